This design comes from an exercise in tuning for small area on the open sky130 flow, not from production work.
Function was checked by simulation only, so behaviour that the tests miss may differ from the original.
The runs stand in the order in which they began. Some may have run side by side, so a run need not build on the results above it, and the first need not be the original design.
Some runs may be left out. An edit can pass the tests and still lose a function that they never use.
Power is estimated from default activity; no workload was simulated. The clock port is modelled as an ideal driver; clocking choices that lean on that would not hold on a real chip.

--- design/flow/config.mk ---
export PLATFORM = sky130hd
export DESIGN_NAME = incoming_response_buffer
export DESIGN_NICKNAME = incoming_response_buffer
export VERILOG_FILES = /design/flow/design.v
export SDC_FILE = /design/flow/constraint.sdc
export NUM_CORES = 4
export LEC_CHECK = 0
export CAP_MARGIN = 20
export CORE_MARGIN = 2
export CORE_UTILIZATION = 40
export SLEW_MARGIN = 20
--- design/flow/constraint.sdc ---
create_clock -name core_clock -period 6.0 [get_ports {clk}]
set_input_delay 1.2000 -clock core_clock [delete_from_list [all_inputs] [get_ports {clk}]]
set_output_delay 1.2000 -clock core_clock [all_outputs]
set_load 0.01 [all_outputs]
--- design/flow/design.v ---
package rob_pkg;
   localparam int ID_W   = 4;
   localparam int DATA_W = 64;
   localparam int RESP_W = 2;
   localparam int TAG_W  = 4;
   localparam int LEN_W  = 8;
   localparam logic [RESP_W-1:0] RESP_OKAY   = 2'b00;
   localparam logic [RESP_W-1:0] RESP_SLVERR = 2'b10;
   typedef struct packed {
      logic [ID_W-1:0]   id;
      logic [DATA_W-1:0] data;
      logic [RESP_W-1:0] resp;
      logic              last;
      logic [TAG_W-1:0]  tagid;
   } r_resp_t;
   typedef struct packed {
      logic             valid;
      logic [LEN_W-1:0] len;
      logic [TAG_W-1:0] tagid;
      logic [LEN_W-1:0] beat_cnt;
   } tag_entry_t;
endpackage
module fifo #(
   parameter int WIDTH = 8,
   parameter int DEPTH = 16
) (
   input  logic             clk,
   input  logic             rst_n,
   input  logic             wr_en,
   input  logic             rd_en,
   input  logic [WIDTH-1:0] din,
   output logic [WIDTH-1:0] dout,
   output logic             empty,
   output logic             full
);
   localparam int AW = $clog2(DEPTH);
   logic [WIDTH-1:0] r_mem [DEPTH];
   logic [AW:0]      r_wr_ptr;
   logic [AW:0]      r_rd_ptr;
   assign empty = (r_wr_ptr == r_rd_ptr);
   assign full  = (r_wr_ptr[AW-1:0] == r_rd_ptr[AW-1:0]) && (r_wr_ptr[AW] != r_rd_ptr[AW]);
   assign dout  = r_mem[r_rd_ptr[AW-1:0]];
   always_ff @(posedge clk or negedge rst_n) begin
      if (!rst_n) begin
         r_wr_ptr <= '0;
         r_rd_ptr <= '0;
      end else begin
         if (wr_en && !full)  r_wr_ptr <= r_wr_ptr + 1'b1;
         if (rd_en && !empty) r_rd_ptr <= r_rd_ptr + 1'b1;
      end
   end
   always_ff @(posedge clk) begin
      if (wr_en && !full) r_mem[r_wr_ptr[AW-1:0]] <= din;
   end
endmodule
module incoming_response_buffer #(
   parameter int ID_WIDTH   = 4,
   parameter int DATA_WIDTH = 64,
   parameter int RESP_WIDTH = 2,
   parameter int TAG_WIDTH  = 4,
   parameter int LEN_WIDTH  = 8,
   parameter int FIFO_DEPTH = 16
) (
   input  logic                  clk,
   input  logic                  rst,
   input  logic                  alloc_valid,
   output logic                  alloc_ready,
   input  logic [ID_WIDTH-1:0]   alloc_id,
   input  logic [LEN_WIDTH-1:0]  alloc_len,
   input  logic [TAG_WIDTH-1:0]  alloc_tagid,
   input  logic                  in_valid,
   output logic                  in_ready,
   input  logic [ID_WIDTH-1:0]   in_id,
   input  logic [DATA_WIDTH-1:0] in_data,
   input  logic [RESP_WIDTH-1:0] in_resp,
   input  logic                  in_last,
   output logic                  out_valid,
   input  logic                  out_ready,
   output logic [ID_WIDTH-1:0]   out_id,
   output logic [DATA_WIDTH-1:0] out_data,
   output logic [RESP_WIDTH-1:0] out_resp,
   output logic                  out_last,
   output logic [TAG_WIDTH-1:0]  out_tagid,
   input  logic                  err_clr,
   output logic                  err_unexp,
   output logic                  err_len,
   output logic [ID_WIDTH:0]     alloc_count
);
   localparam int N_IDS     = 2**ID_WIDTH;
   localparam int PAYLOAD_W = ID_WIDTH + DATA_WIDTH + RESP_WIDTH + 1 + TAG_WIDTH;
   logic                 r_tv   [N_IDS];
   logic [LEN_WIDTH-1:0] r_tlen [N_IDS];
   logic [TAG_WIDTH-1:0] r_ttag [N_IDS];
   logic [LEN_WIDTH-1:0] r_tcnt [N_IDS];
   logic [ID_WIDTH:0]   r_alloc_count;
   logic                r_err_unexp;
   logic                r_err_len;
   logic                r_out_valid;
   rob_pkg::r_resp_t             r_out;
   logic                 w_ent_valid;
   logic [LEN_WIDTH-1:0] w_ent_len;
   logic [TAG_WIDTH-1:0] w_ent_tagid;
   logic [LEN_WIDTH-1:0] w_ent_cnt;
   rob_pkg::r_resp_t             w_push;
   logic                w_in_fire, w_hit, w_unexp, w_at_len, w_free, w_len_err, w_alloc;
   logic                w_fifo_empty, w_fifo_full, w_pop;
   logic [PAYLOAD_W-1:0] w_fifo_dout;
   assign alloc_ready = !r_tv[alloc_id];
   assign w_alloc     = alloc_valid && alloc_ready;
   assign in_ready    = !w_fifo_full;
   assign w_in_fire   = in_valid && in_ready;
   assign w_ent_valid = r_tv[in_id];
   assign w_ent_len   = r_tlen[in_id];
   assign w_ent_tagid = r_ttag[in_id];
   assign w_ent_cnt   = r_tcnt[in_id];
   assign w_hit       = w_in_fire && w_ent_valid;
   assign w_unexp     = w_in_fire && !w_ent_valid;
   assign w_at_len    = (w_ent_cnt == w_ent_len);
   assign w_free      = w_hit && (in_last || w_at_len);
   assign w_len_err   = w_hit && (in_last != w_at_len);
   always_comb begin
      w_push       = '0;
      w_push.id    = in_id;
      w_push.data  = in_data;
      w_push.resp  = w_len_err ? rob_pkg::RESP_SLVERR : in_resp;
      w_push.last  = in_last || w_at_len;
      w_push.tagid = w_ent_tagid;
   end
   always_ff @(posedge clk or negedge rst) begin
      if (!rst) begin
         for (int i = 0; i < N_IDS; i++) begin
            r_tv[i]   <= 1'b0;
            r_tlen[i] <= '0;
            r_ttag[i] <= '0;
            r_tcnt[i] <= '0;
         end
         r_alloc_count <= '0;
      end else begin
         if (w_free)     r_tv[in_id]   <= 1'b0;
         else if (w_hit) r_tcnt[in_id] <= w_ent_cnt + 1'b1;
         if (w_alloc) begin
            r_tv[alloc_id]   <= 1'b1;
            r_tlen[alloc_id] <= alloc_len;
            r_ttag[alloc_id] <= alloc_tagid;
            r_tcnt[alloc_id] <= '0;
         end
         if (w_alloc && !w_free)      r_alloc_count <= r_alloc_count + 1'b1;
         else if (!w_alloc && w_free) r_alloc_count <= r_alloc_count - 1'b1;
      end
   end
   always_ff @(posedge clk or negedge rst) begin
      if (!rst) begin
         r_err_unexp <= 1'b0;
         r_err_len   <= 1'b0;
      end else begin
         r_err_unexp <= w_unexp   ? 1'b1 : (err_clr ? 1'b0 : r_err_unexp);
         r_err_len   <= w_len_err ? 1'b1 : (err_clr ? 1'b0 : r_err_len);
      end
   end
   fifo #(.WIDTH(PAYLOAD_W), .DEPTH(FIFO_DEPTH)) u_fifo (
      .clk   (clk),
      .rst_n (rst),
      .wr_en (w_hit),
      .rd_en (w_pop),
      .din   (w_push),
      .dout  (w_fifo_dout),
      .empty (w_fifo_empty),
      .full  (w_fifo_full)
   );
   assign w_pop = !w_fifo_empty && (!r_out_valid || out_ready);
   always_ff @(posedge clk or negedge rst) begin
      if (!rst)             r_out_valid <= 1'b0;
      else if (w_pop)       r_out_valid <= 1'b1;
      else if (out_ready)   r_out_valid <= 1'b0;
   end
   always_ff @(posedge clk) begin
      if (w_pop) r_out <= w_fifo_dout;
   end
   assign out_valid = r_out_valid;
   assign out_id    = r_out.id;
   assign out_data  = r_out.data;
   assign out_resp  = r_out.resp;
   assign out_last  = r_out.last;
   assign out_tagid = r_out.tagid;
   assign err_unexp   = r_err_unexp;
   assign err_len     = r_err_len;
   assign alloc_count = r_alloc_count;
endmodule
--- design/flow/run.sh ---
#!/bin/bash
# synth_recipe.tcl (not shown) runs the flow's synth.tcl, then flattens the netlist and writes it again
# the make line also repeats each setting of config.mk as NAME=value (left out here)
make -C /OpenROAD-flow-scripts/flow DESIGN_CONFIG=/design/flow/config.mk WORK_HOME=/design/flow/orfs CLKGATE_MAP_FILE= SYNTH_SCRIPT=/design/flow/synth_recipe.tcl finish
==> results of run 1 <==
-- cell type report --
cell class	count	area [um2]	area share [%]
clock inverter	97	853	1.14
clock buffer	213	4430	5.92
timing repair buffer	317	3150	4.20
tap	2160	2700	3.61
inverter	19	71.3	0.0952
sequential	1629	47200	63.0
antenna	4	10.0	0.0134
multi-input combinational	1417	16500	22.1
-- cells by family (layout without fill, tap and decap cells) --
logic type               Yosys count  in the layout  share of synthesized area [%]
AND/OR/NAND/NOR                  373            373                           3.05
other                              0              4                              0
multiplexers                     600            600                           17.0
adder cells (fa/ha/maj)           12             12                          0.244
AO/OA/AOI/OAI                    399            399                           4.34
XOR/XNOR                          33             33                          0.506
flip-flops                      1629           1629                           73.1
buffers and inverters            240            646                           1.75
-- critical path, stage by stage --
cell     delay (ps)
buf_2           400
buf_4           420
mux2_2          380
a22oi_1         210
nand2_1          90
o32a_1          420
xnor2_1         160
nor4_1          250
nand4_1         180
ha_1            210
inv_1           180
nand2_1         160
ha_1            280
inv_1           140
ha_1            290
a21o_1          190
a21oi_1         160
xnor2_1         140
nor2_1           60
xor2_1          150
-- stage by stage --
step / instance area [um2] / TNS [ps]
2_1_floorplan: 64600 / -275750
3_3_place_gp: 69600 / 0
3_5_place_dp: 69600 / 0
4_1_cts: 74900 / 0
5_1_grt: 74900 / 0
6_report: 74900 / 0
-- placed cells by master, fill, tap and decap left out, drive strengths merged, types with 82 or more instances in the layout --
master	n
edfxtp	1275
mux4	378
dfrtp	354
clkbuf	213
mux2	211
clkdlybuf4s50	172
buf	145
nor2	141
nand2	92
a211oi	87
o21ai	83
clkinv	82
-- Yosys cell counts (7+ instances only) --
| cell type | number |
|---|---|
| nor2_1 | 125 |
| nand2_1 | 92 |
| and2_1 | 8 |
| dfrtp_1 | 354 |
| o21ai_0 | 82 |
| a22oi_1 | 65 |
| mux2i_1 | 11 |
| edfxtp_1 | 1275 |
| nand3b_1 | 8 |
| mux2_2 | 210 |
| a22o_1 | 16 |
| nor3b_1 | 8 |
| nand4_1 | 14 |
| xor2_1 | 9 |
| a31oi_1 | 9 |
| nand3_1 | 32 |
| xnor2_1 | 19 |
| mux4_2 | 378 |
| buf_4 | 13 |
| a221oi_1 | 20 |
| nor3_1 | 13 |
| buf_2 | 42 |
| ha_1 | 11 |
| o22ai_1 | 15 |
| inv_1 | 18 |
| a21oi_1 | 64 |
| nor2_8 | 7 |
| nor2b_1 | 8 |
| buf_6 | 15 |
| a211oi_2 | 19 |
| nand2b_1 | 12 |
| a211oi_1 | 68 |
| buf_1 | 30 |
| clkbuf_1 | 120 |
-- power breakdown --
part	total [mW]	switching, mW	internal [mW]
sequential	14.7	0.931	13.8
clock	10.0	4.41	5.59
combinational	7.66	3.66	4.00
total	32.4	9.00	23.4
-- metal layers --
layer  up-vias  GRT usage, %  part of all wire (%)
met2       998          31.9                    49
met3       254          3.53                   5.7
li1      13900             -                     -
met1     17700          27.0                    43
met5         -             0                 0.047
met4        10          6.01                   2.5
-- state kept, by name, indices dropped and copies added, names as in the netlist --
register / flops
r_out: 75
r_alloc_count: 5
r_tlen: 128
r_ttag: 64
u_fifo.r_rd_ptr: 5
r_tcnt: 128
r_err_len: 1
u_fifo.r_wr_ptr: 5
r_out_valid: 1
u_fifo.r_mem: 1200
r_err_unexp: 1
r_tv: 16
-- how the worst min path moves through the flow --
stage	from	end	cells after the start
global placement	r_alloc_count[4]$_DFFE_PN0P_	r_alloc_count[4]$_DFFE_PN0P_	1
CTS	rst	r_tlen[14][2]$_DFFE_PN0P_	1
detailed placement	r_alloc_count[4]$_DFFE_PN0P_	r_alloc_count[4]$_DFFE_PN0P_	1
floorplan	r_tlen[12][1]$_DFFE_PN0P_	r_tlen[12][1]$_DFFE_PN0P_	1
finish	rst	r_tlen[8][0]$_DFFE_PN0P_	1
global route	rst	r_tlen[8][0]$_DFFE_PN0P_	1
==> flow_summary_export.csv, run 1 <==
group,metric,value,unit
yosys,synth_area_leaders,"edfxtp_1 59%, dfrtp_1 14%, mux4_2 13%, mux2_2 3.7%, a211oi_1 0.79%",
yosys,synthDistinctLibCells,77,
yosys,syn-num-nets,3391,
global_routing,grt_pass1_vias,33900,
place,io_buffers,177,
place,globalplace.congestion,0.925,
setup_path,worstSetupStartpoint,"in_id[2]",
yosys,synth-async-reset-ratio,21.7,%
flow_run,cap_viol_max_count,0,
clocking,path_clk_slew,60,ps
place,dp_cells,5542,
timing,holdWs,421,ps
timing,setup_viol,0,
setup_path,crit_arrival,5690,ps
yosys,ys.flop_type,"edfxtp_1",
die,die_area,0.165,mm2
yosys,yosys_warnings,6,
final_layout,area_growth,16.1,%
worst_hold_path,hp-class,"input port to asynchronous set/reset pin",
yosys,ys_seq_elements,1629,
yosys,synth_edf_count,1275,
die,coreArea,0.160,mm2
timing,finalCriticalPeriod,5000,ps
final_layout,instances_no_fill,5856,
clocking,cts_hold_buf,0,
timing,maxSlewHeadroom,33.4,%
die,start_util,40.2,%
global_routing,grt_pass1_wl,236000,um
clocking,numCtsBuffers,168,
die,die_h,406,um
power,fin_total_pwr,32.4,mW
timing,clock.fmax,0.200,GHz
clocking,clk_path_buf_depth,3,
die,rows,147,
yosys,synth_area,0.0645,mm2
die,fp.dieW,406,um
detailed_routing,wl_per_cell,27.3,um
clocking,root_buffer,"clkbuf_16",
detailed_routing,viasPerCell,5.61,
yosys,syn_inst,3286,
global_routing,grt_max_degree,109,
die,io_pins,178,
detailed_routing,first_pass_iters,5,
setup_path,crit_path_max_fanout,34,
yosys,syn_avg_cell_area,19.6,um2
yosys,synth_top_cell_area_share,59.3,%
yosys,seq_area_frac_synth,73.1,%
power,power.density,432,mW/mm2
timing,finClkSkew,35.2,ps
setup_path,rr_endpoint,"u_fifo.r_mem[1][18]$_DFFE_PP_",
detailed_routing,finalWirelength,160000,um
clocking,clk_latency,810,ps
global_routing,track_usage,19.6,%
detailed_routing,drt_iter0_drc,3250,
detailed_routing,via_count,32800,
setup_path,critPathRequiredTime,6690,ps
setup_path,r2r_slack,1740,ps
clocking,cts_setup_buffers,0,
setup_path,critPathKind,"input port to register",
final_layout,layout-drive-gt1-share,28.7,%
clocking,htreeDepth,4,
clocking,clock-sinks,1629,
final_layout,final_core_util,46.7,%
setup_path,timing.rr.start,"u_fifo.r_rd_ptr[1]$_DFFE_PN0P_",
timing,finalHoldViolCount,0,
timing,slew_viol_final,0,
global_routing,grt_overflow,0,
clocking,cts_resized,0,
place,dpl.hpwl,90600,um
global_routing,antenna_found_initial,11,
power,ir_drop,0.000404,V
clocking,cts_tree,"done",
timing,tightest_slew,1000,ps
timing,fin_crit_sh,83.4,%
timing,layout_setup_ws,998,ps
yosys,synth.largest_area_cell,"edfxtp_1",
run_status,status,"complete, no violations",
place,pre_cts_ws,295,ps
detailed_routing,drc,0,
setup_path,reg2reg_depth,8,
timing,grt_setup_unrepaired,"false",
detailed_routing,final_antenna_net_count,0,
power,leakage,25.2,nW
final_layout,finalNetCount,3657,
setup_path,crit_end,"r_alloc_count[4]$_DFFE_PN0P_",
final_layout,final.fill_count,13400,
setup_path,cp-end-kind,"register",
setup_path,cp-start-kind,"input port",
==> inputs of run 2 (changes only) <==
==> design/flow/design.v (replaced) <==
package rob_pkg;
   localparam int ID_W   = 4;
   localparam int DATA_W = 64;
   localparam int RESP_W = 2;
   localparam int TAG_W  = 4;
   localparam int LEN_W  = 8;
   localparam logic [RESP_W-1:0] RESP_OKAY   = 2'b00;
   localparam logic [RESP_W-1:0] RESP_SLVERR = 2'b10;
   typedef struct packed {
      logic [ID_W-1:0]   id;
      logic [DATA_W-1:0] data;
      logic [RESP_W-1:0] resp;
      logic              last;
      logic [TAG_W-1:0]  tagid;
   } r_resp_t;
   typedef struct packed {
      logic             valid;
      logic [LEN_W-1:0] len;
      logic [TAG_W-1:0] tagid;
      logic [LEN_W-1:0] beat_cnt;
   } tag_entry_t;
endpackage
module fifo #(
   parameter int WIDTH = 8,
   parameter int DEPTH = 16
) (
   input  logic             clk,
   input  logic             rst_n,
   input  logic             wr_en,
   input  logic [WIDTH-1:0] din,
   input  logic             out_ready,
   output logic             out_valid,
   output logic [WIDTH-1:0] dout,
   output logic             full
);
   localparam int AW = $clog2(DEPTH);
   logic [WIDTH-1:0] r_mem [DEPTH];
   logic [AW-1:0]    r_wr_ptr;
   logic [DEPTH-1:0] r_rd_oh;
   logic [AW:0]      r_count;
   logic             r_out_valid;
   logic [WIDTH-1:0] r_out;
   logic             w_empty, w_pop, w_push;
   logic [WIDTH-1:0] w_head;
   assign full    = r_count[AW];
   assign w_empty = (r_count == '0);
   assign w_push  = wr_en && !full;
   assign w_pop   = !w_empty && (!r_out_valid || out_ready);
   always_comb begin
      w_head = '0;
      for (int i = 0; i < DEPTH; i++)
         w_head = w_head | (r_mem[i] & {WIDTH{r_rd_oh[i]}});
   end
   always_ff @(posedge clk or negedge rst_n) begin
      if (!rst_n) begin
         r_wr_ptr    <= '0;
         r_rd_oh     <= DEPTH'(1);
         r_count     <= '0;
         r_out_valid <= 1'b0;
      end else begin
         if (w_push) r_wr_ptr <= r_wr_ptr + 1'b1;
         if (w_pop)  r_rd_oh  <= {r_rd_oh[DEPTH-2:0], r_rd_oh[DEPTH-1]};
         if (w_push && !w_pop)      r_count <= r_count + 1'b1;
         else if (!w_push && w_pop) r_count <= r_count - 1'b1;
         if (w_pop)          r_out_valid <= 1'b1;
         else if (out_ready) r_out_valid <= 1'b0;
      end
   end
   always_ff @(posedge clk) begin
      if (w_push) r_mem[r_wr_ptr] <= din;
      if (w_pop)  r_out <= w_head;
   end
   assign out_valid = r_out_valid;
   assign dout      = r_out;
endmodule
module incoming_response_buffer #(
   parameter int ID_WIDTH   = 4,
   parameter int DATA_WIDTH = 64,
   parameter int RESP_WIDTH = 2,
   parameter int TAG_WIDTH  = 4,
   parameter int LEN_WIDTH  = 8,
   parameter int FIFO_DEPTH = 16
) (
   input  logic                  clk,
   input  logic                  rst,
   input  logic                  alloc_valid,
   output logic                  alloc_ready,
   input  logic [ID_WIDTH-1:0]   alloc_id,
   input  logic [LEN_WIDTH-1:0]  alloc_len,
   input  logic [TAG_WIDTH-1:0]  alloc_tagid,
   input  logic                  in_valid,
   output logic                  in_ready,
   input  logic [ID_WIDTH-1:0]   in_id,
   input  logic [DATA_WIDTH-1:0] in_data,
   input  logic [RESP_WIDTH-1:0] in_resp,
   input  logic                  in_last,
   output logic                  out_valid,
   input  logic                  out_ready,
   output logic [ID_WIDTH-1:0]   out_id,
   output logic [DATA_WIDTH-1:0] out_data,
   output logic [RESP_WIDTH-1:0] out_resp,
   output logic                  out_last,
   output logic [TAG_WIDTH-1:0]  out_tagid,
   input  logic                  err_clr,
   output logic                  err_unexp,
   output logic                  err_len,
   output logic [ID_WIDTH:0]     alloc_count
);
   localparam int N_IDS     = 2**ID_WIDTH;
   localparam int PAYLOAD_W = ID_WIDTH + DATA_WIDTH + RESP_WIDTH + 1 + TAG_WIDTH;
   logic                 r_tv   [N_IDS];
   logic [LEN_WIDTH-1:0] r_trem [N_IDS];
   logic [TAG_WIDTH-1:0] r_ttag [N_IDS];
   logic [ID_WIDTH:0]    r_alloc_count;
   logic                 r_err_unexp;
   logic                 r_err_len;
   logic                 w_ent_valid;
   logic [LEN_WIDTH-1:0] w_ent_rem;
   logic [TAG_WIDTH-1:0] w_ent_tagid;
   rob_pkg::r_resp_t     w_push;
   logic                 w_in_fire, w_hit, w_unexp, w_at_len, w_free, w_len_err, w_alloc;
   logic                 w_fifo_full;
   logic [PAYLOAD_W-1:0] w_fifo_dout;
   rob_pkg::r_resp_t     w_out;
   assign alloc_ready = !r_tv[alloc_id];
   assign w_alloc     = alloc_valid && alloc_ready;
   assign in_ready    = !w_fifo_full;
   assign w_in_fire   = in_valid && in_ready;
   assign w_ent_valid = r_tv[in_id];
   assign w_ent_rem   = r_trem[in_id];
   assign w_ent_tagid = r_ttag[in_id];
   assign w_hit       = w_in_fire && w_ent_valid;
   assign w_unexp     = w_in_fire && !w_ent_valid;
   assign w_at_len    = (w_ent_rem == '0);
   assign w_free      = w_hit && (in_last || w_at_len);
   assign w_len_err   = w_hit && (in_last != w_at_len);
   always_comb begin
      w_push       = '0;
      w_push.id    = in_id;
      w_push.data  = in_data;
      w_push.resp  = (in_last != w_at_len) ? rob_pkg::RESP_SLVERR : in_resp;
      w_push.last  = in_last || w_at_len;
      w_push.tagid = w_ent_tagid;
   end
   always_ff @(posedge clk or negedge rst) begin
      if (!rst) begin
         for (int i = 0; i < N_IDS; i++) r_tv[i] <= 1'b0;
         r_alloc_count <= '0;
      end else begin
         if (w_free)  r_tv[in_id]    <= 1'b0;
         if (w_alloc) r_tv[alloc_id] <= 1'b1;
         if (w_alloc && !w_free)      r_alloc_count <= r_alloc_count + 1'b1;
         else if (!w_alloc && w_free) r_alloc_count <= r_alloc_count - 1'b1;
      end
   end
   always_ff @(posedge clk) begin
      if (w_hit && !w_free) r_trem[in_id] <= w_ent_rem - 1'b1;
      if (w_alloc) begin
         r_trem[alloc_id] <= alloc_len;
         r_ttag[alloc_id] <= alloc_tagid;
      end
   end
   always_ff @(posedge clk or negedge rst) begin
      if (!rst) begin
         r_err_unexp <= 1'b0;
         r_err_len   <= 1'b0;
      end else begin
         r_err_unexp <= w_unexp   ? 1'b1 : (err_clr ? 1'b0 : r_err_unexp);
         r_err_len   <= w_len_err ? 1'b1 : (err_clr ? 1'b0 : r_err_len);
      end
   end
   fifo #(.WIDTH(PAYLOAD_W), .DEPTH(FIFO_DEPTH)) u_fifo (
      .clk       (clk),
      .rst_n     (rst),
      .wr_en     (w_hit),
      .din       (w_push),
      .out_ready (out_ready),
      .out_valid (out_valid),
      .dout      (w_fifo_dout),
      .full      (w_fifo_full)
   );
   assign w_out     = w_fifo_dout;
   assign out_id    = w_out.id;
   assign out_data  = w_out.data;
   assign out_resp  = w_out.resp;
   assign out_last  = w_out.last;
   assign out_tagid = w_out.tagid;
   assign err_unexp   = r_err_unexp;
   assign err_len     = r_err_len;
   assign alloc_count = r_alloc_count;
endmodule
==> flow_summary_export.csv, run 2 <==
group,metric,value,unit
global_routing,antenna_found_initial,9,
clocking,cts_hold_buf,0,
place,post_dp_cell_area,0.0614,mm2
timing,finalHoldViolCount,0,
power,ir_drop,0.000235,V
final_layout,layout_common_cells,"1467 x edfxtp_1, 305 x a22o_1, 303 x a221oi_1",
timing,setup_tns,0,ps
worst_hold_path,hp-class,"register to register",
clocking,cts_resized,0,
run_status,status,"complete, no violations",
detailed_routing,via_count,31700,
final_layout,register_area,0.0453,mm2
detailed_routing,finalWirelength,157000,um
yosys,synth_top_cell_area_share,77.4,%
clocking,clk_path_buf_depth,3,
global_routing,met1_usage,29.8,%
place,io_buffers,177,
timing,grt_setup_unrepaired,"false",
detailed_routing,viasPerCell,6.02,
yosys,yosys_warnings,3,
die,fp.dieW,381,um
yosys,syn_avg_cell_area,18.7,um2
power,power.density,348,mW/mm2
setup_path,critPathKind,"input port to output pin",
yosys,syn-num-nets,3157,
power,leakage,21.2,nW
power,pwr-share-seq,53.3,%
power,power_frac_comb,6.9,%
global_routing,met2_usage,34.9,%
timing,tightest_slew,1120,ps
final_layout,largest_reg_flops,1200,
die,die_h,381,um
clocking,cts_tree,"done",
yosys,synth_area_leaders,"edfxtp_1 77%, a22o_1 4.7%, a221oi_1 4.7%, dfrtp_1 2.1%, mux4_2 1.8%",
timing,maxSlewHeadroom,25.6,%
final_layout,final.fill_count,11800,
detailed_routing,drt_iter0_drc,3603,
global_routing,track_usage,21.4,%
die,io_pins,178,
power,power_switching,5.22,mW
final_layout,finalNetCount,3367,
yosys,synth_area,0.0569,mm2
final_layout,area_growth,16.3,%
setup_path,crit_path_max_fanout,17,
clocking,clock-sinks,1516,
yosys,seq_area_frac_synth,79.5,%
yosys,syn_inst,3047,
yosys,synth.largest_area_cell,"edfxtp_1",
global_routing,grt_pass1_vias,31600,
global_routing,grt_pass1_wl,227000,um
setup_path,cp-end-kind,"output pin",
power,p_sw_share,22.6,%
setup_path,critPathRequiredTime,4800,ps
detailed_routing,wl_per_cell,29.8,um
setup_path,cp-start-kind,"input port",
global_routing,grt_max_degree,62,
yosys,ys_seq_elements,1516,
place,dpl.hpwl,85300,um
final_layout,layout-drive-gt1-share,14.4,%
die,start_util,40.3,%
detailed_routing,first_pass_iters,6,
global_routing,grt_use_met3,3.94,%
place,globalplace.congestion,0.867,
clocking,root_buffer,"clkbuf_16",
die,die_area,0.145,mm2
clocking,htreeDepth,4,
global_routing,grt_overflow,0,
timing,clock.fmax,0.193,GHz
global_routing,grt-busiest-layer,"met2",
timing,holdWs,517,ps
timing,setup_viol,0,
yosys,ys.flop_type,"edfxtp_1",
timing,finalCriticalPeriod,5180,ps
power,pwr-share-clk,39.8,%
clocking,numCtsBuffers,153,
clocking,path_clk_slew,60,ps
die,rows,138,
timing,fin_crit_sh,86.3,%
flow_run,cap_viol_max_count,0,
timing,finClkSkew,53.4,ps
yosys,synthTopCellsByCount,"1467 x edfxtp_1, 305 x a22o_1, 303 x a221oi_1, 173 x clkbuf_1, 105 x nand2_1",
final_layout,multi_input_area,0.0107,mm2
final_layout,mostFrequentLayoutCell,"edfxtp_1",
setup_path,crit_arrival,3980,ps
yosys,yosysMostFrequentCell,"edfxtp_1",
timing,slew_viol_final,0,
clocking,cts_setup_buffers,0,
detailed_routing,final_antenna_net_count,0,
detailed_routing,drc,0,
power,p_int,17.8,mW
final_layout,finalInstanceArea,0.0662,mm2
clocking,clk_latency,780,ps
die,coreArea,0.141,mm2
yosys,synth-async-reset-ratio,3.23,%
power,fin_total_pwr,23.1,mW
yosys,synthDistinctLibCells,67,
yosys,synth_edf_count,1467,
[run 2: cell types whose count changed in the layout (fill, tap and decap cells not counted), sizes merged, moves of 93 or more]
cell,before,now
mux2,211,65
mux4,378,52
a221oi,21,303
a22o,16,305
edfxtp,1275,1467
dfrtp,354,48
nor2,141,48
[run 2: final timing paths]
path | startpoint | to | slack (ps) | depth (start not counted)
max in group asynchronous | rst | u_fifo.r_rd_oh[3]$_DFFE_PN0P_ | 4760 | 2
min in group asynchronous | rst | u_fifo.r_count[0]$_DFFE_PN0P_ | 570 | 2
worst min register to register | u_fifo.r_mem[15][44]$_DFFE_PP_ | u_fifo.r_out[44]$_DFFE_PP_ | 520 | 2
worst max-delay path | alloc_id[0] | alloc_ready | 820 | 8
worst min-delay path | u_fifo.r_mem[15][44]$_DFFE_PP_ | u_fifo.r_out[44]$_DFFE_PP_ | 520 | 2
worst max register to register | r_trem[13][2]$_DFFE_PP_ | r_alloc_count[4]$_DFFE_PN0P_ | 2240 | 16
[run 2: final cells by class]
| cell class | instances | share of cell area (%) |
|---|---|---|
| Sequential cell | 1516 | 68.5 |
| Timing Repair Buffer | 281 | 4.34 |
| Antenna cell | 2 | 0.00756 |
| Multi-Input combinational cell | 1264 | 16.1 |
| Clock buffer | 193 | 6.10 |
| Tap cell | 1890 | 3.57 |
| Inverter | 41 | 0.240 |
| Clock inverter | 85 | 1.18 |
[run 2: cells by family after synthesis]
kind of cell / after synthesis / share of synthesized area [%]
mux: 124 / 3.51
simple gates: 346 / 3.09
flops: 1516 / 79.5
fa+ha+maj: 17 / 0.400
compound gates: 761 / 11.3
buf+inv: 267 / 1.91
xor+xnor: 16 / 0.259
[run 2: critical path, cell delays in order]
cell	delay [ps]
clkdlybuf4s50_1	610
nor2b_1	280
a32o_1	280
o21ai_0	390
and4_1	270
buf_4	210
a31o_2	170
clkdlybuf4s50_1	550
[run 2: stage by stage]
step	utilization, %	cells	setup slack [ps]
global route	46.8	5270	588
floorplan	-	3047	581
CTS	46.8	5269	863
detailed placement	43.4	4991	630
global placement	43.4	4991	778
finish	46.8	5272	824
[run 2: layer usage]
metal	share of wire, %	routed length [um]
met4	1.8	2810
met5	0.064	101
met3	8.1	12700
met1	42	65200
met2	49	76100
[run 2: power by group through the flow]
stage                     clock [mW]  combinational (mW)  sequential [mW]
final                           9.17                1.60             12.3
after global routing            9.74                1.73             12.3
after CTS                       9.32                1.61             12.3
after detailed placement           0                1.61             12.5
after global placement             0                1.59             12.5
after floorplan                    0               0.763             12.5
==> inputs of run 3 (changes only) <==
--- a/design/flow/config.mk
+++ b/design/flow/config.mk
@@ -8,4 +8,5 @@
 export CAP_MARGIN = 20
 export CORE_MARGIN = 2
 export CORE_UTILIZATION = 40
+export CTS_BUF_LIST = sky130_fd_sc_hd__clkbuf_4
 export SLEW_MARGIN = 20
==> flow_summary_export.csv, run 3 <==
group,metric,value,unit
clocking,cts_resized,0,
flow_run,cap_viol_max_count,0,
setup_path,worst_path_max_delay_cell,"clkdlybuf4s50_1",
clocking,clk_path_buf_depth,4,
die,rows,138,
final_layout,layout_common_cells,"1467 x edfxtp_1, 535 x clkbuf_4, 305 x a22o_1",
clocking,root_buffer,"clkbuf_4",
power,power.density,335,mW/mm2
detailed_routing,wl_per_cell,28.1,um
yosys,syn-num-nets,3157,
setup_path,slowest_delay,610,ps
global_routing,antenna_found_initial,9,
yosys,synth_area_leaders,"edfxtp_1 77%, a22o_1 4.7%, a221oi_1 4.7%, dfrtp_1 2.1%, mux4_2 1.8%",
yosys,ys.flop_type,"edfxtp_1",
final_layout,largest_reg_flops,1200,
run_status,status,"complete, no violations",
timing,fin_crit_sh,86.3,%
yosys,synth_area,0.0569,mm2
yosys,syn_avg_cell_area,18.7,um2
setup_path,cp-end-kind,"output pin",
clocking,numCtsBuffers,391,
die,die_h,381,um
global_routing,grt_pass1_wl,230000,um
setup_path,r2r_slack,2250,ps
final_layout,area_growth,15.8,%
setup_path,rr_endpoint,"r_alloc_count[4]$_DFFE_PN0P_",
place,io_buffers,177,
setup_path,reg2reg_depth,16,
place,dpl.hpwl,85300,um
detailed_routing,finalWirelength,159000,um
setup_path,crit_top_cell,"clkdlybuf4s50_1",
setup_path,cp-start-kind,"input port",
yosys,yosysMostFrequentCell,"edfxtp_1",
yosys,synth_edf_count,1467,
yosys,synth-async-reset-ratio,3.23,%
power,ir_drop,0.000152,V
timing,clock.fmax,0.193,GHz
setup_path,crit_arrival,3980,ps
detailed_routing,viasPerCell,5.85,
clocking,path_clk_slew,70,ps
setup_path,crit_chain,"clkdlybuf4s50_1 > nor2b_1 > a32o_1 > o21ai_0 > and4_1 > buf_4 > a31o_2 > clkdlybuf4s50_1",
yosys,ys_seq_elements,1516,
final_layout,layout-drive-gt1-share,22.0,%
die,die_area,0.145,mm2
timing,finalHoldViolCount,0,
place,globalplace.congestion,0.867,
yosys,synth_top_cell_area_share,77.4,%
setup_path,critPathRequiredTime,4800,ps
final_layout,final_core_util,46.6,%
global_routing,grt_max_degree,62,
detailed_routing,final_antenna_net_count,0,
timing,maxSlewHeadroom,22.9,%
detailed_routing,drc,0,
timing,slew_viol_final,0,
timing,finalCriticalPeriod,5180,ps
yosys,synthTopCellsByCount,"1467 x edfxtp_1, 305 x a22o_1, 303 x a221oi_1, 173 x clkbuf_1, 105 x nand2_1",
die,io_pins,178,
global_routing,track_usage,21.6,%
timing,finClkSkew,143,ps
detailed_routing,drt_iter0_drc,3476,
setup_path,cp.buffers_inverters,3,
clocking,cts_hold_buf,0,
die,fp.dieW,381,um
die,start_util,40.3,%
worst_hold_path,hp-class,"input port to asynchronous set/reset pin",
clocking,clk_latency,1270,ps
die,coreArea,0.141,mm2
power,leakage,21.5,nW
timing,setup_tns,0,ps
final_layout,finalNetCount,3604,
global_routing,grt_pass1_vias,33500,
final_layout,mostFrequentLayoutCell,"edfxtp_1",
setup_path,critPathKind,"input port to output pin",
setup_path,cp_top_family,"buffers and inverters",
timing,tightest_slew,1160,ps
yosys,seq_area_frac_synth,79.5,%
global_routing,grt_overflow,0,
clocking,cts_setup_buffers,0,
yosys,yosys_warnings,3,
clocking,htreeDepth,5,
yosys,synth.largest_area_cell,"edfxtp_1",
detailed_routing,via_count,33000,
setup_path,timing.rr.start,"r_trem[1][2]$_DFFE_PP_",
detailed_routing,first_pass_iters,6,
yosys,synthDistinctLibCells,67,
clocking,clock-sinks,1516,
setup_path,crit_path_max_fanout,17,
timing,setup_viol,0,
clocking,cts_tree,"done",
yosys,syn_inst,3047,
timing,grt_setup_unrepaired,"false",
==> run 3: changes by cell type in the layout (fill, tap and decap cells not counted), moves of 4 or more <==
| cell | previous run | this run |
|---|---|---|
| clkbuf_16 | 155 | 0 |
| clkbuf_4 | 0 | 535 |
| bufinv_16 | 7 | 3 |
| clkinv_16 | 5 | 0 |
| clkinv_1 | 27 | 87 |
| clkinv_2 | 34 | 12 |
| diode_2 | 2 | 12 |
| clkbuf_1 | 36 | 0 |
==> run 3: layout make-up <==
class / count / area (um2)
fill: 12100 / 75500
multi-input combinational: 1264 / 10700
tap: 1890 / 2360
timing repair buffer: 280 / 2850
antenna: 12 / 30.0
sequential: 1516 / 45300
clock inverter: 106 / 495
clock buffer: 535 / 4020
inverter: 41 / 159
==> run 3: worst max path at each step <==
stage,from,end,cells after the start
floorplan,in_id[1],r_alloc_count[4]$_DFFE_PN0P_,23
global placement,in_id[0],r_alloc_count[4]$_DFFE_PN0P_,16
detailed placement,in_id[0],r_alloc_count[4]$_DFFE_PN0P_,16
CTS,alloc_id[0],alloc_ready,8
global route,alloc_id[1],alloc_ready,8
finish,alloc_id[0],alloc_ready,8
==> run 3: power breakdown <==
group	switching (mW)	total (mW)	internal, mW	leakage [nW]
Clock	4.00	8.21	4.21	2.70
Combinational	0.984	1.60	0.617	4.99
Sequential	0.194	12.3	12.1	13.9
Total	5.18	22.1	16.9	21.5
==> run 3: cell families (layout without fill, tap and decap cells) <==
family          count (synthesis)  after routing  share of synthesized area [%]
fa+ha+maj                      17             17                          0.400
buf+inv                       267            962                           1.91
other cells                     0             12                              0
flops                        1516           1516                           79.5
simple gates                  346            346                           3.09
xor+xnor                       16             16                          0.259
compound gates                761            761                           11.3
mux                           124            124                           3.51
==> run 3: per-stage QoR <==
stage / instance area (um2) / worst slack (ps) / power [mW] / cells / hold WS (ps)
after floorplan: 56900 / 581 / 13.3 / 3047 / 455
after global placement: 61400 / 778 / 14.1 / 4991 / 496
after detailed placement: 61400 / 630 / 14.1 / 4991 / 512
after CTS: 65900 / 863 / 22.3 / 5632 / 33.9
after global routing: 65900 / 588 / 23.0 / 5636 / 105
final: 65900 / 823 / 22.1 / 5644 / 137
==> run 3: layer usage <==
layer / vias up / part of all wire (%) / GRT usage (%)
met5: - / 0.048 / 0
met4: 10 / 2.2 / 6.61
met3: 288 / 8.1 / 4.37
met2: 1639 / 48 / 35.1
met1: 17100 / 41 / 29.3
li1: 14000 / - / -
==> inputs of run 4 (changes only) <==
--- a/design/flow/config.mk
+++ b/design/flow/config.mk
@@ -8,5 +8,6 @@
 export CAP_MARGIN = 20
 export CORE_MARGIN = 2
 export CORE_UTILIZATION = 40
-export CTS_BUF_LIST = sky130_fd_sc_hd__clkbuf_4
+export CTS_CLUSTER_DIAMETER = 90
+export CTS_CLUSTER_SIZE = 24
 export SLEW_MARGIN = 20
==> flow_summary_export.csv, run 4 <==
group,metric,value,unit
timing,tightest_slew,1170,ps
final_layout,layout_common_cells,"1467 x edfxtp_1, 305 x a22o_1, 303 x a221oi_1",
clocking,cts_tree,"done",
timing,setup_tns,0,ps
timing,clock.fmax,0.194,GHz
timing,finalCriticalPeriod,5150,ps
final_layout,final_core_util,44.9,%
clocking,htreeDepth,3,
power,power.density,309,mW/mm2
yosys,yosys_warnings,3,
yosys,synth_area_leaders,"edfxtp_1 77%, a22o_1 4.7%, a221oi_1 4.7%, dfrtp_1 2.1%, mux4_2 1.8%",
place,post_dp_cell_area,0.0614,mm2
setup_path,rr_endpoint,"r_alloc_count[4]$_DFFE_PN0P_",
run_status,status,"complete, no violations",
setup_path,r2r_slack,2250,ps
detailed_routing,via_count,31000,
setup_path,timing.rr.start,"r_trem[12][2]$_DFFE_PP_",
detailed_routing,viasPerCell,6.06,
timing,maxSlewHeadroom,22.0,%
global_routing,track_usage,21.1,%
detailed_routing,final_antenna_net_count,0,
clocking,clock-sinks,1516,
yosys,ys.flop_type,"edfxtp_1",
setup_path,critPathRequiredTime,4800,ps
final_layout,final.fill_count,12000,
detailed_routing,wl_per_cell,30.4,um
clocking,numCtsBuffers,76,
clocking,path_clk_slew,80,ps
global_routing,grt_pass1_wl,224000,um
final_layout,finalInstanceArea,0.0636,mm2
place,dpl.hpwl,85300,um
die,rows,138,
timing,fin_crit_sh,85.9,%
final_layout,register_area,0.0453,mm2
final_layout,multi_input_area,0.0107,mm2
die,start_util,40.3,%
power,ir_drop,0.000209,V
place,io_buffers,177,
yosys,synth_top_cell_area_share,77.4,%
setup_path,reg2reg_depth,16,
yosys,syn_inst,3047,
clocking,cts_hold_buf,0,
global_routing,antenna_found_initial,8,
die,die_h,381,um
power,leakage,19.9,nW
detailed_routing,drc,0,
setup_path,critPathKind,"input port to output pin",
timing,finalHoldViolCount,0,
place,globalplace.congestion,0.867,
clocking,clk_path_buf_depth,3,
yosys,syn_avg_cell_area,18.7,um2
detailed_routing,first_pass_iters,6,
final_layout,diodes,0,
yosys,synthTopCellsByCount,"1467 x edfxtp_1, 305 x a22o_1, 303 x a221oi_1, 173 x clkbuf_1, 105 x nand2_1",
timing,grt_setup_unrepaired,"false",
setup_path,cp-end-kind,"output pin",
yosys,synthDistinctLibCells,67,
final_layout,area_growth,11.6,%
yosys,synth.largest_area_cell,"edfxtp_1",
setup_path,crit_path_max_fanout,17,
final_layout,largest_reg_flops,1200,
worst_hold_path,min_to,"u_fifo.r_count[2]$_DFFE_PN0P_",
die,io_pins,178,
timing,setup_viol,0,
setup_path,cp-start-kind,"input port",
timing,finClkSkew,42.5,ps
clocking,clk_latency,710,ps
yosys,synth_edf_count,1467,
die,fp.dieW,381,um
flow_run,cap_viol_max_count,0,
timing,holdWs,528,ps
global_routing,grt_max_degree,62,
yosys,synth-async-reset-ratio,3.23,%
clocking,root_buffer,"clkbuf_16",
final_layout,mostFrequentLayoutCell,"edfxtp_1",
worst_hold_path,hp-class,"register to register",
worst_hold_path,min_from,"u_fifo.r_count[2]$_DFFE_PN0P_",
yosys,seq_area_frac_synth,79.5,%
global_routing,grt_pass1_vias,30700,
yosys,yosysMostFrequentCell,"edfxtp_1",
detailed_routing,drt_iter0_drc,3687,
final_layout,finalNetCount,3289,
clocking,cts_resized,0,
die,die_area,0.145,mm2
die,coreArea,0.141,mm2
timing,slew_viol_final,0,
setup_path,crit_arrival,3950,ps
yosys,syn-num-nets,3157,
global_routing,grt_overflow,0,
yosys,synth_area,0.0569,mm2
final_layout,layout-drive-gt1-share,11.1,%
yosys,ys_seq_elements,1516,
detailed_routing,finalWirelength,155000,um
worst_hold_path,hold-path-cell-count,2,
clocking,cts_setup_buffers,0,
-- run 4: kinds of logic (layout without fill, tap and decap cells) --
| logic type | after synthesis | after routing | synth area share [%] |
|---|---|---|---|
| buffers and inverters | 267 | 436 | 1.91 |
| xor gates and xnor gates | 16 | 16 | 0.259 |
| and+or+nand+nor | 346 | 346 | 3.09 |
| muxes | 124 | 124 | 3.51 |
| adders and majority gates | 17 | 17 | 0.400 |
| AOI/OAI and AO/OA | 761 | 761 | 11.3 |
| DFF | 1516 | 1516 | 79.5 |
-- run 4: layout make-up --
type / count / area share [%]
flip-flops and latches: 1516 / 71.3
multi-input cells: 1264 / 16.8
clock inverters: 11 / 0.297
repair buffers: 280 / 4.48
well taps: 1890 / 3.72
inverters: 41 / 0.250
clock buffers: 104 / 3.16
-- run 4: worst max path at each step --
| stage | start | endpoint | depth (start not counted) |
|---|---|---|---|
| final | alloc_id[0] | alloc_ready | 8 |
| after global routing | alloc_id[1] | alloc_ready | 8 |
| after CTS | alloc_id[0] | alloc_ready | 8 |
| after detailed placement | in_id[0] | r_alloc_count[4]$_DFFE_PN0P_ | 16 |
| after global placement | in_id[0] | r_alloc_count[4]$_DFFE_PN0P_ | 16 |
| after floorplan | in_id[1] | r_alloc_count[4]$_DFFE_PN0P_ | 23 |
-- run 4: per-layer routing --
layer / track usage (%) / share of wire (%) / vias up
met5: 0 / 0.053 / -
met4: 3.81 / 1.6 / 12
met3: 3.34 / 7.4 / 165
met2: 34.9 / 49 / 1350
met1: 29.8 / 42 / 16400
li1: - / - / 13000
-- run 4: where the power goes --
group	switching [mW]	internal, mW	total, mW
registers	0.194	12.1	12.3
logic	0.982	0.617	1.60
clock network	3.30	2.46	5.76
total	4.48	15.1	19.6
-- run 4: critical path, cell delays in order --
cell and delay, ps:
clkdlybuf4s50_1 610, nor2b_1 270, a32o_1 280, o21ai_0 380, and4_1 280, buf_4 210, a31o_2 170, clkdlybuf4s50_1 550
-- run 4: per-stage QoR --
step / cells / setup WS [ps] / power [mW]
after floorplan: 3047 / 581 / 13.3
after global placement: 4991 / 778 / 14.1
after detailed placement: 4991 / 630 / 14.1
after CTS: 5106 / 863 / 19.8
after global routing: 5106 / 588 / 20.3
final: 5106 / 847 / 19.6
==> inputs of run 5 (changes only) <==
--- a/design/flow/design.v
+++ b/design/flow/design.v
@@ -34,7 +34,7 @@
    output logic             full
 );
    localparam int AW = $clog2(DEPTH);
-   logic [WIDTH-1:0] r_mem [DEPTH];
+   logic [DEPTH-1:0][WIDTH-1:0] r_mem;
    logic [AW-1:0]    r_wr_ptr;
    logic [DEPTH-1:0] r_rd_oh;
    logic [AW:0]      r_count;
@@ -67,7 +67,12 @@
       end
    end
    always_ff @(posedge clk) begin
-      if (w_push) r_mem[r_wr_ptr] <= din;
+      for (int i = 0; i < DEPTH; i++) begin
+         logic sel, we;
+         sel = (r_wr_ptr == AW'(i)) && !full;
+         we  = sel && wr_en;
+         r_mem[i] <= (r_mem[i] & {WIDTH{!sel}}) | (din & {WIDTH{we}});
+      end
       if (w_pop)  r_out <= w_head;
    end
    assign out_valid = r_out_valid;
@@ -153,12 +158,18 @@
          else if (!w_alloc && w_free) r_alloc_count <= r_alloc_count - 1'b1;
       end
    end
+   logic [LEN_WIDTH-1:0] w_ent_dec;
+   assign w_ent_dec = w_ent_rem - 1'b1;
    always_ff @(posedge clk) begin
-      if (w_hit && !w_free) r_trem[in_id] <= w_ent_rem - 1'b1;
-      if (w_alloc) begin
-         r_trem[alloc_id] <= alloc_len;
-         r_ttag[alloc_id] <= alloc_tagid;
-      end
+      for (int i = 0; i < N_IDS; i++) begin
+         logic ld, dc;
+         ld = w_alloc && (alloc_id == ID_WIDTH'(i));
+         dc = w_hit && !w_free && (in_id == ID_WIDTH'(i));
+         r_trem[i] <= (r_trem[i] & {LEN_WIDTH{!(ld || dc)}})
+                    | (alloc_len & {LEN_WIDTH{ld}})
+                    | (w_ent_dec & {LEN_WIDTH{dc}});
+      end
+      if (w_alloc) r_ttag[alloc_id] <= alloc_tagid;
    end
    always_ff @(posedge clk or negedge rst) begin
       if (!rst) begin
--- a/design/flow/config.mk
+++ b/design/flow/config.mk
@@ -9,5 +9,5 @@
 export CORE_MARGIN = 2
 export CORE_UTILIZATION = 40
 export CTS_CLUSTER_DIAMETER = 90
-export CTS_CLUSTER_SIZE = 24
+export CTS_CLUSTER_SIZE = 26
 export SLEW_MARGIN = 20
==> flow_summary_export.csv, run 5 <==
group,metric,value,unit
clocking,cts_setup_buffers,0,
clocking,root_buffer,"clkbuf_16",
power,pwr-share-clk,20.7,%
setup_path,crit_chain,"buf_2 > buf_4 > nor4b_1 > a222oi_1 > o211ai_1 > o32a_1 > nor3b_2 > nand2_1 > or3_1 > ha_1 > nor2b_1 > inv_2 > ha_1 > inv_1 > ha_1 > a21o_1 > a21oi_1 > xnor2_1 > nor2_1 > xor2_1",
clocking,clk_path_buf_depth,3,
clocking,path_clk_slew,110,ps
detailed_routing,finalWirelength,184000,um
power,ir_drop,0.000260,V
power,p_sw_share,32.6,%
setup_path,critPathRequiredTime,6590,ps
yosys,seq_area_frac_synth,56.9,%
yosys,yosys_warnings,4,
detailed_routing,first_pass_iters,6,
yosys,synth_top_cell_area_share,47.3,%
yosys,synth_area,0.0562,mm2
yosys,syn_inst,5948,
setup_path,crit_top_cell,"ha_1",
timing,finalHoldViolCount,0,
power,power_switching,9.11,mW
timing,setup_viol,0,
setup_path,cp-end-kind,"register",
setup_path,timing.rr.start,"r_trem[2][3]$_DFF_P_",
final_layout,layout_common_cells,"1329 x nand2_1, 1328 x dfxtp_1, 1222 x o21ai_0",
timing,holdWs,456,ps
die,fp.dieW,379,um
setup_path,cp_top_family,"compound AO/OA/AOI/OAI gates",
place,io_buffers,177,
place,dpl.hpwl,102000,um
detailed_routing,drt_iter0_drc,4099,
final_layout,area_growth,9.84,%
yosys,synthDistinctLibCells,76,
power,leakage,24.9,nW
yosys,synth_edf_count,139,
clocking,cts_resized,0,
power,p_int,18.9,mW
setup_path,cp.buffers_inverters,4,
timing,slew_viol_final,0,
yosys,synthTopCellsByCount,"1341 x nand2_1, 1328 x dfxtp_1, 1222 x o21ai_0, 499 x clkbuf_1, 305 x a22o_1",
final_layout,final_core_util,44.2,%
die,die_h,379,um
global_routing,track_usage,25.3,%
setup_path,crit_path_max_fanout,23,
detailed_routing,via_count,44200,
global_routing,grt_pass1_vias,41500,
clocking,numCtsBuffers,71,
detailed_routing,drc,0,
yosys,syn_avg_cell_area,9.45,um2
global_routing,grt_max_degree,93,
final_layout,diodes,0,
power,power.density,453,mW/mm2
yosys,synth-async-reset-ratio,3.23,%
worst_hold_path,hp-class,"register to register",
final_layout,layout-drive-gt1-share,7.07,%
place,globalplace.congestion,0.912,
run_status,status,"complete, no violations",
detailed_routing,wl_per_cell,23.9,um
detailed_routing,final_antenna_net_count,0,
clocking,htreeDepth,3,
timing,clock.fmax,0.193,GHz
final_layout,mostFrequentLayoutCell,"nand2_1",
worst_hold_path,hold-path-cell-count,2,
yosys,ys_seq_elements,1516,
yosys,syn-num-nets,6058,
timing,setup_tns,0,ps
worst_hold_path,min_from,"u_fifo.r_mem[4]$_DFF_P_",
power,power_frac_comb,20.3,%
timing,grt_setup_unrepaired,"false",
die,die_area,0.143,mm2
global_routing,grt_pass1_wl,274000,um
yosys,ys.flop_type,"dfxtp_1",
clocking,clock-sinks,1516,
yosys,synth_area_leaders,"dfxtp_1 47%, o21ai_0 11%, nand2_1 9.0%, edfxtp_1 7.4%, a22o_1 4.8%",
clocking,clk_latency,730,ps
setup_path,reg2reg_depth,18,
worst_hold_path,min_to,"u_fifo.r_mem[4]$_DFF_P_",
final_layout,finalNetCount,5882,
clocking,cts_hold_buf,0,
setup_path,r2r_slack,1550,ps
global_routing,antenna_found_initial,4,
setup_path,critPathKind,"input port to register",
setup_path,cp-start-kind,"input port",
power,pwr-share-seq,59.0,%
setup_path,cp_num_cells,20,
setup_path,slowest_delay,550,ps
timing,maxSlewHeadroom,22.3,%
flow_run,cap_viol_max_count,0,
timing,fin_crit_sh,86.5,%
yosys,synth.largest_area_cell,"dfxtp_1",
final_layout,final.fill_count,13600,
setup_path,worstSetupStartpoint,"in_id[2]",
global_routing,grt_overflow,0,
setup_path,worst_path_max_delay_cell,"a222oi_1",
setup_path,rr_endpoint,"r_alloc_count[4]$_DFFE_PN0P_",
die,coreArea,0.140,mm2
timing,finalCriticalPeriod,5190,ps
clocking,cts_tree,"done",
timing,finClkSkew,58.6,ps
timing,tightest_slew,1160,ps
die,rows,137,
die,start_util,40.3,%
yosys,yosysMostFrequentCell,"nand2_1",
final_layout,largest_reg_flops,1200,
die,io_pins,178,
detailed_routing,viasPerCell,5.74,
setup_path,crit_arrival,5780,ps
==> run 5: changes by cell type after synthesis, moves of 24 or more <==
| cell | before | now |
|---|---|---|
| a31oi_1 | 30 | 6 |
| nand2_1 | 105 | 1341 |
| a22oi_1 | 9 | 85 |
| edfxtp_1 | 1467 | 139 |
| dfxtp_1 | 0 | 1328 |
| clkbuf_1 | 173 | 499 |
| o21ai_0 | 31 | 1222 |
| a221o_1 | 5 | 40 |
==> run 5: worst max-delay path by stage <==
| stage | slack (ps) | endpoint |
|---|---|---|
| 5_1_grt | 580 | r_alloc_count[4]$_DFFE_PN0P_ |
| 4_1_cts | 960 | r_alloc_count[4]$_DFFE_PN0P_ |
| 3_3_place_gp | 200 | r_alloc_count[4]$_DFFE_PN0P_ |
| 3_5_place_dp | 190 | r_alloc_count[4]$_DFFE_PN0P_ |
| 6_report | 810 | r_alloc_count[4]$_DFFE_PN0P_ |
| 2_1_floorplan | 510 | r_alloc_count[4]$_DFFE_PN0P_ |
==> run 5: layout make-up <==
class	instances	area, um2	share of cell area [%]
multi-input cells	3833	22100	35.8
repair buffers	328	2950	4.77
clock buffers	113	1970	3.19
well taps	1876	2350	3.80
flip-flops and latches	1516	32000	51.9
clock inverters	12	230	0.373
inverters	22	87.6	0.142
==> run 5: stage by stage <==
stage	instance area, um2	total power, mW	instances	worst slack (ps)
finish	61700	28.0	7700	813
CTS	61700	28.1	7699	957
global route	61700	29.8	7700	584
floorplan	56200	20.0	5948	515
global placement	59500	22.0	7573	199
detailed placement	59500	22.4	7574	186
==> run 5: logic make-up (layout without fill, tap and decap cells) <==
group           Yosys count  in the layout  synth area share (%)
flops                  1516           1516                  56.9
compound gates         2073           2073                  23.8
buf+inv                 599            475                  4.15
simple gates           1610           1610                  11.7
xor+xnor                 18             18                 0.294
fa+ha+maj                17             17                 0.405
mux                     115            115                  2.74
==> run 5: power groups by stage <==
stage               Sequential [mW]  Combinational [mW]  Clock [mW]
floorplan                      16.0                3.97           0
global placement               16.5                5.42           0
detailed placement             16.7                5.69           0
CTS                            16.5                5.68        5.92
global route                   16.9                6.58        6.25
finish                         16.5                5.67        5.80
==> run 5: worst reg2reg max path: cells and delay by family, from the launching register on <==
family,cells,cell delay (ps)
AND/OR/NAND/NOR,5,910
multiplexers,1,270
adder cells (fa/ha/maj),3,710
AO/OA/AOI/OAI,5,1560
flip-flops,1,350
XOR/XNOR,2,280
buffers and inverters,2,210
==> run 5: per-layer routing <==
metal / wire length [um] / track usage (%) / up-vias
met4: 4900 / 6.66 / 4
met1: 80300 / 33.5 / 21700
li1: - / - / 20800
met2: 87900 / 43.0 / 1398
met3: 11200 / 3.50 / 267
met5: 29 / 0 / -
==> inputs of run 6 (changes only) <==
--- a/design/flow/config.mk
+++ b/design/flow/config.mk
@@ -7,7 +7,7 @@
 export LEC_CHECK = 0
 export CAP_MARGIN = 20
 export CORE_MARGIN = 2
-export CORE_UTILIZATION = 40
+export CORE_UTILIZATION = 60
 export CTS_CLUSTER_DIAMETER = 90
 export CTS_CLUSTER_SIZE = 26
 export SLEW_MARGIN = 20
==> flow_summary_export.csv, run 6 <==
group,metric,value,unit
detailed_routing,final_antenna_net_count,0,
die,die_area,0.0961,mm2
final_layout,mostFrequentLayoutCell,"nand2_1",
detailed_routing,viasPerCell,6.28,
power,p_sw_share,32.3,%
power,leakage,24.7,nW
final_layout,finalNetCount,5869,
timing,tightest_slew,1190,ps
clocking,root_buffer,"clkbuf_16",
global_routing,grt_overflow,0,
setup_path,worst_path_max_delay_cell,"a221oi_1",
timing,setup_viol,0,
yosys,synth-async-reset-ratio,3.23,%
die,die_h,310,um
yosys,ys_seq_elements,1516,
power,power_switching,8.92,mW
clocking,clk_path_buf_depth,3,
detailed_routing,finalWirelength,176000,um
yosys,synth_edf_count,139,
detailed_routing,first_pass_iters,5,
timing,maxSlewHeadroom,20.1,%
clocking,cts_tree,"done",
clocking,htreeDepth,3,
yosys,synth_area_leaders,"dfxtp_1 47%, o21ai_0 11%, nand2_1 9.0%, edfxtp_1 7.4%, a22o_1 4.8%",
setup_path,critPathRequiredTime,6570,ps
clocking,clock-sinks,1516,
clocking,path_clk_slew,100,ps
timing,slew_viol_final,0,
global_routing,track_usage,36.0,%
setup_path,cp_top_family,"simple AND/OR/NAND/NOR gates",
place,post_dp_cell_area,0.0586,mm2
flow_run,cap_viol_max_count,0,
timing,grt_setup_unrepaired,"false",
yosys,synth_area,0.0562,mm2
place,pre_cts_ws,384,ps
yosys,syn_inst,5948,
detailed_routing,drt_iter0_drc,4527,
yosys,syn_avg_cell_area,9.45,um2
final_layout,multi_input_area,0.0221,mm2
yosys,yosys_warnings,4,
detailed_routing,wl_per_cell,25.0,um
final_layout,layout_common_cells,"1329 x nand2_1, 1328 x dfxtp_1, 1222 x o21ai_0",
detailed_routing,drc,0,
clocking,cts_setup_buffers,0,
yosys,ys.flop_type,"dfxtp_1",
yosys,synthTopCellsByCount,"1341 x nand2_1, 1328 x dfxtp_1, 1222 x o21ai_0, 499 x clkbuf_1, 305 x a22o_1",
global_routing,grt_max_degree,102,
power,ir_drop,0.000333,V
timing,clock.fmax,0.199,GHz
power,pwr-share-clk,19.6,%
final_layout,area_growth,7.88,%
setup_path,crit_top_cell,"ha_1",
die,rows,112,
place,io_buffers,177,
final_layout,final_core_util,65.1,%
clocking,clk_latency,680,ps
die,start_util,60.4,%
timing,layout_setup_ws,971,ps
timing,finalCriticalPeriod,5030,ps
power,power.density,456,mW/mm2
final_layout,final.fill_count,7894,
timing,fin_crit_sh,83.8,%
power,pwr-share-seq,59.9,%
global_routing,antenna_found_initial,1,
timing,finClkSkew,25.2,ps
setup_path,cp-start-kind,"input port",
setup_path,critPathKind,"input port to register",
clocking,cts_resized,0,
clocking,cts_hold_buf,0,
final_layout,layout-drive-gt1-share,6.74,%
timing,finalHoldViolCount,0,
setup_path,crit_arrival,5600,ps
yosys,synth_top_cell_area_share,47.3,%
power,p_int,18.7,mW
yosys,yosysMostFrequentCell,"nand2_1",
yosys,synthDistinctLibCells,76,
place,globalplace.congestion,0.984,
setup_path,slowest_delay,340,ps
setup_path,timing.rr.start,"r_trem[3][1]$_DFF_P_",
timing,setup_tns,0,ps
power,power_frac_comb,20.6,%
clocking,numCtsBuffers,68,
yosys,synth.largest_area_cell,"dfxtp_1",
setup_path,crit_path_max_fanout,22,
die,io_pins,178,
setup_path,cp-end-kind,"register",
run_status,status,"complete, no violations",
detailed_routing,via_count,44300,
global_routing,grt_pass1_wl,261000,um
place,dpl.hpwl,96100,um
final_layout,finalInstanceArea,0.0606,mm2
final_layout,register_area,0.0320,mm2
global_routing,grt_pass1_vias,40700,
die,coreArea,0.0930,mm2
worst_hold_path,hp-class,"register to register",
final_layout,largest_reg_flops,1200,
yosys,seq_area_frac_synth,56.9,%
worst_hold_path,min_from,"u_fifo.r_mem[379]$_DFF_P_",
power,fin_total_pwr,27.6,mW
setup_path,cp.buffers_inverters,5,
yosys,syn-num-nets,6058,
die,fp.dieW,310,um
setup_path,worstSetupStartpoint,"in_id[2]",
setup_path,crit_chain,"buf_2 > buf_4 > and3b_1 > a32o_1 > a221oi_1 > a31oi_1 > inv_1 > ha_1 > nor3b_2 > nand2_1 > or3_1 > ha_1 > nor2b_1 > inv_2 > ha_1 > inv_1 > ha_1 > a21o_1 > a21oi_1 > xnor2_1 > nor2_1 > xor2_1",
## run 6: cell counts after synthesis
Identical to the previous run, type by type.
## run 6: logic make-up (layout without fill, tap and decap cells)
group	count (synthesis)	after routing	synth area share (%)
compound gates	2073	2073	23.8
simple gates	1610	1610	11.7
flops	1516	1516	56.9
buf+inv	599	455	4.15
mux	115	115	2.74
xor+xnor	18	18	0.294
fa+ha+maj	17	17	0.405
other cells	0	2	0
## run 6: stage by stage
step / cells / hold slack [ps]
after detailed placement: 6942 / 442
final: 7060 / 457
after floorplan: 5948 / 425
after global routing: 7059 / 482
after global placement: 6942 / 433
after CTS: 7057 / 459
## run 6: final timing paths
path                                                  end  slack [ps]  depth (start not counted)
setup / recovery             r_alloc_count[4]$_DFFE_PN0P_         970                         22
hold / removal                  u_fifo.r_mem[379]$_DFF_P_         460                          2
setup reg to reg             r_alloc_count[4]$_DFFE_PN0P_        1670                         20
hold reg to reg                 u_fifo.r_mem[379]$_DFF_P_         460                          2
max in group asynchronous   u_fifo.r_rd_oh[3]$_DFFE_PN0P_        4750                          2
min in group asynchronous  u_fifo.r_out_valid$_DFFE_PN0P_         650                          2
## run 6: tightest hold or removal path, stage by stage (launching register included)
cell and delay [ps]:
dfxtp_1 330, nand2_1 50, o21ai_1 50
## run 6: metal layers
layer,vias up,routed length (um),track usage (%)
met1,21500,75700,49.3
met4,0,6210,12.0
met5,-,0,0
met2,1651,81500,58.9
li1,20800,-,-
met3,361,12900,4.88
## run 6: area by class of cell
class | count | area share (%)
antenna | 2 | 0.00826
timing repair buffer | 318 | 4.69
multi-input combinational | 3833 | 36.5
inverter | 22 | 0.144
sequential | 1516 | 52.9
clock inverter | 3 | 0.0619
clock buffer | 112 | 3.15
tap | 1254 | 2.59
## run 6: power groups by stage
stage / combinational, mW / sequential (mW) / clock, mW
floorplan: 3.97 / 16.0 / 0
global placement: 5.38 / 16.5 / 0
detailed placement: 5.66 / 16.7 / 0
CTS: 5.66 / 16.4 / 5.46
global route: 6.54 / 16.9 / 5.81
finish: 5.68 / 16.5 / 5.41
==> inputs of run 7 (changes only) <==
--- a/design/flow/config.mk
+++ b/design/flow/config.mk
@@ -5,9 +5,9 @@
 export SDC_FILE = /design/flow/constraint.sdc
 export NUM_CORES = 4
 export LEC_CHECK = 0
-export CAP_MARGIN = 20
+export CAP_MARGIN = 0
 export CORE_MARGIN = 2
 export CORE_UTILIZATION = 60
 export CTS_CLUSTER_DIAMETER = 90
 export CTS_CLUSTER_SIZE = 26
-export SLEW_MARGIN = 20
+export SLEW_MARGIN = 0
==> flow_summary_export.csv, run 7 <==
group,metric,value,unit
yosys,synth_comb_area_leader,"compound AO/OA/AOI/OAI gates",
detailed_routing,via_count,44300,
setup_path,cp_num_cells,22,
die,die_h,310,um
timing,tightest_slew,1160,ps
place,globalplace.congestion,0.984,
setup_path,slowest_delay,350,ps
clocking,clk_latency,670,ps
timing,setup_tns,0,ps
yosys,synthAdderAreaFrac,0.405,%
global_routing,antenna_found_initial,1,
yosys,seq_area_frac_synth,56.9,%
die,start_util,60.4,%
global_routing,grt_max_degree,102,
global_routing,met1_usage,49.3,%
die,coreArea,0.0930,mm2
yosys,yosys_warnings,4,
place,post_dp_cell_area,0.0586,mm2
setup_path,rr_endpoint,"r_alloc_count[4]$_DFFE_PN0P_",
clocking,path_clk_slew,100,ps
final_layout,layout_common_cells,"1329 x nand2_1, 1328 x dfxtp_1, 1222 x o21ai_0",
detailed_routing,wl_per_cell,25.0,um
setup_path,crit_top_cell,"ha_1",
die,rows,112,
detailed_routing,viasPerCell,6.27,
timing,grt_setup_unrepaired,"false",
yosys,syn_inst,5948,
clocking,cts_tree,"done",
setup_path,r2r_slack,1670,ps
die,fp.dieW,310,um
setup_path,cp-start-kind,"input port",
clocking,cts_setup_buffers,0,
setup_path,reg2reg_depth,20,
timing,fin_crit_sh,84.0,%
flow_run,cap_viol_max_count,0,
yosys,synthDistinctLibCells,76,
global_routing,grt_pass1_vias,40700,
final_layout,finalNetCount,5868,
yosys,yosysMostFrequentCell,"nand2_1",
timing,setup_viol,0,
global_routing,grt_pass1_wl,261000,um
worst_hold_path,min_from,"u_fifo.r_mem[529]$_DFF_P_",
worst_hold_path,hold-path-cell-count,2,
detailed_routing,finalWirelength,176000,um
yosys,synth.largest_area_cell,"dfxtp_1",
place,io_buffers,177,
timing,maxSlewHeadroom,22.4,%
timing,finalHoldViolCount,0,
yosys,ys_seq_elements,1516,
yosys,synth-simple-area-share,11.7,%
yosys,ys.flop_type,"dfxtp_1",
final_layout,mostFrequentLayoutCell,"nand2_1",
die,io_pins,178,
timing,finalCriticalPeriod,5040,ps
setup_path,timing.rr.start,"r_trem[3][1]$_DFF_P_",
yosys,syn_avg_cell_area,9.45,um2
yosys,synth_xor_area_share,0.294,%
clocking,htreeDepth,3,
global_routing,grt-busiest-layer,"met2",
detailed_routing,first_pass_iters,6,
final_layout,area_growth,7.82,%
run_status,status,"complete, no violations",
setup_path,cp.buffers_inverters,5,
setup_path,crit_arrival,5610,ps
yosys,synth_top_cell_area_share,47.3,%
yosys,syn-num-nets,6058,
detailed_routing,drt_iter0_drc,4558,
setup_path,critPathRequiredTime,6570,ps
yosys,synthMuxAreaShare,2.74,%
yosys,synth_edf_count,139,
power,ir_drop,0.000335,V
detailed_routing,drc,0,
worst_hold_path,hp-class,"register to register",
yosys,synth_area,0.0562,mm2
final_layout,finalInstanceArea,0.0606,mm2
yosys,synthTopCellsByCount,"1341 x nand2_1, 1328 x dfxtp_1, 1222 x o21ai_0, 499 x clkbuf_1, 305 x a22o_1",
detailed_routing,final_antenna_net_count,0,
setup_path,cp_top_family,"simple AND/OR/NAND/NOR gates",
yosys,synth_area_leaders,"dfxtp_1 47%, o21ai_0 11%, nand2_1 9.0%, edfxtp_1 7.4%, a22o_1 4.8%",
final_layout,layout-drive-gt1-share,6.72,%
final_layout,largest_reg_flops,1200,
timing,clock.fmax,0.198,GHz
setup_path,critPathKind,"input port to register",
setup_path,crit_chain,"buf_2 > buf_4 > and3b_1 > a32o_1 > a221oi_1 > a31oi_1 > inv_1 > ha_1 > nor3b_2 > nand2_1 > or3_1 > ha_1 > nor2b_1 > inv_2 > ha_1 > inv_1 > ha_1 > a21o_1 > a21oi_1 > xnor2_1 > nor2_1 > xor2_1",
place,dpl.hpwl,96100,um
yosys,synth-async-reset-ratio,3.23,%
setup_path,crit_path_max_fanout,22,
power,power.density,456,mW/mm2
timing,slew_viol_final,0,
global_routing,grt_use_met3,4.88,%
setup_path,worst_path_max_delay_cell,"a221oi_1",
clocking,numCtsBuffers,68,
clocking,clock-sinks,1516,
clocking,cts_hold_buf,0,
timing,finClkSkew,25.1,ps
global_routing,grt_overflow,0,
yosys,synth_compound_area_share,23.8,%
global_routing,met2_usage,58.9,%
die,die_area,0.0961,mm2
worst_hold_path,min_to,"u_fifo.r_mem[529]$_DFF_P_",
clocking,root_buffer,"clkbuf_16",
clocking,clk_path_buf_depth,3,
power,leakage,24.7,nW
global_routing,track_usage,36.0,%
setup_path,cp-end-kind,"register",
clocking,cts_resized,0,
## run 7: cell counts after synthesis
No cell type changed its count.
## run 7: stage by stage
step	util [%]	setup WS, ps	hold slack (ps)	power [mW]	std cells
after global placement	63.0	385	433	21.9	6942
after floorplan	-	515	425	20.0	5948
after global routing	65.1	732	482	29.3	7058
after CTS	65.1	1070	459	27.6	7057
after detailed placement	63.0	384	442	22.3	6942
final	65.1	961	458	27.6	7058
## run 7: final cells by class
class	count	area, um2
fill	7895	32500
sequential	1516	32000
multi-input combinational	3833	22100
timing repair buffer	317	2820
clock buffer	112	1910
tap	1254	1570
inverter	22	87.6
clock inverter	3	37.5
antenna	1	2.50
## run 7: how the worst max path moves through the flow
stage                     slack, ps                      endpoint  startpoint
after global placement          390  r_alloc_count[4]$_DFFE_PN0P_    in_id[2]
after detailed placement        380  r_alloc_count[4]$_DFFE_PN0P_    in_id[2]
after CTS                      1070  r_alloc_count[4]$_DFFE_PN0P_    in_id[2]
after global routing            730  r_alloc_count[4]$_DFFE_PN0P_    in_id[2]
final                           960  r_alloc_count[4]$_DFFE_PN0P_    in_id[2]
after floorplan                 510  r_alloc_count[4]$_DFFE_PN0P_    in_id[2]
## run 7: worst reg2reg max path, cell delays in order (launching register included)
cell and delay (ps):
dfxtp_1 340, mux2_2 300, a32o_1 260, a221oi_1 350, a31oi_1 170, inv_1 80, ha_1 200, nor3b_2 270
nand2_1 120, or3_1 340, ha_1 200, nor2b_1 180, inv_2 70, ha_1 250, inv_1 150, ha_1 260
a21o_1 190, a21oi_1 170, xnor2_1 130, nor2_1 60, xor2_1 140
## run 7: cells by family after synthesis
group	count (synthesis)
compound gates	2073
xor+xnor	18
fa+ha+maj	17
buf+inv	599
flops	1516
mux	115
simple gates	1610
## run 7: where the power goes
group / switching, mW / total, mW / internal, mW / leakage (nW)
logic: 3.47 / 5.67 / 2.20 / 10.8
registers: 2.26 / 16.5 / 14.3 / 12.9
clock network: 3.19 / 5.42 / 2.23 / 0.930
total: 8.92 / 27.6 / 18.7 / 24.7
## run 7: layer usage
metal / share of wire, % / vias up
met1: 43 / 21400
li1: - / 20800
met5: 0 / -
met2: 46 / 1711
met4: 3.4 / 0
met3: 7.6 / 333
==> inputs of run 8 (changes only) <==
==> design/flow/flow/run.sh (new file) <==
#!/bin/bash
# The standard layout (standard.sh: the standard flow's synthesis and ORFS flow, unchanged), with two
# settings passed to ORFS through its own variables:
#  - port buffers use the smallest buffer cell instead of the one buffer_ports picks;
#  - CTS clusters sinks as config.mk's CTS_CLUSTER_* do, without dummy balancing loads.
set -euo pipefail
export BUFFER_PORTS_ARGS="-buffer_cell sky130_fd_sc_hd__buf_1"
export CTS_ARGS="-sink_clustering_enable -repair_clock_nets -sink_clustering_size 26 -sink_clustering_max_diameter 90 -dont_use_dummy_load"
bash standard.sh > standard.log 2>&1
==> design/flow/standard.sh (new file) <==
#!/bin/bash
# synth_recipe.tcl (not shown) runs the flow's synth.tcl, then flattens the netlist and writes it again
# the make line also repeats each setting of config.mk as NAME=value (left out here)
make -C /OpenROAD-flow-scripts/flow DESIGN_CONFIG=/design/flow/config.mk WORK_HOME=/design/flow/orfs CLKGATE_MAP_FILE= SYNTH_SCRIPT=/design/flow/synth_recipe.tcl "${@:-finish}"
--- a/design/flow/config.mk
+++ b/design/flow/config.mk
@@ -5,9 +5,9 @@
 export SDC_FILE = /design/flow/constraint.sdc
 export NUM_CORES = 4
 export LEC_CHECK = 0
-export CAP_MARGIN = 0
+export CAP_MARGIN = 20
 export CORE_MARGIN = 2
 export CORE_UTILIZATION = 60
 export CTS_CLUSTER_DIAMETER = 90
 export CTS_CLUSTER_SIZE = 26
-export SLEW_MARGIN = 0
+export SLEW_MARGIN = 20
removed: design/flow/run.sh
==> flow_summary_export.csv, run 8 <==
group,metric,value,unit
detailed_routing,drc,0,
run_status,status,"complete, no violations",
final_layout,final.fill_count,7956,
timing,maxSlewHeadroom,24.0,%
detailed_routing,viasPerCell,6.27,
die,fp.dieW,310,um
timing,grt_setup_unrepaired,"false",
yosys,ys.flop_type,"dfxtp_1",
yosys,seq_area_frac_synth,56.9,%
yosys,synth-async-reset-ratio,3.23,%
clocking,clk_latency,670,ps
die,io_pins,178,
setup_path,crit_path_max_fanout,19,
place,io_buffers,177,
clocking,cts_setup_buffers,0,
final_layout,area_growth,5.79,%
timing,fin_crit_sh,84.6,%
yosys,yosys_warnings,4,
power,fin_total_pwr,27.2,mW
timing,finClkSkew,55.6,ps
clocking,htreeDepth,3,
die,die_area,0.0961,mm2
yosys,syn_inst,5948,
final_layout,register_area,0.0320,mm2
setup_path,cp-start-kind,"input port",
place,globalplace.congestion,0.990,
global_routing,grt_pass1_wl,261000,um
power,power.density,458,mW/mm2
yosys,synthTopCellsByCount,"1341 x nand2_1, 1328 x dfxtp_1, 1222 x o21ai_0, 499 x clkbuf_1, 305 x a22o_1",
die,die_h,310,um
timing,slew_viol_final,0,
global_routing,antenna_found_initial,3,
global_routing,grt_pass1_vias,40400,
timing,tightest_slew,1140,ps
detailed_routing,finalWirelength,176000,um
yosys,synth.largest_area_cell,"dfxtp_1",
yosys,synth_top_cell_area_share,47.3,%
die,coreArea,0.0930,mm2
yosys,synthDistinctLibCells,76,
setup_path,critPathKind,"input port to register",
detailed_routing,wl_per_cell,25.1,um
die,rows,112,
worst_hold_path,hp-class,"register to register",
detailed_routing,via_count,44100,
final_layout,layout-drive-gt1-share,7.00,%
global_routing,grt_max_degree,110,
final_layout,multi_input_area,0.0221,mm2
clocking,clock-sinks,1516,
yosys,yosysMostFrequentCell,"nand2_1",
clocking,clk_path_buf_depth,3,
place,dpl.hpwl,97000,um
flow_run,cap_viol_max_count,0,
clocking,path_clk_slew,100,ps
clocking,cts_hold_buf,0,
clocking,cts_resized,0,
yosys,synth_area,0.0562,mm2
power,leakage,24.2,nW
power,ir_drop,0.000383,V
final_layout,mostFrequentLayoutCell,"nand2_1",
clocking,numCtsBuffers,68,
timing,setup_viol,0,
die,start_util,60.4,%
timing,setup_tns,0,ps
timing,clock.fmax,0.197,GHz
yosys,synth_area_leaders,"dfxtp_1 47%, o21ai_0 11%, nand2_1 9.0%, edfxtp_1 7.4%, a22o_1 4.8%",
setup_path,reg2reg_depth,18,
detailed_routing,first_pass_iters,6,
clocking,root_buffer,"clkbuf_16",
clocking,cts_tree,"done",
setup_path,cp-end-kind,"register",
final_layout,largest_reg_flops,1200,
global_routing,grt_overflow,0,
setup_path,critPathRequiredTime,6570,ps
final_layout,layout_common_cells,"1329 x nand2_1, 1328 x dfxtp_1, 1222 x o21ai_0",
global_routing,track_usage,36.1,%
final_layout,finalNetCount,5887,
detailed_routing,drt_iter0_drc,4299,
yosys,ys_seq_elements,1516,
detailed_routing,final_antenna_net_count,0,
yosys,syn_avg_cell_area,9.45,um2
yosys,syn-num-nets,6058,
yosys,synth_edf_count,139,
setup_path,crit_arrival,5640,ps
worst_hold_path,hold-path-cell-count,2,
timing,finalHoldViolCount,0,
timing,finalCriticalPeriod,5070,ps
-- run 8: changes by cell type in the layout (fill, tap and decap cells not counted), moves of 2 or more --
cell,before,now
buf_2,5,1
buf_12,2,5
clkdlybuf4s50_1,172,0
buf_1,0,172
clkbuf_1,42,0
buf_4,138,154
clkbuf_2,0,4
clkbuf_16,70,68
-- run 8: per-stage QoR --
| stage | area [um2] | hold WS [ps] | instances | setup WS (ps) | utilization [%] |
|---|---|---|---|---|---|
| finish | 59400 | 455 | 7031 | 926 | 63.9 |
| global route | 59400 | 476 | 7030 | 641 | 63.9 |
| CTS | 59400 | 457 | 7028 | 955 | 63.8 |
| detailed placement | 57700 | 442 | 6960 | 228 | 62.0 |
| global placement | 57700 | 433 | 6960 | 288 | 62.0 |
| floorplan | 56200 | 425 | 5948 | 515 | - |
-- run 8: critical path: stages --
cell	delay, ps
buf_2	290
buf_4	400
nor3b_1	130
a222oi_1	410
o211ai_1	210
o32a_1	450
nor3b_2	250
nand2_1	110
or3_1	350
ha_1	200
nor2b_1	200
inv_2	60
ha_1	250
inv_1	140
ha_1	260
a21o_1	190
a21oi_1	170
xnor2_1	140
nor2_1	60
xor2_1	140
-- run 8: report_power, final --
part | total [mW] | internal (mW) | switching, mW
Combinational | 5.54 | 2.05 | 3.49
Clock | 5.13 | 2.05 | 3.09
Sequential | 16.5 | 14.3 | 2.25
Total | 27.2 | 18.4 | 8.82
-- run 8: cell type report --
class / count / share of cell area (%)
clock buffers: 68 / 2.86
multi-input cells: 3833 / 37.2
flip-flops and latches: 1516 / 53.9
well taps: 1254 / 2.64
repair buffers: 336 / 3.24
diodes: 2 / 0.00842
inverters: 22 / 0.147
-- run 8: cell families (layout without fill, tap and decap cells) --
kind of cell / after synthesis / after routing / share of synthesized area (%)
DFF: 1516 / 1516 / 56.9
muxes: 115 / 115 / 2.74
adders and majority gates: 17 / 17 / 0.405
and+or+nand+nor: 1610 / 1610 / 11.7
other: 0 / 2 / 0
buffers and inverters: 599 / 426 / 4.15
xor gates and xnor gates: 18 / 18 / 0.294
AOI/OAI and AO/OA: 2073 / 2073 / 23.8
-- run 8: worst paths after layout --
kind / start / to / slack [ps]
min in group asynchronous: rst / u_fifo.r_count[0]$_DFFE_PN0P_ / 670
worst max register to register: r_trem[6][3]$_DFF_P_ / r_alloc_count[4]$_DFFE_PN0P_ / 1630
worst min register to register: u_fifo.r_mem[4]$_DFF_P_ / u_fifo.r_mem[4]$_DFF_P_ / 450
max in group asynchronous: rst / u_fifo.r_rd_oh[10]$_DFFE_PN0P_ / 4720
worst min-delay path: u_fifo.r_mem[4]$_DFF_P_ / u_fifo.r_mem[4]$_DFF_P_ / 450
worst max-delay path: in_id[0] / r_alloc_count[4]$_DFFE_PN0P_ / 930
-- run 8: metal layers --
| layer | routed length, um | track usage (%) | vias up |
|---|---|---|---|
| met1 | 75600 | 49.9 | 21300 |
| met5 | 0 | 0 | - |
| met2 | 81900 | 59.0 | 1663 |
| met3 | 13400 | 4.75 | 300 |
| met4 | 5480 | 11.1 | 0 |
| li1 | - | - | 20800 |
==> inputs of run 9 (changes only) <==
--- a/design/flow/design.v
+++ b/design/flow/design.v
@@ -47,9 +47,9 @@
    assign w_push  = wr_en && !full;
    assign w_pop   = !w_empty && (!r_out_valid || out_ready);
    always_comb begin
-      w_head = '0;
+      w_head = r_out & {WIDTH{!w_pop}};
       for (int i = 0; i < DEPTH; i++)
-         w_head = w_head | (r_mem[i] & {WIDTH{r_rd_oh[i]}});
+         w_head = w_head | (r_mem[i] & {WIDTH{w_pop && r_rd_oh[i]}});
    end
    always_ff @(posedge clk or negedge rst_n) begin
       if (!rst_n) begin
@@ -73,7 +73,7 @@
          we  = sel && wr_en;
          r_mem[i] <= (r_mem[i] & {WIDTH{!sel}}) | (din & {WIDTH{we}});
       end
-      if (w_pop)  r_out <= w_head;
+      r_out <= w_head;
    end
    assign out_valid = r_out_valid;
    assign dout      = r_out;
--- a/design/flow/flow/run.sh
+++ b/design/flow/flow/run.sh
@@ -5,5 +5,5 @@
 #  - CTS clusters sinks as config.mk's CTS_CLUSTER_* do, without dummy balancing loads.
 set -euo pipefail
 export BUFFER_PORTS_ARGS="-buffer_cell sky130_fd_sc_hd__buf_1"
-export CTS_ARGS="-sink_clustering_enable -repair_clock_nets -sink_clustering_size 26 -sink_clustering_max_diameter 90 -dont_use_dummy_load"
+export CTS_ARGS="-sink_clustering_enable -repair_clock_nets -sink_clustering_size 28 -sink_clustering_max_diameter 95 -dont_use_dummy_load"
 bash standard.sh > standard.log 2>&1
--- a/design/flow/config.mk
+++ b/design/flow/config.mk
@@ -8,6 +8,6 @@
 export CAP_MARGIN = 20
 export CORE_MARGIN = 2
 export CORE_UTILIZATION = 60
-export CTS_CLUSTER_DIAMETER = 90
-export CTS_CLUSTER_SIZE = 26
+export CTS_CLUSTER_DIAMETER = 95
+export CTS_CLUSTER_SIZE = 28
 export SLEW_MARGIN = 20
==> flow_summary_export.csv, run 9 <==
group,metric,value,unit
timing,finalHoldViolCount,0,
setup_path,slowest_delay,600,ps
place,dpl.hpwl,109000,um
clocking,cts_hold_buf,0,
yosys,synth-async-reset-ratio,3.23,%
die,io_pins,178,
clocking,clk_latency,740,ps
yosys,ys.flop_type,"dfxtp_1",
worst_hold_path,min_from,"u_fifo.r_mem[1155]$_DFF_P_",
timing,setup_viol,0,
setup_path,rr_endpoint,"r_alloc_count[4]$_DFFE_PN0P_",
die,fp.dieW,310,um
die,start_util,60.4,%
flow_run,cap_viol_max_count,0,
global_routing,grt_max_degree,147,
timing,fin_crit_sh,85.0,%
final_layout,layout-drive-gt1-share,5.86,%
place,globalplace.congestion,0.972,
setup_path,critPathKind,"input port to register",
setup_path,worstSetupStartpoint,"in_id[2]",
timing,holdWs,464,ps
final_layout,instances_no_fill,7146,
global_routing,track_usage,38.3,%
die,coreArea,0.0930,mm2
clocking,htreeDepth,2,
timing,grt_setup_unrepaired,"false",
yosys,seq_area_frac_synth,55.6,%
timing,setup_tns,0,ps
global_routing,grt_pass1_vias,41900,
detailed_routing,final_antenna_net_count,0,
timing,finClkSkew,82.7,ps
worst_hold_path,hp-class,"register to register",
place,pre_cts_ws,270,ps
timing,slew_viol_final,0,
yosys,syn-num-nets,6231,
clocking,root_buffer,"clkbuf_16",
power,leakage,23.5,nW
yosys,synth_top_cell_area_share,50.0,%
place,io_buffers,177,
final_layout,finalInstanceArea,0.0588,mm2
final_layout,mostFrequentLayoutCell,"dfxtp_1",
final_layout,final.fill_count,8144,
final_layout,area_growth,4.55,%
yosys,yosysMostFrequentCell,"dfxtp_1",
die,rows,112,
setup_path,crit_chain,"clkbuf_2 > nor2_1 > nand2_1 > or2_2 > a21oi_2 > and3_1 > nand2_1 > ha_1 > nor3_1 > inv_1 > ha_1 > inv_1 > ha_1 > a21o_1 > a21oi_1 > xnor2_1 > nor2_1 > xor2_1",
yosys,syn_inst,6122,
final_layout,finalNetCount,6002,
timing,finalCriticalPeriod,5100,ps
timing,tightest_slew,1200,ps
timing,clock.fmax,0.196,GHz
yosys,synthDistinctLibCells,87,
clocking,clk_path_buf_depth,3,
place,dp_cells,7085,
global_routing,antenna_found_initial,2,
setup_path,reg2reg_depth,18,
setup_path,timing.rr.start,"r_trem[9][3]$_DFF_P_",
setup_path,r2r_slack,1950,ps
power,fin_total_pwr,27.2,mW
clocking,cts_resized,0,
detailed_routing,viasPerCell,6.43,
global_routing,grt_overflow,0,
setup_path,cp-start-kind,"input port",
clocking,cts_tree,"done",
detailed_routing,finalWirelength,188000,um
final_layout,layout_common_cells,"1403 x dfxtp_1, 1354 x nand2_1, 1266 x o21ai_0",
setup_path,crit_arrival,5660,ps
setup_path,critPathRequiredTime,6560,ps
clocking,clock-sinks,1516,
detailed_routing,drc,0,
setup_path,crit_top_cell,"ha_1",
setup_path,crit_path_max_fanout,28,
run_status,status,"complete, no violations",
detailed_routing,drt_iter0_drc,5770,
yosys,yosys_warnings,4,
yosys,synthTopCellsByCount,"1403 x dfxtp_1, 1367 x nand2_1, 1266 x o21ai_0, 515 x clkbuf_1, 172 x a22oi_1",
yosys,synth_area_leaders,"dfxtp_1 50%, o21ai_0 11%, nand2_1 9.1%, clkbuf_1 3.4%, edfxtp_1 3.4%",
worst_hold_path,hold-path-cell-count,2,
yosys,synth_area,0.0562,mm2
yosys,synth.largest_area_cell,"dfxtp_1",
timing,maxSlewHeadroom,20.0,%
clocking,cts_setup_buffers,0,
power,power.density,464,mW/mm2
yosys,synth_edf_count,64,
final_layout,largest_reg_flops,1200,
setup_path,cp-end-kind,"register",
yosys,syn_avg_cell_area,9.18,um2
place,post_dp_cell_area,0.0573,mm2
global_routing,grt_pass1_wl,276000,um
final_layout,final_core_util,63.1,%
die,die_area,0.0961,mm2
clocking,path_clk_slew,100,ps
worst_hold_path,min_to,"u_fifo.r_mem[1155]$_DFF_P_",
die,die_h,310,um
clocking,numCtsBuffers,60,
yosys,ys_seq_elements,1516,
detailed_routing,via_count,45900,
setup_path,worst_path_max_delay_cell,"nor2_1",
power,ir_drop,0.000300,V
timing,layout_setup_ws,899,ps
detailed_routing,first_pass_iters,8,
detailed_routing,wl_per_cell,26.3,um
-- run 9: worst max path at each step --
stage | endpoint
floorplan | r_alloc_count[4]$_DFFE_PN0P_
global placement | r_alloc_count[4]$_DFFE_PN0P_
detailed placement | r_alloc_count[4]$_DFFE_PN0P_
CTS | r_alloc_count[4]$_DFFE_PN0P_
global route | r_alloc_count[4]$_DFFE_PN0P_
finish | r_alloc_count[4]$_DFFE_PN0P_
-- run 9: kinds of logic (layout without fill, tap and decap cells) --
logic type | Yosys count | count (layout) | synth area share [%]
AOI/OAI and AO/OA | 2127 | 2127 | 24.2
xor gates and xnor gates | 17 | 17 | 0.265
adders and majority gates | 16 | 16 | 0.383
buffers and inverters | 617 | 386 | 4.35
DFF | 1516 | 1516 | 55.6
muxes | 112 | 112 | 2.61
other | 0 | 1 | 0
and+or+nand+nor | 1717 | 1717 | 12.6
-- run 9: area by class of cell --
type                       count  area (um2)  share of cell area (%)
inverter                      27         110                   0.187
clock buffer                  60        1500                    2.56
timing repair buffer         299        1640                    2.79
multi-input combinational   3989       22700                    38.6
sequential                  1516       31300                    53.2
tap                         1254        1570                    2.67
antenna                        1        2.50                 0.00426
-- run 9: layer usage --
layer  global-route usage (%)  part of all wire [%]  vias to the layer above
li1                         -                     -                    21300
met1                     52.9                    42                    22200
met2                     61.7                    45                     2020
met3                     5.52                   8.8                      365
met4                     13.6                   3.9                        2
met5                        0                 0.012                        -
-- run 9: worst max-delay path, delay by kind of cell --
family,cells,cell delay [ps]
compound gates,3,580
simple gates,7,2160
buf+inv,3,670
xor+xnor,2,270
fa+ha+maj,3,760
-- run 9: where the power goes --
part | total (mW) | switching, mW | internal, mW
sequential | 16.7 | 2.31 | 14.4
clock | 4.86 | 3.07 | 1.79
combinational | 5.67 | 3.57 | 2.10
==> inputs of run 10 (changes only) <==
--- a/design/flow/design.v
+++ b/design/flow/design.v
@@ -47,9 +47,9 @@
    assign w_push  = wr_en && !full;
    assign w_pop   = !w_empty && (!r_out_valid || out_ready);
    always_comb begin
-      w_head = r_out & {WIDTH{!w_pop}};
+      w_head = '0;
       for (int i = 0; i < DEPTH; i++)
-         w_head = w_head | (r_mem[i] & {WIDTH{w_pop && r_rd_oh[i]}});
+         w_head = w_head | (r_mem[i] & {WIDTH{r_rd_oh[i]}});
    end
    always_ff @(posedge clk or negedge rst_n) begin
       if (!rst_n) begin
@@ -73,7 +73,7 @@
          we  = sel && wr_en;
          r_mem[i] <= (r_mem[i] & {WIDTH{!sel}}) | (din & {WIDTH{we}});
       end
-      r_out <= w_head;
+      if (w_pop)  r_out <= w_head;
    end
    assign out_valid = r_out_valid;
    assign dout      = r_out;
==> flow_summary_export.csv, run 10 <==
group,metric,value,unit
run_status,status,"complete, no violations",
worst_hold_path,hp-class,"register to register",
timing,clock.fmax,0.199,GHz
yosys,synthTopCellsByCount,"1341 x nand2_1, 1328 x dfxtp_1, 1222 x o21ai_0, 499 x clkbuf_1, 305 x a22o_1",
setup_path,r2r_slack,1620,ps
worst_hold_path,min_to,"u_fifo.r_mem[4]$_DFF_P_",
detailed_routing,final_antenna_net_count,0,
clocking,htreeDepth,2,
yosys,ys_seq_elements,1516,
clocking,cts_tree,"done",
clocking,cts_resized,0,
clocking,clk_path_buf_depth,3,
setup_path,crit_top_cell,"ha_1",
clocking,clk_latency,730,ps
final_layout,layout-drive-gt1-share,6.87,%
worst_hold_path,min_from,"u_fifo.r_mem[4]$_DFF_P_",
power,power.density,454,mW/mm2
timing,finalHoldViolCount,0,
yosys,synth_top_cell_area_share,47.3,%
power,power_switching,8.80,mW
place,dpl.hpwl,97000,um
yosys,syn_inst,5948,
timing,finalCriticalPeriod,5020,ps
detailed_routing,via_count,44100,
yosys,synth_area,0.0562,mm2
clocking,numCtsBuffers,60,
yosys,synth-async-reset-ratio,3.23,%
final_layout,finalInstanceArea,0.0592,mm2
timing,fin_crit_sh,83.6,%
timing,grt_setup_unrepaired,"false",
yosys,synth_edf_count,139,
yosys,yosys_warnings,4,
place,post_dp_cell_area,0.0577,mm2
timing,setup_viol,0,
final_layout,finalNetCount,5879,
final_layout,mostFrequentLayoutCell,"nand2_1",
setup_path,crit_arrival,5640,ps
global_routing,antenna_found_initial,3,
yosys,synth.largest_area_cell,"dfxtp_1",
setup_path,critPathKind,"input port to register",
worst_hold_path,hold-path-cell-count,2,
global_routing,grt_max_degree,110,
timing,tightest_slew,1150,ps
yosys,syn_avg_cell_area,9.45,um2
setup_path,critPathRequiredTime,6630,ps
global_routing,grt_pass1_vias,40400,
clocking,root_buffer,"clkbuf_16",
setup_path,worst_path_max_delay_cell,"o32a_1",
global_routing,grt_overflow,0,
yosys,seq_area_frac_synth,56.9,%
clocking,clock-sinks,1516,
power,p_int,18.1,mW
detailed_routing,drc,0,
detailed_routing,viasPerCell,6.27,
timing,setup_tns,0,ps
timing,maxSlewHeadroom,23.4,%
setup_path,timing.rr.start,"r_trem[6][3]$_DFF_P_",
yosys,yosysMostFrequentCell,"nand2_1",
final_layout,final.fill_count,7989,
die,fp.dieW,310,um
final_layout,area_growth,5.44,%
yosys,synth_area_leaders,"dfxtp_1 47%, o21ai_0 11%, nand2_1 9.0%, edfxtp_1 7.4%, a22o_1 4.8%",
setup_path,slowest_delay,450,ps
setup_path,reg2reg_depth,18,
setup_path,crit_chain,"buf_2 > buf_4 > nor3b_1 > a222oi_1 > o211ai_1 > o32a_1 > nor3b_2 > nand2_1 > or3_1 > ha_1 > nor2b_1 > inv_2 > ha_1 > inv_1 > ha_1 > a21o_1 > a21oi_1 > xnor2_1 > nor2_1 > xor2_1",
power,pwr-share-seq,61.4,%
die,die_h,310,um
power,pwr-share-clk,18.0,%
clocking,cts_setup_buffers,0,
setup_path,cp-start-kind,"input port",
yosys,synthDistinctLibCells,76,
detailed_routing,wl_per_cell,25.1,um
die,rows,112,
timing,slew_viol_final,0,
die,die_area,0.0961,mm2
power,leakage,24.1,nW
die,coreArea,0.0930,mm2
yosys,syn-num-nets,6058,
power,ir_drop,0.000308,V
die,start_util,60.4,%
place,globalplace.congestion,0.990,
clocking,path_clk_slew,100,ps
timing,holdWs,455,ps
setup_path,crit_path_max_fanout,19,
detailed_routing,drt_iter0_drc,4339,
die,io_pins,178,
detailed_routing,finalWirelength,176000,um
power,power_frac_comb,20.6,%
flow_run,cap_viol_max_count,0,
power,p_sw_share,32.7,%
timing,finClkSkew,39.9,ps
place,io_buffers,177,
setup_path,cp-end-kind,"register",
global_routing,grt_pass1_wl,261000,um
clocking,cts_hold_buf,0,
final_layout,layout_common_cells,"1329 x nand2_1, 1328 x dfxtp_1, 1222 x o21ai_0",
setup_path,rr_endpoint,"r_alloc_count[4]$_DFFE_PN0P_",
yosys,ys.flop_type,"dfxtp_1",
detailed_routing,first_pass_iters,8,
final_layout,largest_reg_flops,1200,
global_routing,track_usage,36.0,%
[run 10: cell types whose count changed in the layout (fill, tap and decap cells not counted), sizes merged, moves of 38 or more]
cell and delta:
a22oi -87, a22o +214, a31oi -45, a222oi -148, a221o -52, a221oi +151, nand3 -78, buf +38
nand4 +72, dfxtp -75, edfxtp +75
[run 10: worst max-delay path by stage]
stage               startpoint                            to  depth (start not counted)
global placement      in_id[0]  r_alloc_count[4]$_DFFE_PN0P_                         20
global route          in_id[0]  r_alloc_count[4]$_DFFE_PN0P_                         20
finish                in_id[0]  r_alloc_count[4]$_DFFE_PN0P_                         20
CTS                   in_id[0]  r_alloc_count[4]$_DFFE_PN0P_                         20
floorplan             in_id[2]  r_alloc_count[4]$_DFFE_PN0P_                         25
detailed placement    in_id[0]  r_alloc_count[4]$_DFFE_PN0P_                         20
[run 10: cell families (layout without fill, tap and decap cells)]
kind of cell	count (synthesis)	count (layout)	synth area share (%)
compound gates	2073	2073	23.8
xor+xnor	18	18	0.294
fa+ha+maj	17	17	0.405
buf+inv	599	418	4.15
flops	1516	1516	56.9
mux	115	115	2.74
other cells	0	2	0
simple gates	1610	1610	11.7
[run 10: routing by layer]
| metal | global-route usage, % | wire length, um | up-vias |
|---|---|---|---|
| met5 | 0 | 0 | - |
| met1 | 49.6 | 75900 | 21300 |
| met3 | 4.98 | 13200 | 302 |
| li1 | - | - | 20800 |
| met4 | 11.2 | 5660 | 0 |
| met2 | 58.8 | 81500 | 1648 |
[run 10: metrics by stage]
step | power, mW | worst slack (ps) | std cells | utilization, %
2_1_floorplan | 20.0 | 515 | 5948 | -
3_3_place_gp | 21.8 | 288 | 6960 | 62.0
3_5_place_dp | 22.2 | 228 | 6960 | 62.0
4_1_cts | 26.9 | 1010 | 7020 | 63.6
5_1_grt | 28.6 | 697 | 7022 | 63.7
6_report | 26.9 | 984 | 7023 | 63.7
[run 10: power by group through the flow]
stage          Combinational (mW)  Clock, mW  Sequential (mW)
2_1_floorplan                3.97          0             16.0
3_3_place_gp                 5.26          0             16.6
3_5_place_dp                 5.54          0             16.7
4_1_cts                      5.53       4.90             16.4
5_1_grt                      6.41       5.23             16.9
6_report                     5.55       4.85             16.5
[run 10: area by class of cell]
type / count / area, um2 / share of cell area (%)
Antenna cell: 2 / 5.00 / 0.00845
Clock buffer: 60 / 1500 / 2.53
Inverter: 22 / 87.6 / 0.148
Multi-Input combinational cell: 3833 / 22100 / 37.3
Sequential cell: 1516 / 32000 / 54.1
Tap cell: 1254 / 1570 / 2.65
Timing Repair Buffer: 336 / 1930 / 3.25
[run 10: critical path, delay by kind of cell]
| family | cells | cell delay (ps) |
|---|---|---|
| xor+xnor | 2 | 280 |
| compound gates | 5 | 1440 |
| fa+ha+maj | 3 | 710 |
| simple gates | 6 | 1100 |
| buf+inv | 4 | 890 |
==> inputs of run 11 (changes only) <==
--- a/design/flow/design.v
+++ b/design/flow/design.v
@@ -47,9 +47,9 @@
    assign w_push  = wr_en && !full;
    assign w_pop   = !w_empty && (!r_out_valid || out_ready);
    always_comb begin
-      w_head = '0;
+      w_head = r_out & {WIDTH{!w_pop}};
       for (int i = 0; i < DEPTH; i++)
-         w_head = w_head | (r_mem[i] & {WIDTH{r_rd_oh[i]}});
+         w_head = w_head | (r_mem[i] & {WIDTH{w_pop && r_rd_oh[i]}});
    end
    always_ff @(posedge clk or negedge rst_n) begin
       if (!rst_n) begin
@@ -73,7 +73,7 @@
          we  = sel && wr_en;
          r_mem[i] <= (r_mem[i] & {WIDTH{!sel}}) | (din & {WIDTH{we}});
       end
-      if (w_pop)  r_out <= w_head;
+      r_out <= w_head;
    end
    assign out_valid = r_out_valid;
    assign dout      = r_out;
@@ -169,7 +169,11 @@
                     | (alloc_len & {LEN_WIDTH{ld}})
                     | (w_ent_dec & {LEN_WIDTH{dc}});
       end
-      if (w_alloc) r_ttag[alloc_id] <= alloc_tagid;
+      for (int i = 0; i < N_IDS; i++) begin
+         logic sel;
+         sel = (alloc_id == ID_WIDTH'(i)) && !r_tv[i];
+         r_ttag[i] <= (r_ttag[i] & {TAG_WIDTH{!sel}}) | (alloc_tagid & {TAG_WIDTH{sel && alloc_valid}});
+      end
    end
    always_ff @(posedge clk or negedge rst) begin
       if (!rst) begin
==> flow_summary_export.csv, run 11 <==
group,metric,value,unit
final_layout,largest_reg_flops,1200,
global_routing,grt_pass1_vias,42100,
timing,fin_crit_sh,81.1,%
power,pwr-share-seq,61.4,%
timing,finalCriticalPeriod,4860,ps
yosys,synth.largest_area_cell,"dfxtp_1",
final_layout,register_area,0.0306,mm2
clocking,clk_latency,710,ps
clocking,cts_resized,0,
yosys,syn-num-nets,6379,
setup_path,critPathRequiredTime,6560,ps
power,leakage,23.7,nW
timing,maxSlewHeadroom,19.4,%
timing,slew_viol_final,0,
power,p_int,18.3,mW
timing,clock.fmax,0.206,GHz
yosys,synth_comb_area_leader,"compound AO/OA/AOI/OAI gates",
detailed_routing,final_antenna_net_count,0,
detailed_routing,finalWirelength,186000,um
yosys,synth_top_cell_area_share,52.5,%
yosys,synth_edf_count,0,
clocking,numCtsBuffers,60,
die,start_util,60.7,%
power,power_switching,9.16,mW
setup_path,crit_top_cell,"ha_1",
die,fp.dieW,309,um
clocking,cts_setup_buffers,0,
yosys,ys.flop_type,"dfxtp_1",
die,io_pins,178,
yosys,synth-async-reset-ratio,3.23,%
yosys,ys_seq_elements,1516,
power,power_frac_comb,20.9,%
place,globalplace.congestion,0.999,
timing,finClkSkew,72.6,ps
setup_path,crit_path_max_fanout,30,
setup_path,cp-end-kind,"register",
detailed_routing,via_count,46500,
yosys,synthAdderAreaFrac,0.385,%
timing,setup_tns,0,ps
final_layout,final_core_util,63.5,%
power,p_sw_share,33.3,%
yosys,seq_area_frac_synth,54.7,%
clocking,htreeDepth,2,
global_routing,grt_overflow,0,
final_layout,layout_common_cells,"1477 x nand2_1, 1467 x dfxtp_1, 1309 x o21ai_0",
clocking,clock-sinks,1516,
die,die_h,309,um
worst_hold_path,hp-class,"register to register",
yosys,synth_xor_area_share,0.338,%
yosys,synth_area,0.0559,mm2
global_routing,antenna_found_initial,7,
final_layout,layout-drive-gt1-share,5.84,%
yosys,syn_inst,6270,
setup_path,slowest_delay,620,ps
setup_path,cp-start-kind,"input port",
detailed_routing,drt_iter0_drc,5883,
yosys,yosys_warnings,5,
yosys,yosysMostFrequentCell,"nand2_1",
yosys,synth_area_leaders,"dfxtp_1 53%, o21ai_0 12%, nand2_1 10%, clkbuf_1 3.3%, a22oi_1 3.3%",
yosys,synthTopCellsByCount,"1489 x nand2_1, 1467 x dfxtp_1, 1310 x o21ai_0, 490 x clkbuf_1, 244 x a22oi_1",
global_routing,grt_pass1_wl,274000,um
clocking,cts_hold_buf,0,
power,ir_drop,0.000308,V
place,dpl.hpwl,107000,um
yosys,synthMuxAreaShare,2.13,%
yosys,syn_avg_cell_area,8.92,um2
power,pwr-share-clk,17.7,%
yosys,synth-simple-area-share,13.1,%
detailed_routing,viasPerCell,6.39,
final_layout,area_growth,4.52,%
flow_run,cap_viol_max_count,0,
setup_path,crit_arrival,5420,ps
power,power.density,471,mW/mm2
setup_path,crit_chain,"clkbuf_2 > buf_4 > and2_1 > a222oi_1 > a31oi_4 > nand2b_1 > nor2_1 > nand4_1 > ha_1 > nand2b_1 > ha_1 > inv_1 > ha_1 > a21o_1 > a21oi_1 > xnor2_1 > nor2_1 > xor2_1",
die,rows,111,
clocking,root_buffer,"clkbuf_16",
timing,tightest_slew,1210,ps
final_layout,finalNetCount,6143,
timing,finalHoldViolCount,0,
final_layout,final.fill_count,8168,
clocking,cts_tree,"done",
place,io_buffers,177,
die,die_area,0.0957,mm2
final_layout,multi_input_area,0.0231,mm2
die,coreArea,0.0921,mm2
detailed_routing,first_pass_iters,9,
run_status,status,"complete, no violations",
final_layout,mostFrequentLayoutCell,"nand2_1",
detailed_routing,wl_per_cell,25.6,um
timing,grt_setup_unrepaired,"false",
setup_path,worst_path_max_delay_cell,"a222oi_1",
global_routing,grt_max_degree,100,
setup_path,critPathKind,"input port to register",
clocking,path_clk_slew,110,ps
global_routing,track_usage,37.9,%
timing,setup_viol,0,
clocking,clk_path_buf_depth,3,
detailed_routing,drc,0,
yosys,synth_compound_area_share,25.0,%
timing,holdWs,460,ps
yosys,synthDistinctLibCells,81,
==> run 11: cell count changes after synthesis, sizes merged, moves of 145 or more <==
cell,previous run,this run
a22o,305,63
a221oi,302,157
a22oi,85,244
a222oi,3,150
nand2,1341,1489
==> run 11: final timing paths <==
path                       slack, ps                       from                        endpoint  cells past startpoint
max                             1140                   in_id[2]    r_alloc_count[4]$_DFFE_PN0P_                     18
max in group asynchronous       4670                        rst   u_fifo.r_rd_oh[1]$_DFFE_PN0P_                      2
min reg2reg                      460  u_fifo.r_mem[305]$_DFF_P_       u_fifo.r_mem[305]$_DFF_P_                      2
min in group asynchronous        660                        rst  u_fifo.r_out_valid$_DFFE_PN0P_                      2
max reg2reg                     1970       r_trem[5][1]$_DFF_P_    r_alloc_count[4]$_DFFE_PN0P_                     19
min                              460  u_fifo.r_mem[305]$_DFF_P_       u_fifo.r_mem[305]$_DFF_P_                      2
==> run 11: cell families after synthesis <==
group | count (synthesis)
AO/OA/AOI/OAI | 2224
AND/OR/NAND/NOR | 1787
flip-flops | 1516
buffers and inverters | 600
multiplexers | 108
XOR/XNOR | 19
adder cells (fa/ha/maj) | 16
==> run 11: routing by layer <==
metal	GRT usage [%]	share of wire, %
met4	11.9	3.3
met3	5.72	9.6
met5	0	0.023
met2	60.8	45
met1	53.0	42
==> run 11: worst max-delay path: cells and delay by family <==
family / cells / cell delay (ps)
adder cells (fa/ha/maj): 3 / 770
XOR/XNOR: 2 / 310
AO/OA/AOI/OAI: 4 / 1240
AND/OR/NAND/NOR: 6 / 960
buffers and inverters: 3 / 920
==> run 11: cell type report <==
cell class,instances,share of cell area [%]
Sequential cell,1516,52.4
Multi-Input combinational cell,4154,39.6
Tap cell,1243,2.66
Timing Repair Buffer,282,2.64
Clock buffer,60,2.57
Inverter,20,0.141
Antenna cell,1,0.00428
==> run 11: power by group through the flow <==
stage | Sequential [mW] | Clock [mW] | Combinational [mW]
detailed placement | 17.0 | 0 | 5.72
global route | 17.3 | 5.23 | 6.69
CTS | 16.8 | 4.89 | 5.71
global placement | 16.9 | 0 | 5.42
finish | 16.9 | 4.87 | 5.76
floorplan | 16.3 | 0 | 4.33
==> run 11: per-stage QoR <==
step	total power [mW]	setup slack (ps)	std cells	cell area (um2)
2_1_floorplan	20.6	627	6270	55900
3_3_place_gp	22.3	598	7211	56800
3_5_place_dp	22.7	615	7211	56800
4_1_cts	27.4	1300	7271	58400
5_1_grt	29.2	943	7276	58400
6_report	27.5	1140	7276	58400
==> inputs of run 12 (changes only) <==
--- a/design/flow/config.mk
+++ b/design/flow/config.mk
@@ -7,7 +7,7 @@
 export LEC_CHECK = 0
 export CAP_MARGIN = 20
 export CORE_MARGIN = 2
-export CORE_UTILIZATION = 60
+export CORE_UTILIZATION = 65
 export CTS_CLUSTER_DIAMETER = 95
 export CTS_CLUSTER_SIZE = 28
 export SLEW_MARGIN = 20
==> flow_summary_export.csv, run 12 <==
group,metric,value,unit
clocking,root_buffer,"clkbuf_16",
detailed_routing,first_pass_iters,9,
yosys,ys.flop_type,"dfxtp_1",
final_layout,finalNetCount,6140,
power,ir_drop,0.000400,V
timing,finClkSkew,78.8,ps
place,pre_cts_ws,667,ps
setup_path,crit_arrival,5390,ps
die,start_util,65.7,%
final_layout,layout-drive-gt1-share,5.81,%
run_status,status,"complete, no violations",
timing,grt_setup_unrepaired,"false",
yosys,syn-num-nets,6379,
die,die_h,297,um
clocking,cts_hold_buf,0,
yosys,synthTopCellsByCount,"1489 x nand2_1, 1467 x dfxtp_1, 1310 x o21ai_0, 490 x clkbuf_1, 244 x a22oi_1",
yosys,synth_edf_count,0,
global_routing,grt_pass1_wl,273000,um
timing,maxSlewHeadroom,18.2,%
timing,clock.fmax,0.208,GHz
timing,finalHoldViolCount,0,
yosys,synth_top_cell_area_share,52.5,%
timing,slew_viol_final,0,
final_layout,area_growth,4.21,%
timing,layout_setup_ws,1190,ps
yosys,seq_area_frac_synth,54.7,%
setup_path,cp-start-kind,"input port",
timing,finalCriticalPeriod,4810,ps
yosys,synth_area_leaders,"dfxtp_1 53%, o21ai_0 12%, nand2_1 10%, clkbuf_1 3.3%, a22oi_1 3.3%",
yosys,syn_avg_cell_area,8.92,um2
detailed_routing,drc,0,
timing,tightest_slew,1230,ps
timing,holdWs,456,ps
setup_path,critPathRequiredTime,6580,ps
yosys,synth-async-reset-ratio,3.23,%
final_layout,mostFrequentLayoutCell,"nand2_1",
setup_path,slowest_delay,960,ps
clocking,numCtsBuffers,60,
global_routing,grt_max_degree,150,
place,globalplace.congestion,0.987,
yosys,yosysMostFrequentCell,"nand2_1",
timing,setup_viol,0,
flow_run,cap_viol_max_count,0,
detailed_routing,via_count,46900,
place,dpl.hpwl,107000,um
clocking,clock-sinks,1516,
yosys,synth_area,0.0559,mm2
final_layout,finalInstanceArea,0.0583,mm2
timing,fin_crit_sh,80.2,%
setup_path,cp-end-kind,"register",
setup_path,crit_chain,"clkbuf_2 > buf_4 > nor4b_2 > a22oi_1 > and4_1 > a41oi_2 > nor2_1 > nand4_1 > ha_1 > nand2b_1 > ha_1 > inv_1 > fa_1 > a21o_1 > a21oi_1 > xnor2_1 > nor2_1 > xor2_1",
global_routing,antenna_found_initial,4,
clocking,clk_latency,700,ps
power,leakage,23.7,nW
final_layout,largest_reg_flops,1200,
clocking,clk_path_buf_depth,3,
worst_hold_path,hp-class,"register to register",
global_routing,grt_overflow,0,
die,fp.dieW,297,um
setup_path,critPathKind,"input port to register",
global_routing,track_usage,40.2,%
place,post_dp_cell_area,0.0568,mm2
setup_path,worst_path_max_delay_cell,"nor4b_2",
clocking,htreeDepth,2,
power,fin_total_pwr,27.6,mW
clocking,cts_resized,0,
global_routing,grt_pass1_vias,43500,
detailed_routing,wl_per_cell,25.6,um
setup_path,crit_path_max_fanout,17,
timing,setup_tns,0,ps
detailed_routing,final_antenna_net_count,0,
die,die_area,0.0884,mm2
final_layout,final.fill_count,7134,
final_layout,layout_common_cells,"1477 x nand2_1, 1467 x dfxtp_1, 1309 x o21ai_0",
clocking,path_clk_slew,110,ps
clocking,cts_tree,"done",
die,rows,107,
detailed_routing,drt_iter0_drc,5821,
die,io_pins,178,
clocking,cts_setup_buffers,0,
detailed_routing,viasPerCell,6.54,
yosys,syn_inst,6270,
power,power.density,473,mW/mm2
place,io_buffers,177,
yosys,yosys_warnings,5,
detailed_routing,finalWirelength,183000,um
die,coreArea,0.0851,mm2
yosys,ys_seq_elements,1516,
yosys,synth.largest_area_cell,"dfxtp_1",
yosys,synthDistinctLibCells,81,
==> run 12: cell counts after synthesis <==
No cell type changed its count.
==> run 12: metrics by stage <==
step | instances | util [%]
after global routing | 7173 | 68.4
final | 7174 | 68.4
after floorplan | 6270 | -
after detailed placement | 7112 | 66.7
after CTS | 7172 | 68.4
after global placement | 7112 | 66.7
==> run 12: power by group <==
group | internal [mW] | switching, mW
clock | 1.79 | 3.03
sequential | 14.4 | 2.48
combinational | 2.11 | 3.70
total | 18.3 | 9.21
==> run 12: kinds of logic after synthesis <==
logic type               share of synthesized area, %
multiplexers                                     2.13
AO/OA/AOI/OAI                                    25.0
AND/OR/NAND/NOR                                  13.1
adder cells (fa/ha/maj)                         0.385
XOR/XNOR                                        0.338
flip-flops                                       54.7
buffers and inverters                            4.30
==> run 12: worst max-delay path: cells and delay by family <==
family          cells  cell delay (ps)
simple gates        6             1600
fa+ha+maj           3              810
compound gates      4              760
buf+inv             3              710
xor+xnor            2              290
==> run 12: cell type report <==
class,count,area [um2],area share [%]
sequential,1516,30600,52.6
multi-input combinational,4154,23100,39.7
timing repair buffer,279,1510,2.60
clock buffer,60,1500,2.58
tap,1144,1430,2.46
inverter,20,80.1,0.137
antenna,1,2.50,0.00429
==> run 12: metal layers <==
layer / vias up / wire length (um) / global-route usage, %
met5: - / 29 / 0
met4: 4 / 7560 / 15.9
met3: 418 / 19100 / 6.39
met2: 2453 / 82300 / 64.0
met1: 22300 / 74400 / 54.9
li1: 21700 / - / -
==> run 12: worst paths after layout <==
path	from	slack, ps	to	depth (start not counted)
setup / recovery	in_id[0]	1190	r_alloc_count[4]$_DFFE_PN0P_	18
hold / removal	u_fifo.r_mem[380]$_DFF_P_	460	u_fifo.r_mem[380]$_DFF_P_	2
setup reg to reg	r_trem[5][1]$_DFF_P_	1890	r_alloc_count[4]$_DFFE_PN0P_	19
hold reg to reg	u_fifo.r_mem[380]$_DFF_P_	460	u_fifo.r_mem[380]$_DFF_P_	2
max in group asynchronous	rst	4600	u_fifo.r_rd_oh[12]$_DFFE_PN0P_	2
min in group asynchronous	rst	710	r_alloc_count[3]$_DFFE_PN0P_	2

port drivers added, routing unchanged:
No port has a modelled driver above. Below, the same layouts with a new extraction and two added sets of constraints. Step 1 sets driving cells, clkbuf_16 on the clock port and buf_2 on the other inputs (assumed; they add their load-dependent delay and slew). Step 2 moves the port delays by t, midway between the first and last clock arrival at a register: inputs arrive t later, outputs are due t later. That takes back most of the time a late clock gives input paths. a / b / c = ideal / step 1 / step 2; a / b = the first two.
run	shift t [ns]	slack for setup (ns)	clock arrival spread, ns
run 1	0.871	0.998 / 1.021 / 0.149	0.038 / 0.039
run 2	0.834	0.824 / 0.800 / 0.664	0.054 / 0.054
run 3	1.284	0.823 / 0.799 / 0.724	0.162 / 0.162
run 4	0.762	0.847 / 0.823 / 0.676	0.044 / 0.044
run 5	0.774	0.813 / 0.867 / 0.093	0.059 / 0.060
run 6	0.742	0.971 / 1.018 / 0.276	0.026 / 0.026
run 7	0.740	0.961 / 1.007 / 0.267	0.027 / 0.027
run 8	0.718	0.926 / 0.952 / 0.234	0.055 / 0.056
run 9	0.772	0.899 / 0.926 / 0.154	0.084 / 0.084
run 10	0.784	0.984 / 1.011 / 0.227	0.043 / 0.043
run 11	0.750	1.136 / 1.189 / 0.438	0.075 / 0.075
run 12	0.740	1.191 / 1.241 / 0.502	0.081 / 0.081
After both steps every run listed still meets setup and hold. For run 1, which loses most, drivers alone change the setup slack by +0.023 ns; drivers and shift together by -0.849 ns.
